Source: an optimization exercise on an open RTL-to-GDS flow (aim: small area, a short achievable clock period and few clock cycles per item). Production flows keep margins and buffers that such runs may drop.
Where RTL was checked, it was by simulation tests only, not by an equivalence proof against the original.
Runs are listed by start time; runs that overlapped did not see each other's results, and the first one shown may already differ from the original design.
Some runs may be left out. An edit can pass the tests and still lose a function that they never use.
For run 3, only the layout was checked, not whether the RTL still works.
No driver is modelled on the clock port, so clocking that relies on it looks cheaper here than on a real chip.
Power and IR drop assume default switching activity.

## design/flow/run.sh

```bash
#!/bin/bash
# synth_recipe.tcl (not shown) runs the flow's synth.tcl, then flattens the netlist and writes it again
# the make line also repeats each setting of config.mk as NAME=value (left out here)
make -C /OpenROAD-flow-scripts/flow DESIGN_CONFIG=/design/flow/config.mk WORK_HOME=/design/flow/orfs CLKGATE_MAP_FILE= SYNTH_SCRIPT=/design/flow/synth_recipe.tcl finish
```

## design/flow/config.mk

```make
export PLATFORM = sky130hd
export DESIGN_NAME = datamemory_ctrl
export DESIGN_NICKNAME = datamemory_ctrl
export VERILOG_FILES = /design/flow/design.v
export SDC_FILE = /design/flow/constraint.sdc
export NUM_CORES = 4
export LEC_CHECK = 0
export CAP_MARGIN = 20
export CORE_MARGIN = 2
export CORE_UTILIZATION = 40
export SLEW_MARGIN = 20
```

## design/flow/constraint.sdc

```tcl
create_clock -name core_clock -period 6.0 [get_ports {clk}]
set_input_delay 1.2000 -clock core_clock [delete_from_list [all_inputs] [get_ports {clk}]]
set_output_delay 1.2000 -clock core_clock [all_outputs]
set_load 0.01 [all_outputs]
```

## design/flow/design.v

```verilog
module datamemory_ctrl #(
    parameter int DM_ADDRESS = 9,
    parameter int DATA_W     = 32
) (
    input  logic                  clk,
    input  logic                  reset,
    input  logic                  MemRead,
    input  logic                  MemWrite,
    input  logic [DM_ADDRESS-1:0] a,
    input  logic [DATA_W-1:0]     wd,
    input  logic [2:0]            Funct3,
    output logic                  req_ready,
    output logic [DATA_W-1:0]     rd,
    output logic                  rsp_valid,
    output logic                  err
);
    localparam int NB    = DATA_W / 8;
    localparam int LB    = $clog2(NB);
    localparam int WA    = DM_ADDRESS - LB;
    localparam int DEPTH = 2 ** WA;
    logic          take;
    logic          legal_in;
    logic [1:0]    off_in;
    logic [WA-1:0] word_in;
    logic [WA-1:0] word_inc;
    logic [2:0]    nbm1_in;           
    assign take     = !reset && (MemRead || MemWrite);
    assign off_in   = a[LB-1:0];
    assign word_in  = a[DM_ADDRESS-1:LB];
    assign word_inc = word_in + WA'(1);    
    assign nbm1_in  = (Funct3[1:0] == 2'b00) ? 3'd0 : (Funct3[1:0] == 2'b01) ? 3'd1 : 3'd3;
    always_comb begin
        case (Funct3)
            3'b000, 3'b001, 3'b010, 3'b100, 3'b101: legal_in = 1'b1;
            default:                                legal_in = 1'b0;
        endcase
    end
    logic          s1_valid;
    logic          s1_err;
    logic [1:0]    s1_off;
    logic [2:0]    s1_f3;
    logic [WA-1:0] s1_row [NB];
    logic [NB-1:0] s1_we;
    logic [7:0]    s1_wbyte [NB];
    always_ff @(posedge clk) begin
        s1_valid <= take;
        s1_err   <= !legal_in;
        s1_off   <= off_in;
        s1_f3    <= Funct3;
        for (int b = 0; b < NB; b++) begin
            logic [LB-1:0] k;
            k = LB'(b) - off_in;
            s1_row[b]   <= (LB'(b) < off_in) ? word_inc : word_in;
            s1_we[b]    <= take && MemWrite && !MemRead && legal_in &&
                           ({1'b0, k} <= nbm1_in);
            s1_wbyte[b] <= wd[8*int'(k) +: 8];
        end
    end
    logic [7:0]    mem [NB][DEPTH];
    logic [7:0]    s2_raw [NB];
    logic          s2_valid;
    logic          s2_err;
    logic [1:0]    s2_off;
    logic [2:0]    s2_f3;
    always_ff @(posedge clk) begin
        for (int b = 0; b < NB; b++) begin
            if (s1_we[b]) begin
                mem[b][s1_row[b]] <= s1_wbyte[b];
            end
        end
    end
    always_ff @(posedge clk) begin
        for (int b = 0; b < NB; b++) begin
            s2_raw[b] <= mem[b][s1_row[b]];
        end
        s2_valid <= s1_valid && !reset;
        s2_err   <= s1_err;
        s2_off   <= s1_off;
        s2_f3    <= s1_f3;
    end
    logic [DATA_W-1:0] load_raw;
    logic [DATA_W-1:0] load_value;
    logic              sign_bit;
    always_comb begin
        for (int k = 0; k < NB; k++) begin
            load_raw[8*k +: 8] = s2_raw[LB'(s2_off + LB'(k))];
        end
        case (s2_f3[1:0])
            2'b00:   sign_bit = !s2_f3[2] && load_raw[7];
            2'b01:   sign_bit = !s2_f3[2] && load_raw[15];
            default: sign_bit = 1'b0;
        endcase
        load_value = load_raw;
        if (s2_f3[1:0] == 2'b00) load_value[31:8]  = {24{sign_bit}};
        if (s2_f3[1:0] == 2'b01) load_value[31:16] = {16{sign_bit}};
    end
    logic [DATA_W-1:0] rd_reg;
    logic              rsp_valid_reg;
    logic              err_reg;
    always_ff @(posedge clk) begin
        rd_reg        <= load_value;
        rsp_valid_reg <= s2_valid && !reset;
        err_reg       <= s2_err;
    end
    assign req_ready = 1'b1;
    assign rd        = rd_reg;
    assign rsp_valid = rsp_valid_reg;
    assign err       = err_reg;
endmodule
```

==> notes.md, run 1 <==
* Outcome: no timing/DRC/antenna violations
* Max-Cap Viols at 0
* Netlist cell types at 72
* Critical path endpoint category: flop
* RePlAce Congestion at 0.8753
* VDD IR max at 0.2479 mV
* Fin area at 186,000 um2
* Reg2reg path depth at 7
* Top FF cell, synth: edfxtp_1
* Met3 wire len at 30,810 um
* WHS Path Cells at 0
* Pleak at 58.29 nW
* Site row count at 235
* Synth Warn # at 4
* Final worst setup slack at 1.391 ns
* Met2 routed WL at 209,100 um
* Setup TNS at 0 ns
* Clk Latency, worst-skew pair at 0.97 ns
* Max Fanout on Critical Path at 47
* Hold buffer count at cts at 0
* Synthesis-to-finish area growth at 12.82%
* # setup viols final at 0
* CTS tree: done
* DRC at 0
* Drt wl/cell at 29.99 um
* Worst min path class: flop to flop
* Required time worst endpoint at 6.62 ns
* Total power at 65.43 mW
* Crit path DAT at 5.22 ns
* Wl on met1 at 170,100 um
* Vias in the first global route at 82,678
* Root Driver: clkbuf_16
* Worst-Margin Slew at 1.155 ns
* Unrepaired setup endpoints after global routing: no
* Final design utilization at 0.4537
* Slew headroom at 0.2083
* Resize count post-CTS at 0
* Number of H-tree levels at 5
* Chip Height at 646.0 um
* Vias post-DR at slightly above 80,000
* Complex-gate fraction of the synthesized area at 0.02586
* Worst Setup Start Kind: flop
* Seq/Total Area, Yosys at 0.7636
* GR Util All Layers at 0.2005
* Period Utilization, post-route at 0.7681
* Initial antenna violation count at 13
* Pre-CTS setup slack at roughly 1.6 ns
* Highest Signal Layer: met5
* Synth async-reset ratio at 0
* Grt ovf at 0
* Crit path time final at approximately 4.6 ns
* Layout cell share with drive strength beyond 1 at 0.2109
* Worst clock skew at 0.03516 ns
* CTS Buf Count at 427
* Final Max Slew Viols at 0
* Pwr dens at 351.8 nW/um2
* Dpl cell area at 171,700 um2
* Port Buf Inserts at 81
* Via density at 5.758
* CTS Buffer Depth at 4
* First-pass iteration count of the detailed router at 6
* Detailed Route Iter0 Violations at slightly below 10,000
* CTS sink count at roughly 4,200
* Fraction of the mapped netlist area in adder cells at 0.0006831
* Critical path class: flop to flop
* Die width at 646.0 um
* Mapped Cells at between 8,000 and 9,000
* Post-route ant nets at 0
* Post-synth EDFFs at 4,096
* Main combinational cell family by area after synthesis: multiplexers
* Synthesis-stage register bit count at 4,240
* Simple-gate share of the synthesized area at 0.03290
* Clock-pin transition on the worst setup and hold timing paths at around 0.06 ns
* XOR/XNOR Fraction of Synth Area at 0.0009563
* Total wire length at 424,200 um
* Core area at slightly above 400,000 um2
* Post-synthesis mux area share at 0.1619
* Fmax achieved at 0.2170 GHz
* Layout Nets at around 8,400
* Starting Density at 0.4022
* Post-Syn Area per Cell at 20.29 um2
* Die ar. at 417,300 um2
* Post-CTS Setup Inserts at 0
* IO Count at 83
* Largest net degree at the start of global routing at 125
* Detailed placement HPWL at roughly 260,000 um
* Synth Cell Area at 164,900 um2
* Final Hold Violating Endpoints at 0
* Max FFs per register at 4,096
* Fill count at 34,156
* First-pass GRT wire length at 608,800 um
==> cells by family after synthesis <==
kind of cell	Yosys count
AOI/OAI and AO/OA	613
xor gates and xnor gates	18
adders and majority gates	9
buffers and inverters	484
DFF	4240
muxes	1522
other	1
and+or+nand+nor	1237
==> critical path: stages, from the launching register on <==
cell and delay (ns):
dfxtp_4 0.85, buf_4 0.55, buf_4 0.50, mux2_2 0.41, nand3_1 0.10, o31ai_1 0.08, nor4_1 0.97, o2111ai_1 0.70
==> stage by stage <==
step                hold WS (ns)  cells
finish                    0.3269  14147
global route              0.3389  14143
CTS                       0.3280  14137
detailed placement        0.3135  13336
global placement          0.3119  13335
floorplan                 0.3096   8124
==> per-layer routing <==
| layer | vias up | GRT usage |
|---|---|---|
| li1 | 33854 | - |
| met1 | 43446 | 0.2713 |
| met2 | 3455 | 0.3337 |
| met3 | 693 | 0.03311 |
| met4 | 4 | 0.06110 |
| met5 | - | 0 |
==> final timing paths <==
check | startpoint | endpoint | slack [ns]
min | s2_err$_DFF_P_ | err_reg$_DFF_P_ | 0.33
max | s1_row[3][3]$_DFF_P_ | s2_raw[3][1]$_DFF_P_ | 1.39
max reg2reg | s1_row[3][3]$_DFF_P_ | s2_raw[3][1]$_DFF_P_ | 1.39
min reg2reg | s2_err$_DFF_P_ | err_reg$_DFF_P_ | 0.33
==> cells in the mapped netlist, types with 6 or more instances <==
master | n | share of area
nor2_1 | 612 | 0.014
or2_2 | 10 | 0.00038
edfxtp_1 | 4096 | 0.75
a31oi_1 | 22 | 0.00083
clkbuf_1 | 166 | 0.0038
a22o_1 | 22 | 0.0012
nand2_1 | 254 | 0.0058
a32o_1 | 9 | 0.00055
and2_1 | 22 | 0.00083
ha_1 | 9 | 0.00068
o2111ai_1 | 6 | 0.00032
nor2b_1 | 48 | 0.0018
nand3_1 | 141 | 0.0043
a211oi_1 | 37 | 0.0017
nor3_1 | 34 | 0.0010
o211ai_1 | 22 | 0.0010
mux4_2 | 898 | 0.12
buf_2 | 185 | 0.0056
mux2i_1 | 560 | 0.034
xnor2_1 | 16 | 0.00085
mux2_2 | 55 | 0.0038
o221ai_1 | 17 | 0.00090
nand2b_1 | 37 | 0.0014
dfxtp_1 | 144 | 0.017
and3_1 | 11 | 0.00042
a221oi_1 | 24 | 0.0013
buf_4 | 62 | 0.0028
nand4b_1 | 6 | 0.00032
a2111oi_0 | 9 | 0.00048
buf_1 | 44 | 0.0010
nand4_1 | 23 | 0.00087
a22oi_1 | 195 | 0.0089
mux4_1 | 9 | 0.0014
a311oi_1 | 6 | 0.00032
a21oi_1 | 114 | 0.0035
o21ai_0 | 63 | 0.0019
o22ai_1 | 26 | 0.00099
inv_1 | 17 | 0.00039
==> where the power goes <==
group          internal (mW)  switching, mW  total, mW  leakage (nW)
Combinational           1.71           2.92       4.64          13.3
Clock                   15.6           11.2       26.8          6.95
Sequential              33.2          0.779       34.0          38.0
Total                   50.5           14.9       65.4          58.3
==> area by class of cell <==
| class | instances | area, um2 | share of cell area |
|---|---|---|---|
| multi-input combinational | 3400 | 36700 | 0.1973 |
| antenna | 8 | 20.02 | 0.0001076 |
| clock buffer | 528 | 11550 | 0.06210 |
| tap | 5451 | 6820 | 0.03667 |
| inverter | 22 | 82.58 | 0.0004440 |
| sequential | 4240 | 126100 | 0.6778 |
| timing repair buffer | 225 | 2145 | 0.01153 |
| clock inverter | 273 | 2605 | 0.01401 |
==> cells in the final DEF, fill, tap and decap left out, drive strengths merged, types with 11 or more instances in the layout <==
cell,n
xnor2,16
a221oi,24
inv,35
nor2,612
mux2,55
o21ai,66
o22ai,26
clkinvlp,21
clkdlybuf4s50,79
a31oi,22
o221ai,17
a22oi,195
edfxtp,4096
nand2b,37
and2,24
nand3,141
dfxtp,144
nand2,254
clkbuf,528
a22o,22
o211ai,22
bufinv,44
and3,11
buf,145
nor3,34
a211oi,37
clkinv,195
mux4,907
nand4,23
nor2b,48
a21oi,114
mux2i,560
Testbench counts, summed over its fixed seeds: cycles 9,048, items 9,024.
==> run 2, diff against run 1 <==
--- a/design/flow/config.mk
+++ b/design/flow/config.mk
@@ -5,7 +5,9 @@
 export SDC_FILE = /design/flow/constraint.sdc
 export NUM_CORES = 4
 export LEC_CHECK = 0
+export ABC_CLOCK_PERIOD_IN_PS = 2800
 export CAP_MARGIN = 20
 export CORE_MARGIN = 2
 export CORE_UTILIZATION = 40
+export SETUP_SLACK_MARGIN = 3.2
 export SLEW_MARGIN = 20
==> notes.md, run 2 <==
* # setup viols final at 0 (unchanged)
* Number of H-tree levels at 5 (unchanged)
* Post-synth EDFFs at 4,096 (unchanged)
* Seq/Total Area, Yosys at 0.7636 (unchanged)
* Synth top area cells: edfxtp_1 75%, mux4_2 12%, mux2i_1 3.4%
* Unrepaired setup endpoints after global routing: yes
* Setup TNS at 0 ns (unchanged)
* Total power at 66.64 mW (+1.8%)
* Crit path capture: mem[451][1]$_DFFE_PP_
* Via density at 5.854 (+1.7%)
* Top FF cell, synth: edfxtp_1
* Worst-Margin Slew at 1.226 ns (+0.07110 ns)
* Crit path time final at 2.957 ns (-1.652 ns)
* Period Utilization, post-route at 0.4928 (-0.2753)
* Max-Cap Viols at 0 (unchanged)
* Final Hold Violating Endpoints at 0 (unchanged)
* CTS sink count at 4,240 (unchanged)
* Fmax achieved at 0.3382 GHz (+56%)
* Largest net degree at the start of global routing at 105 (-16%)
* Worst clock skew at 0.05274 ns (+0.01758 ns)
* Post-Syn Area per Cell at 20.29 um2 (unchanged)
* Starting Density at 0.4022 (unchanged)
* WHS at 0.3241 ns (-0.002845 ns)
* Reg2reg path depth at 4 (-3)
* Max FFs per register at 4,096 (unchanged)
* Clock-pin transition on the worst setup and hold timing paths at 0.06 ns (about the same)
* Non-Filler Instances at 14,356 (+1.5%)
* Worst min path class: flop to flop
* VDD IR max at 0.2591 mV (+4.5%)
* CTS Buf Count at 429 (+0.47%)
* Vias post-DR at 84,040 (+3.2%)
* Inst Count DP at 13,361 (+0.19%)
* Grt ovf at 0 (unchanged)
* Reg2reg setup slack at 3.04 ns (+1.65 ns)
* Slew headroom at 0.1829 (-0.02538)
* Fill count at 33,576 (-1.7%)
* Layout Nets at 8,588 (+2.6%)
* DRC at 0 (unchanged)
* Crit path DAT at 3.54 ns (-1.68 ns)
* GR Util All Layers at 0.2097 (+0.009202)
* Hold buffer count at cts at 0 (unchanged)
* Pwr dens at 345.8 nW/um2 (-1.7%)
* Synthesis-stage register bit count at 4,240 (unchanged)
* Root Driver: clkbuf_16
* Port Buf Inserts at 81 (unchanged)
* RePlAce Congestion at 0.8896 (+1.6%)
* IO Count at 83 (unchanged)
* Vias in the first global route at 84,167 (+1.8%)
* Initial antenna violation count at 12 (-1)
* Synth Cell Area at 164,900 um2 (unchanged)
* Reg2reg end: mem[451][1]$_DFFE_PP_
* Synth Warn # at 4 (unchanged)
* Outcome: no timing/DRC/antenna violations
* Synth top area share at 0.7461 (unchanged)
* Reg2reg start: s1_row[3][3]$_DFF_P_
* Synthesis-to-finish area growth at 16.90%
* Worst Setup Start Kind: flop
* First-pass GRT wire length at 632,000 um (+3.8%)
* Detailed placement HPWL at 268,600 um (+1.8%)
* Core area at 409,900 um2 (unchanged)
* Most frequent cells in the layout: 4,096 x edfxtp_1, 903 x mux4_2, 550 x mux2i_1
* Post-route ant nets at 0 (unchanged)
* Netlist cell types at 72 (unchanged)
* Max Fanout on Critical Path at 23 (-51%)
* Die ar. at 417,300 um2 (unchanged)
* CTS tree: done
* Site row count at 235 (unchanged)
* Mapped Cells at 8,124 (unchanged)
* Critical path class: flop to flop
* Commonest cells in the netlist: 4,096 x edfxtp_1, 898 x mux4_2, 612 x nor2_1
* Most common cell in the netlist: edfxtp_1
* First-pass iteration count of the detailed router at 6 (unchanged)
* Final design utilization at 0.4702 (+0.01644)
* Total wire length at 449,900 um (+6.1%)
* Clk Latency, worst-skew pair at 1.00 ns (+0.03 ns)
* Pleak at 60.19 nW (+3.3%)
* CTS Buffer Depth at 4 (unchanged)
* Die width at 646.0 um (unchanged)
* Drt wl/cell at 31.34 um (+4.5%)
* Synth area leader: edfxtp_1
* Critical path origin: s1_row[3][3]$_DFF_P_
* Chip Height at 646.0 um (unchanged)
* Layout cell share with drive strength beyond 1 at 0.3039 (+0.09306)
* Synth async-reset ratio at 0 (unchanged)
* Detailed Route Iter0 Violations at 10,317 (+6.9%)
* Critical path endpoint category: flop
* Required time worst endpoint at 6.59 ns (-0.03 ns)
* Most common cell after layout, fill and taps aside: edfxtp_1
* Final Max Slew Viols at 0 (unchanged)
-- run 2: cell counts after synthesis --
Identical to the previous run, type by type.
-- run 2: cell type report --
class / count / area [um2] / share of cell area
sequential: 4240 / 126100 / 0.6542
timing repair buffer: 436 / 5414 / 0.02809
tap: 5451 / 6820 / 0.03539
multi-input combinational: 3402 / 39980 / 0.2074
inverter: 22 / 96.34 / 0.0004999
clock buffer: 539 / 11470 / 0.05950
clock inverter: 258 / 2849 / 0.01478
antenna: 8 / 20.02 / 0.0001039
-- run 2: worst max-delay path, stage by stage (launching register included) --
cell and delay [ns]:
dfxtp_4 0.41, buf_6 0.21, nor2_1 0.33, nand2_1 0.78, nor2_2 0.83
-- run 2: logic make-up (layout without fill, tap and decap cells) --
kind of cell | after synthesis | after routing | share of synthesized area
multiplexers | 1522 | 1522 | 0.1619
adder cells (fa/ha/maj) | 9 | 9 | 0.0006831
other | 1 | 9 | 0.00002275
buffers and inverters | 484 | 1255 | 0.01412
XOR/XNOR | 18 | 18 | 0.0009563
AND/OR/NAND/NOR | 1237 | 1239 | 0.03290
flip-flops | 4240 | 4240 | 0.7636
AO/OA/AOI/OAI | 613 | 613 | 0.02586
-- run 2: power breakdown --
part / internal [mW] / switching, mW
combinational: 2.10 / 3.38
sequential: 33.2 / 0.705
clock: 15.9 / 11.3
total: 51.2 / 15.4
-- run 2: per-stage QoR --
| step | worst slack [ns] | cell area, um2 |
|---|---|---|
| floorplan | 3.074 | 164900 |
| global placement | 2.241 | 171900 |
| detailed placement | 2.227 | 171900 |
| CTS | 2.805 | 190900 |
| global route | 3.070 | 192700 |
| finish | 3.043 | 192700 |
-- run 2: what timing repair did --
action,4_1_cts,5_1_grt
gates resized for setup,931,214
setup buffers,90,63
endpoints found under the setup margin,4089,1868
gates cloned,25,11
pin swaps,9,6
-- run 2: routing by layer --
| metal | track usage | share of wire |
|---|---|---|
| met1 | 0.2860 | 0.40 |
| met2 | 0.3441 | 0.49 |
| met3 | 0.03339 | 0.077 |
| met4 | 0.07105 | 0.036 |
| met5 | 0 | 0 |
-- run 2: worst min-delay path by stage --
| stage | depth (start not counted) | endpoint | slack, ns | startpoint |
|---|---|---|---|---|
| 2_1_floorplan | 0 | err_reg$_DFF_P_ | 0.31 | s2_err$_DFF_P_ |
| 3_3_place_gp | 0 | s2_f3[1]$_DFF_P_ | 0.31 | s1_f3[1]$_DFF_P_ |
| 3_5_place_dp | 0 | s2_f3[1]$_DFF_P_ | 0.31 | s1_f3[1]$_DFF_P_ |
| 4_1_cts | 0 | s2_f3[2]$_DFF_P_ | 0.33 | s1_f3[2]$_DFF_P_ |
| 5_1_grt | 0 | s2_off[1]$_DFF_P_ | 0.33 | s1_off[1]$_DFF_P_ |
| 6_report | 0 | s2_f3[2]$_DFF_P_ | 0.32 | s1_f3[2]$_DFF_P_ |
==> run 3, diff against run 2 <==
--- a/design/flow/design.v
+++ b/design/flow/design.v
@@ -56,22 +56,40 @@
             s1_wbyte[b] <= wd[8*int'(k) +: 8];
         end
     end
-    logic [7:0]    mem [NB][DEPTH];
+    logic [NB-1:0][DEPTH-1:0]      dec;
+    logic [NB-1:0][DEPTH-1:0][7:0] mem;
+    logic [7:0]    bank_rd [NB];
     logic [7:0]    s2_raw [NB];
     logic          s2_valid;
     logic          s2_err;
     logic [1:0]    s2_off;
     logic [2:0]    s2_f3;
+    logic [NB-1:0][DEPTH-1:0] wen;
+    for (genvar gb = 0; gb < NB; gb++) begin : g_bank
+        dmem_row_dec #(.WA(WA)) u_dec (
+            .row (s1_row[gb]),
+            .we  (s1_we[gb]),
+            .sel (dec[gb]),
+            .wen (wen[gb])
+        );
+        dmem_rd_mux #(.DEPTH(DEPTH)) u_rd (
+            .sel  (dec[gb]),
+            .data (mem[gb]),
+            .q    (bank_rd[gb])
+        );
+    end
     always_ff @(posedge clk) begin
         for (int b = 0; b < NB; b++) begin
-            if (s1_we[b]) begin
-                mem[b][s1_row[b]] <= s1_wbyte[b];
+            for (int r = 0; r < DEPTH; r++) begin
+                if (wen[b][r]) begin
+                    mem[b][r] <= s1_wbyte[b];
+                end
             end
         end
     end
     always_ff @(posedge clk) begin
         for (int b = 0; b < NB; b++) begin
-            s2_raw[b] <= mem[b][s1_row[b]];
+            s2_raw[b] <= bank_rd[b];
         end
         s2_valid <= s1_valid && !reset;
         s2_err   <= s1_err;
@@ -107,3 +125,38 @@
     assign rsp_valid = rsp_valid_reg;
     assign err       = err_reg;
 endmodule
+module dmem_row_dec #(
+    parameter int WA = 7
+) (
+    input  logic [WA-1:0]      row,
+    input  logic               we,
+    output logic [2**WA-1:0]   sel,
+    output logic [2**WA-1:0]   wen
+);
+    logic [7:0]           pre_lo;
+    logic [2**(WA-3)-1:0] pre_hi;
+    logic [2**(WA-3)-1:0] pre_hi_we;
+    always_comb begin
+        for (int i = 0; i < 8; i++)         pre_lo[i] = (row[2:0] == 3'(i));
+        for (int i = 0; i < 2**(WA-3); i++) pre_hi[i] = (row[WA-1:3] == (WA-3)'(i));
+        pre_hi_we = pre_hi & {(2**(WA-3)){we}};
+        for (int r = 0; r < 2**WA; r++) begin
+            sel[r] = pre_lo[r % 8] && pre_hi[r / 8];
+            wen[r] = pre_lo[r % 8] && pre_hi_we[r / 8];
+        end
+    end
+endmodule
+module dmem_rd_mux #(
+    parameter int DEPTH = 128
+) (
+    input  logic [DEPTH-1:0]      sel,
+    input  logic [DEPTH-1:0][7:0] data,
+    output logic [7:0]            q
+);
+    always_comb begin
+        q = '0;
+        for (int r = 0; r < DEPTH; r++) begin
+            q = q | (data[r] & {8{sel[r]}});
+        end
+    end
+endmodule
==> design/flow/config.mk (replaced) <==
export PLATFORM = sky130hd
export DESIGN_NAME = datamemory_ctrl
export DESIGN_NICKNAME = datamemory_ctrl
export VERILOG_FILES = /design/flow/design.v
export SDC_FILE = /design/flow/constraint.sdc
export NUM_CORES = 4
export LEC_CHECK = 0
export CAP_MARGIN = 20
export CORE_MARGIN = 2
export CORE_UTILIZATION = 40
export CTS_CLUSTER_DIAMETER = 100
export CTS_CLUSTER_SIZE = 30
export SETUP_SLACK_MARGIN = 2.8
export SLEW_MARGIN = 20
export SYNTH_HIERARCHICAL = 1
==> notes.md, run 3 <==
* Synth Cell Area at 157,100 um2 (-4.7%)
* Drt wl/cell at 28.76 um (-8.2%)
* Crit path DAT at 3.98 ns (+0.44 ns)
* Final Hold Violating Endpoints at 0 (unchanged)
* Critical path class: flop to flop
* RePlAce Congestion at 0.8775 (-1.4%)
* Clock-pin transition on the worst setup and hold timing paths at 0.11 ns (+0.05 ns)
* Commonest cells in the netlist: 4,096 x edfxtp_1, 1,027 x nor2_1, 704 x a22o_1
* Core area at 391,700 um2 (-4.4%)
* DRC at 0 (unchanged)
* Post-synth EDFFs at 4,096 (unchanged)
* Pre-CTS setup slack at 1.293 ns (-0.9337 ns)
* VDD IR max at 0.2325 mV (-10%)
* Setup TNS at 0 ns (unchanged)
* Top FF cell, synth: edfxtp_1
* Critical path endpoint category: flop
* CTS Buf Count at 170 (-60%)
* Fmax achieved at 0.3102 GHz (-8.3%)
* Crit path time final at 3.224 ns (+0.2668 ns)
* Met3 wire len at 28,270 um (-18%)
* # setup viols final at 0 (unchanged)
* Final worst setup slack at 2.776 ns (-0.2668 ns)
* Detailed Route Iter0 Violations at 10,832 (+5.0%)
* Mapped Cells at 8,891 (+9.4%)
* Port Buf Inserts at 81 (unchanged)
* Max Fanout on Critical Path at 16 (-30%)
* Total wire length at 401,300 um (-11%)
* Via density at 5.995 (+2.4%)
* Post-Syn Area per Cell at 17.67 um2 (-13%)
* Clk Latency, worst-skew pair at 0.95 ns (-0.05 ns)
* Synth top area cells: edfxtp_1 78%, a22o_1 3.9%, a221oi_1 3.7%
* Slew headroom at 0.2147 (+0.03176)
* Die ar. at 397,800 um2 (-4.7%)
* Fill count at 33,550 (-0.077%)
* Max stage delay cell, worst path: or4b_1
* Synth Warn # at 16 (+12)
* Largest net degree at the start of global routing at 89 (-15%)
* Max-Cap Viols at 0 (unchanged)
* Worst-Margin Slew at 1.178 ns (-0.04764 ns)
* IO Count at 83 (unchanged)
* CTS Buffer Depth at 4 (unchanged)
* Site row count at 230 (-2.1%)
* Hold buffer count at cts at 0 (unchanged)
* Detailed placement HPWL at 259,100 um (-3.5%)
* Period Utilization, post-route at 0.5373 (+0.04447)
* GR Util All Layers at 0.1955 (-0.01416)
* CP delay by family, top: simple AND/OR/NAND/NOR gates
* Cells along the critical path: or4b_1, nor2_1, a221oi_1, nand4_1, nor4_4, nand3_4
* Met2 routed WL at 200,200 um (-8.7%)
* First-pass iteration count of the detailed router at 6 (unchanged)
* Initial antenna violation count at 17 (+5)
* Synth top area share at 0.7828 (+0.03672)
* Layout Nets at 8,657 (+0.80%)
* Grt ovf at 0 (unchanged)
* First-pass GRT wire length at 576,300 um (-8.8%)
* Worst path max stage delay at 0.58 ns (-0.25 ns)
* Synthesis-to-finish area growth at 7.521%
* Post-route ant nets at 0 (unchanged)
* CTS sink count at 4,240 (unchanged)
* Die width at 630.7 um (-2.4%)
* Final Max Slew Viols at 0 (unchanged)
* Synth async-reset ratio at 0 (unchanged)
* Area occupied by multi-input gates at 28,340 um2 (-29%)
* Sequential Area at 126,000 um2 (about the same)
* Worst Path Buf+Inv at 0 (-1)
* Most common cell in the netlist: edfxtp_1
* Root Driver: clkbuf_16
* Synthesis-stage register bit count at 4,240 (unchanged)
* Netlist cell types at 47 (-35%)
* Vias in the first global route at 82,155 (-2.4%)
* Outcome: no timing/DRC/antenna violations
* Worst min path class: flop to flop
* Most frequent cells in the layout: 4,096 x edfxtp_1, 1,027 x nor2_1, 704 x a22o_1
* Chip Height at 630.7 um (-2.4%)
* Worst clock skew at 0.08433 ns (+0.03160 ns)
* Max FFs per register at 4,096 (unchanged)
* Pwr dens at 301.3 nW/um2 (-13%)
* Number of H-tree levels at 4 (-1)
* Wl on met1 at 161,100 um (-10%)
* Most common cell after layout, fill and taps aside: edfxtp_1
* Unrepaired setup endpoints after global routing: yes
* Highest Signal Layer: met5
* Seq/Total Area, Yosys at 0.8012 (+0.03758)
* CTS tree: done
* Synth area leader: edfxtp_1
* Vias post-DR at 83,646 (-0.47%)
* Worst Setup Start Kind: flop
* Required time worst endpoint at 6.75 ns (+0.16 ns)
* Pleak at 49.56 nW (-18%)
* Starting Density at 0.4012 (-0.001038)
* Layout cell share with drive strength beyond 1 at 0.08268 (-0.2212)
## run 3: cell count changes in the layout (fill, tap and decap cells not counted), moves of 268 or more
cell / previous run / this run
a221oi_1: 19 / 659
a22o_1: 22 / 704
a22oi_1: 186 / 640
clkbuf_16: 446 / 178
mux2i_1: 550 / 0
mux4_2: 903 / 65
nand4_1: 23 / 300
nor2_1: 117 / 1027
## run 3: worst register-to-register path, delay by kind of cell, from the launching register on
| family | cells | cell delay [ns] |
|---|---|---|
| flip-flops | 1 | 0.55 |
| AO/OA/AOI/OAI | 1 | 0.48 |
| AND/OR/NAND/NOR | 5 | 2.04 |
## run 3: path summary, 6_finish.rpt
kind | from | endpoint | slack, ns | depth (start not counted)
max | s1_row[3][4]$_DFF_P_ | s2_raw[3][4]$_DFF_P_ | 2.78 | 6
min | s1_off[0]$_DFF_P_ | s2_off[0]$_DFF_P_ | 0.33 | 0
max reg2reg | s1_row[3][4]$_DFF_P_ | s2_raw[3][4]$_DFF_P_ | 2.78 | 6
min reg2reg | s1_off[0]$_DFF_P_ | s2_off[0]$_DFF_P_ | 0.33 | 0
## run 3: repair_timing
action / CTS / global route
pin swaps: 10 / 16
setup endpoints to repair: 32 / 29
setup buffers: 51 / 19
gates resized for setup: 131 / 39
## run 3: logic make-up (layout without fill, tap and decap cells)
kind of cell	count (synthesis)	after routing	synth area share
buf+inv	786	603	0.02390
flops	4240	4240	0.8012
simple gates	1687	1687	0.05189
xor+xnor	18	18	0.001003
compound gates	2080	2080	0.1115
other cells	1	26	0.00002387
fa+ha+maj	9	9	0.0007167
mux	70	70	0.009843
## run 3: layout make-up
cell class / count / area share
diodes: 25 / 0.0003703
inverters: 7 / 0.0001555
multi-input cells: 3865 / 0.1677
repair buffers: 316 / 0.01678
flip-flops and latches: 4240 / 0.7461
well taps: 5220 / 0.03866
clock buffers: 258 / 0.02820
clock inverters: 22 / 0.001970
## run 3: report_power, final
part | total, mW | switching (mW) | internal, mW
sequential | 34.1 | 0.881 | 33.2
clock | 14.4 | 8.72 | 5.69
combinational | 2.40 | 1.67 | 0.721
## run 3: metal layers
layer | vias up | track usage
li1 | 35880 | -
met1 | 43750 | 0.2629
met2 | 3500 | 0.3348
met3 | 514 | 0.02508
met4 | 2 | 0.05295
met5 | - | 0
## run 3: through the flow
| step | cells | util | instance area [um2] | hold slack (ns) | total power, mW |
|---|---|---|---|---|---|
| after floorplan | 8891 | - | 157100 | 0.3096 | 35.35 |
| after global placement | 13575 | 0.4138 | 162100 | 0.3134 | 36.98 |
| after detailed placement | 13577 | 0.4139 | 162100 | 0.3121 | 37.06 |
| after CTS | 13908 | 0.4301 | 168400 | 0.3349 | 51.23 |
| after global routing | 13952 | 0.4313 | 168900 | 0.3473 | 52.32 |
| final | 13953 | 0.4313 | 168900 | 0.3327 | 50.90 |
==> run 4, diff against run 3 <==
--- a/design/flow/design.v
+++ b/design/flow/design.v
@@ -18,6 +18,8 @@
     localparam int LB    = $clog2(NB);
     localparam int WA    = DM_ADDRESS - LB;
     localparam int DEPTH = 2 ** WA;
+    localparam int NLO   = 8;               
+    localparam int NHI   = DEPTH / NLO;     
     logic          take;
     logic          legal_in;
     logic [1:0]    off_in;
@@ -35,13 +37,14 @@
             default:                                legal_in = 1'b0;
         endcase
     end
-    logic          s1_valid;
-    logic          s1_err;
-    logic [1:0]    s1_off;
-    logic [2:0]    s1_f3;
-    logic [WA-1:0] s1_row [NB];
-    logic [NB-1:0] s1_we;
-    logic [7:0]    s1_wbyte [NB];
+    logic                     s1_valid;
+    logic                     s1_err;
+    logic [1:0]               s1_off;
+    logic [2:0]               s1_f3;
+    logic [NB-1:0][NLO-1:0]   s1_lo_n;      
+    logic [NB-1:0][NHI-1:0]   s1_hi_n;      
+    logic [NB-1:0]            s1_we_n;      
+    logic [NB-1:0][7:0]       s1_wbyte;
     always_ff @(posedge clk) begin
         s1_valid <= take;
         s1_err   <= !legal_in;
@@ -49,31 +52,30 @@
         s1_f3    <= Funct3;
         for (int b = 0; b < NB; b++) begin
             logic [LB-1:0] k;
+            logic [WA-1:0] row;
             k = LB'(b) - off_in;
-            s1_row[b]   <= (LB'(b) < off_in) ? word_inc : word_in;
-            s1_we[b]    <= take && MemWrite && !MemRead && legal_in &&
-                           ({1'b0, k} <= nbm1_in);
+            row = (LB'(b) < off_in) ? word_inc : word_in;
+            for (int i = 0; i < NLO; i++) s1_lo_n[b][i] <= (row[2:0] != 3'(i));
+            for (int i = 0; i < NHI; i++) s1_hi_n[b][i] <= (row[WA-1:3] != (WA-3)'(i));
+            s1_we_n[b]  <= !(take && MemWrite && !MemRead && legal_in &&
+                             ({1'b0, k} <= nbm1_in));
             s1_wbyte[b] <= wd[8*int'(k) +: 8];
         end
     end
-    logic [NB-1:0][DEPTH-1:0]      dec;
+    logic [NB-1:0][DEPTH-1:0]      sel;
+    logic [NB-1:0][DEPTH-1:0]      wen;
     logic [NB-1:0][DEPTH-1:0][7:0] mem;
-    logic [7:0]    bank_rd [NB];
-    logic [7:0]    s2_raw [NB];
-    logic          s2_valid;
-    logic          s2_err;
-    logic [1:0]    s2_off;
-    logic [2:0]    s2_f3;
-    logic [NB-1:0][DEPTH-1:0] wen;
+    logic [NB-1:0][7:0]            bank_rd;
     for (genvar gb = 0; gb < NB; gb++) begin : g_bank
-        dmem_row_dec #(.WA(WA)) u_dec (
-            .row (s1_row[gb]),
-            .we  (s1_we[gb]),
-            .sel (dec[gb]),
+        dmem_row_dec #(.NLO(NLO), .NHI(NHI)) u_dec (
+            .lo_n (s1_lo_n[gb]),
+            .hi_n (s1_hi_n[gb]),
+            .we_n (s1_we_n[gb]),
+            .sel (sel[gb]),
             .wen (wen[gb])
         );
         dmem_rd_mux #(.DEPTH(DEPTH)) u_rd (
-            .sel  (dec[gb]),
+            .sel  (sel[gb]),
             .data (mem[gb]),
             .q    (bank_rd[gb])
         );
@@ -87,10 +89,13 @@
             end
         end
     end
+    logic [NB-1:0][7:0] s2_raw;
+    logic               s2_valid;
+    logic               s2_err;
+    logic [1:0]         s2_off;
+    logic [2:0]         s2_f3;
     always_ff @(posedge clk) begin
-        for (int b = 0; b < NB; b++) begin
-            s2_raw[b] <= bank_rd[b];
-        end
+        s2_raw   <= bank_rd;
         s2_valid <= s1_valid && !reset;
         s2_err   <= s1_err;
         s2_off   <= s1_off;
@@ -126,25 +131,28 @@
     assign err       = err_reg;
 endmodule
 module dmem_row_dec #(
-    parameter int WA = 7
+    parameter int NLO = 8,
+    parameter int NHI = 16
 ) (
-    input  logic [WA-1:0]      row,
-    input  logic               we,
-    output logic [2**WA-1:0]   sel,
-    output logic [2**WA-1:0]   wen
+    input  logic [NLO-1:0]     lo_n,
+    input  logic [NHI-1:0]     hi_n,
+    input  logic               we_n,
+    output logic [NLO*NHI-1:0] sel,
+    output logic [NLO*NHI-1:0] wen
 );
-    logic [7:0]           pre_lo;
-    logic [2**(WA-3)-1:0] pre_hi;
-    logic [2**(WA-3)-1:0] pre_hi_we;
-    always_comb begin
-        for (int i = 0; i < 8; i++)         pre_lo[i] = (row[2:0] == 3'(i));
-        for (int i = 0; i < 2**(WA-3); i++) pre_hi[i] = (row[WA-1:3] == (WA-3)'(i));
-        pre_hi_we = pre_hi & {(2**(WA-3)){we}};
-        for (int r = 0; r < 2**WA; r++) begin
-            sel[r] = pre_lo[r % 8] && pre_hi[r / 8];
-            wen[r] = pre_lo[r % 8] && pre_hi_we[r / 8];
-        end
+    logic [NHI-1:0] hiwe_n;
+    assign hiwe_n = hi_n | {NHI{we_n}};
+    for (genvar r = 0; r < NLO * NHI; r++) begin : g_row
+        dmem_nor2 u_sel (.a(lo_n[r % NLO]), .b(hi_n[r / NLO]),   .y(sel[r]));
+        dmem_nor2 u_wen (.a(lo_n[r % NLO]), .b(hiwe_n[r / NLO]), .y(wen[r]));
     end
+endmodule
+module dmem_nor2 (
+    input  logic a,
+    input  logic b,
+    output logic y
+);
+    assign y = !(a || b);
 endmodule
 module dmem_rd_mux #(
     parameter int DEPTH = 128
@@ -153,10 +161,29 @@
     input  logic [DEPTH-1:0][7:0] data,
     output logic [7:0]            q
 );
-    always_comb begin
-        q = '0;
-        for (int r = 0; r < DEPTH; r++) begin
-            q = q | (data[r] & {8{sel[r]}});
+    localparam int NG = (DEPTH + 2) / 3;
+    logic [3*NG-1:0]      sel_p;
+    logic [3*NG-1:0][7:0] data_p;
+    logic [7:0][NG-1:0]   grp_n;
+    assign sel_p  = (3*NG)'(sel);
+    assign data_p = (3*NG*8)'(data);
+    for (genvar g = 0; g < NG; g++) begin : g_grp
+        for (genvar k = 0; k < 8; k++) begin : g_bit
+            dmem_aoi3 u_aoi (
+                .s (sel_p[3*g +: 3]),
+                .d ({data_p[3*g+2][k], data_p[3*g+1][k], data_p[3*g][k]}),
+                .y (grp_n[k][g])
+            );
         end
     end
+    for (genvar k = 0; k < 8; k++) begin : g_merge
+        assign q[k] = ~&grp_n[k];
+    end
 endmodule
+module dmem_aoi3 (
+    input  logic [2:0] s,
+    input  logic [2:0] d,
+    output logic       y
+);
+    assign y = ~|(s & d);
+endmodule
--- a/design/flow/config.mk
+++ b/design/flow/config.mk
@@ -7,9 +7,9 @@
 export LEC_CHECK = 0
 export CAP_MARGIN = 20
 export CORE_MARGIN = 2
-export CORE_UTILIZATION = 40
+export CORE_UTILIZATION = 55
 export CTS_CLUSTER_DIAMETER = 100
 export CTS_CLUSTER_SIZE = 30
-export SETUP_SLACK_MARGIN = 2.8
+export SETUP_SLACK_MARGIN = 3.4
 export SLEW_MARGIN = 20
 export SYNTH_HIERARCHICAL = 1
==> notes.md, run 4 <==
* Die width at 529.4 um (-16%)
* Worst min path class: flop to flop
* Top FF cell, synth: edfxtp_1
* Crit path time final at 2.686 ns (-0.5373 ns)
* Outcome: no timing/DRC/antenna violations
* Pwr dens at 307.7 nW/um2 (+2.1%)
* Drt wl/cell at 33.32 um (+16%)
* Clk Latency, worst-skew pair at 0.92 ns (-0.03 ns)
* Synth Cell Area at 151,800 um2 (-3.4%)
* Grt ovf at 0 (unchanged)
* Post-route ant nets at 0 (unchanged)
* Crit path DAT at 3.45 ns (-0.53 ns)
* Detailed placement HPWL at 249,800 um (-3.6%)
* Layout cell share with drive strength beyond 1 at 0.08680 (+0.004122)
* Fmax achieved at 0.3722 GHz (+20%)
* Fill count at 19,626 (-42%)
* Synth top area share at 0.8102 (+0.02739)
* CTS Buffer Depth at 4 (unchanged)
* IO Count at 83 (unchanged)
* First-pass iteration count of the detailed router at 14 (+8)
* Max Fanout on Critical Path at 10 (-6)
* Biggest regs: mem: 4096 flops, s1_hi_n: 64 flops
* Reg2reg setup slack at 3.31 ns (+0.54 ns)
* Root Driver: clkbuf_16
* Max FFs per register at 4,096 (unchanged)
* Starting Density at 0.5538 (+0.1527)
* Synthesis-stage register bit count at 4,308 (+1.6%)
* First-pass GRT wire length at 568,600 um (-1.3%)
* WHS Path Cells at 0 (unchanged)
* Post-synth EDFFs at 4,096 (unchanged)
* Non-Filler Instances at 12,004 (-14%)
* Chip Height at 529.4 um (-16%)
* CTS sink count at 4,308 (+1.6%)
* Worst Setup Start Kind: flop
* Required time worst endpoint at 6.77 ns (+0.02 ns)
* Final Hold Violating Endpoints at 0 (unchanged)
* Worst-Margin Slew at 1.117 ns (-0.06068 ns)
* RePlAce Congestion at 0.8707 (-0.77%)
* Setup TNS at 0 ns (unchanged)
* Vias in the first global route at 79,797 (-2.9%)
* Layout Nets at 8,242 (-4.8%)
* Synth top area cells: edfxtp_1 81%, a222oi_1 9.1%, dfxtp_1 2.8%
* Initial antenna violation count at 22 (+5)
* Total power at 50.82 mW (-0.17%)
* Die ar. at 280,200 um2 (-30%)
* Synth async-reset ratio at 0 (unchanged)
* # setup viols final at 0 (unchanged)
* Clock-pin transition on the worst setup and hold timing paths at 0.11 ns (about the same)
* Core area at 274,100 um2 (-30%)
* Critical path class: flop to flop
* Number of H-tree levels at 4 (unchanged)
* Largest net degree at the start of global routing at 102 (+15%)
* Vias post-DR at 84,106 (+0.55%)
* Detailed Route Iter0 Violations at 16,684 (+54%)
* GR Util All Layers at 0.2791 (+0.08359)
* Dpl cell area at 158,000 um2 (-2.5%)
* CTS Buf Count at 170 (unchanged)
* DRC at 0 (unchanged)
* Commonest cells in the netlist: 4,096 x edfxtp_1, 1,376 x a222oi_1, 1,055 x nor2_1
* Total wire length at 400,000 um (-0.32%)
* Slew headroom at 0.2551 (+0.04045)
* Port Buf Inserts at 81 (unchanged)
* Synth area leader: edfxtp_1
* Synthesis-to-finish area growth at 8.806%
* Inst Count DP at 11,597 (-15%)
* Post-Syn Area per Cell at 19.64 um2 (+11%)
* Period Utilization, post-route at 0.4477 (-0.08955)
* Most frequent cells in the layout: 4,096 x edfxtp_1, 1,376 x a222oi_1, 1,043 x nor2_1
* Hold buffer count at cts at 0 (unchanged)
* Final Max Slew Viols at 0 (unchanged)
* Mapped Cells at 7,729 (-13%)
* Reg2reg path depth at 6 (unchanged)
* Final design utilization at 0.6026 (+0.1713)
* Seq/Total Area, Yosys at 0.8382 (+0.03700)
* Critical path endpoint category: flop
* VDD IR max at 0.3265 mV (+40%)
* Max-Cap Viols at 0 (unchanged)
* Synth Warn # at 7 (-9)
* Most common cell in the netlist: edfxtp_1
* Netlist cell types at 62 (+32%)
* Via density at 7.006 (+17%)
* CTS tree: done
* Most common cell after layout, fill and taps aside: edfxtp_1
* Site row count at 192 (-17%)
* Unrepaired setup endpoints after global routing: yes
* Worst clock skew at 0.05726 ns (-0.02708 ns)
* Fin area at 165,200 um2 (-2.2%)
* Pleak at 48.69 nW (-1.7%)
## run 4: changes by cell type in the layout (fill, tap and decap cells not counted), moves of 44 or more
cell      delta
buf_6       +54
a22o_1     -703
a222oi_1  +1376
dfxtp_4     +44
a22oi_1    -640
nand2_1     +59
a221oi_2    -45
buf_4       -83
or2_1       +64
a221oi_1   -659
conb_1      +64
## run 4: worst max-delay path, stage by stage, from the launching register on
cell	delay [ns]
dfxtp_4	0.48
buf_4	0.30
nor2_1	0.20
a222oi_1	0.73
nand4_1	0.36
nor4_4	0.34
nand3_1	0.12
## run 4: per-stage QoR
step	worst slack, ns	hold slack (ns)
CTS	3.278	0.2962
global placement	1.442	0.3100
detailed placement	1.754	0.3120
finish	3.314	0.2972
global route	3.299	0.2996
floorplan	3.369	0.3096
## run 4: final timing paths
check                                         start                 end
worst max-delay path            s1_lo_n[27]$_DFF_P_  s2_raw[30]$_DFF_P_
worst min-delay path              s1_off[0]$_DFF_P_   s2_off[0]$_DFF_P_
worst max register to register  s1_lo_n[27]$_DFF_P_  s2_raw[30]$_DFF_P_
worst min register to register    s1_off[0]$_DFF_P_   s2_off[0]$_DFF_P_
## run 4: cell type report
class	count	area [um2]	area share
multi-input cells	3415	25350	0.1535
clock buffers	266	4678	0.02832
well taps	3686	4612	0.02792
clock inverters	9	100.1	0.0006060
inverters	18	75.07	0.0004545
flip-flops and latches	4308	127600	0.7726
repair buffers	267	2655	0.01607
diodes	35	87.58	0.0005302
## run 4: cells by family after synthesis
logic type / share of synthesized area
buf+inv: 0.002423
other cells: 0.0001236
flops: 0.8382
fa+ha+maj: 0.001154
compound gates: 0.09579
simple gates: 0.05333
xor+xnor: 0.0001731
mux: 0.008835
## run 4: modules after synthesis, one instance, submodules excluded, a selection
module           cells inside  cell area (um2)
dmem_nor2                   1            3.754
datamemory_ctrl          4777           130800
dmem_aoi3                   1            10.01
## run 4: where the power goes
group	total, mW	switching, mW	internal (mW)
Sequential	34.5	0.826	33.7
Combinational	2.30	1.67	0.629
Clock	14.0	8.55	5.49
## run 4: routing by layer
metal,global-route usage,up-vias,part of all wire
li1,-,35255,-
met1,0.4078,43831,0.40
met2,0.4515,4602,0.49
met3,0.03441,418,0.085
met4,0.06913,0,0.026
met5,0,-,0
## run 4: repair_timing
item / in CTS / in global routing
endpoints found under the setup margin: 140 / 115
gates resized for setup: 413 / 73
setup buffers: 81 / 14
pin swaps: 85 / 63
cloned: 0 / 0
Testbench counts for the RTL of run 4, summed over its fixed seeds: cycles 9,048, items 9,024.
==> run 5, diff against run 4 <==
--- a/design/flow/config.mk
+++ b/design/flow/config.mk
@@ -7,8 +7,8 @@
 export LEC_CHECK = 0
 export CAP_MARGIN = 20
 export CORE_MARGIN = 2
-export CORE_UTILIZATION = 55
-export CTS_CLUSTER_DIAMETER = 100
+export CORE_UTILIZATION = 68
+export CTS_CLUSTER_DIAMETER = 60
 export CTS_CLUSTER_SIZE = 30
 export SETUP_SLACK_MARGIN = 3.4
 export SLEW_MARGIN = 20
==> notes.md, run 5 <==
* Seq pwr share at 0.643 (-0.036)
* Combinational Power Share at 0.041 (-0.004)
* Port Buf Inserts at 81 (unchanged)
* Starting Density at 0.6836 (+0.1297)
* Synth Cell Area at 151,800 um2 (unchanged)
* Die width at 476.5 um (-10%)
* IO Count at 83 (unchanged)
* Max FFs per register at 4,096 (unchanged)
* Inst Count DP at 10,879 (-6.2%)
* Detailed placement HPWL at 239,000 um (-4.3%)
* Synth top area cells: edfxtp_1 81%, a222oi_1 9.1%, dfxtp_1 2.8%
* Fmax achieved at 0.3751 GHz (+0.76%)
* CTS sink count at 4,308 (unchanged)
* Worst Setup Start Kind: flop
* Total wire length at 388,900 um (-2.8%)
* Drt wl/cell at 34.14 um (+2.5%)
* Worst min path class: flop to flop
* Clock power frac at 0.316 (+0.040)
* Post-route ant nets at 0 (unchanged)
* Clock-pin transition on the worst setup and hold timing paths at 0.11 ns (about the same)
* Detailed Route Iter0 Violations at 19,716 (+18%)
* Pwr dens at 322.1 nW/um2 (+4.7%)
* Via density at 7.547 (+7.7%)
* Final Max Slew Viols at 0 (unchanged)
* Max-Cap Viols at 0 (unchanged)
* Cell Int Power at 41.48 mW (+4.3%)
* Clk Latency, worst-skew pair at 0.89 ns (-0.03 ns)
* Most frequent cells in the layout: 4,096 x edfxtp_1, 1,376 x a222oi_1, 1,047 x nor2_1
* Biggest regs: mem: 4096 flops, s1_hi_n: 64 flops
* CTS Buffer Depth at 3 (-1)
* Synth area leader: edfxtp_1
* Grt ovf at 0 (unchanged)
* Required time worst endpoint at 6.73 ns (-0.04 ns)
* Max Fanout on Critical Path at 8 (-2)
* Most common cell after layout, fill and taps aside: edfxtp_1
* RePlAce Congestion at 0.8820 (+1.3%)
* Initial antenna violation count at 24 (+9.1%)
* Critical path endpoint category: flop
* Non-Filler Instances at 11,393 (-5.1%)
* Worst clock skew at 0.03815 ns (-0.01910 ns)
* Most common cell in the netlist: edfxtp_1
* Fin area at 166,700 um2 (+0.92%)
* Vias in the first global route at 81,172 (+1.7%)
* Max stage delay cell, worst path: a222oi_1
* VDD IR max at 0.3728 mV (+14%)
* Die ar. at 227,000 um2 (-19%)
* Chip Height at 476.5 um (-10%)
* Post-Syn Area per Cell at 19.64 um2 (unchanged)
* # setup viols final at 0 (unchanged)
* Layout cell share with drive strength beyond 1 at 0.1069 (+0.02008)
* First-pass iteration count of the detailed router at 22 (+8)
* Synthesis-to-finish area growth at 9.804%
* Switch share at 0.2275 (+0.01018)
* Commonest cells in the netlist: 4,096 x edfxtp_1, 1,376 x a222oi_1, 1,055 x nor2_1
* Post-synth EDFFs at 4,096 (unchanged)
* Site row count at 173 (-9.9%)
* Worst Path Buf+Inv at 1 (unchanged)
* Vias post-DR at 85,978 (+2.2%)
* Critical path class: flop to flop
* CTS tree: done
* Setup TNS at 0 ns (unchanged)
* CTS Buf Count at 202 (+19%)
* Final design utilization at 0.7506 (+0.1480)
* Root Driver: clkbuf_16
* Crit path time final at 2.666 ns (-0.02030 ns)
* Synthesis-stage register bit count at 4,308 (unchanged)
* Synth Warn # at 7 (unchanged)
* Crit path DAT at 3.40 ns (-0.05 ns)
* Number of H-tree levels at 4 (unchanged)
* Final Hold Violating Endpoints at 0 (unchanged)
* Synth async-reset ratio at 0 (unchanged)
* Worst path max stage delay at 0.66 ns (-0.07 ns)
* Mapped Cells at 7,729 (unchanged)
* Top FF cell, synth: edfxtp_1
* Hold buffer count at cts at 0 (unchanged)
* GR Util All Layers at 0.3352 (+0.05605)
* Outcome: no timing/DRC/antenna violations
* Slew headroom at 0.2635 (+0.008383)
* Netlist cell types at 62 (unchanged)
* Unrepaired setup endpoints after global routing: yes
* Layout Nets at 8,290 (+0.58%)
* DRC at 0 (unchanged)
* Fill count at 12,626 (-36%)
* CP delay by family, top: simple AND/OR/NAND/NOR gates
* Seq/Total Area, Yosys at 0.8382 (unchanged)
* Synth top area share at 0.8102 (unchanged)
* Largest net degree at the start of global routing at 103 (+0.98%)
* Period Utilization, post-route at 0.4444 (-0.003383)
* Pleak at 49.96 nW (+2.6%)
* First-pass GRT wire length at 558,200 um (-1.8%)
* Dpl cell area at 157,100 um2 (-0.60%)
* Core area at 222,100 um2 (-19%)
* Cells along the critical path: buf_4, nor2_1, a222oi_1, nand4_1, nor4_4, nand3_1
* Psw at 12.22 mW (+11%)
* Worst-Margin Slew at 1.105 ns (-0.01257 ns)
-- run 5: cell types whose count changed in the layout (fill, tap and decap cells not counted), moves of 19 or more --
| cell | previous run | this run |
|---|---|---|
| diode_2 | 35 | 16 |
| buf_6 | 55 | 35 |
| clkbuf_16 | 173 | 210 |
| inv_8 | 3 | 34 |
| inv_6 | 3 | 39 |
| clkinv_8 | 2 | 28 |
| clkbuf_1 | 93 | 18 |
-- run 5: cells by family after synthesis --
logic type,after synthesis,share of synthesized area
AO/OA/AOI/OAI,1495,0.09579
XOR/XNOR,3,0.0001731
adder cells (fa/ha/maj),14,0.001154
buffers and inverters,66,0.002423
flip-flops,4308,0.8382
multiplexers,68,0.008835
other,5,0.0001236
AND/OR/NAND/NOR,1770,0.05333
-- run 5: power groups by stage --
stage | Combinational [mW] | Clock [mW] | Sequential, mW
after global placement | 1.84 | 0 | 35.2
after detailed placement | 1.89 | 0 | 35.3
after floorplan | 0.569 | 0 | 35.1
after CTS | 2.10 | 17.1 | 34.5
after global routing | 2.31 | 18.1 | 34.6
final | 2.22 | 16.9 | 34.5
-- run 5: worst paths after layout --
check	start	end	slack, ns	depth (start not counted)
worst max-delay path	s1_lo_n[21]$_DFF_P_	s2_raw[16]$_DFF_P_	3.33	6
worst min-delay path	s1_err$_DFF_P_	s2_err$_DFF_P_	0.34	0
worst max register to register	s1_lo_n[21]$_DFF_P_	s2_raw[16]$_DFF_P_	3.33	6
worst min register to register	s1_err$_DFF_P_	s2_err$_DFF_P_	0.34	0
-- run 5: cell type report --
| class | count | area (um2) | area share |
|---|---|---|---|
| inverters | 18 | 71.32 | 0.0004278 |
| well taps | 2975 | 3722 | 0.02233 |
| clock inverters | 151 | 1836 | 0.01101 |
| flip-flops and latches | 4308 | 127600 | 0.7656 |
| diodes | 16 | 40.04 | 0.0002402 |
| multi-input cells | 3415 | 25240 | 0.1514 |
| clock buffers | 227 | 5275 | 0.03165 |
| repair buffers | 283 | 2887 | 0.01732 |
-- run 5: through the flow --
step / worst slack (ns) / hold slack (ns) / power, mW
floorplan: 3.369 / 0.3096 / 35.62
global placement: 1.499 / 0.3114 / 37.07
detailed placement: 1.422 / 0.3144 / 37.15
CTS: 3.358 / 0.3387 / 53.72
global route: 3.366 / 0.3562 / 54.96
finish: 3.334 / 0.3377 / 53.70
-- run 5: metal layers --
| metal | global-route usage | part of all wire | vias to the layer above |
|---|---|---|---|
| met5 | 0 | 0.00018 | - |
| met4 | 0.1182 | 0.041 | 10 |
| met3 | 0.05390 | 0.12 | 702 |
| met2 | 0.5241 | 0.48 | 6056 |
| met1 | 0.4913 | 0.36 | 43724 |
| li1 | - | - | 35486 |
-- run 5: timing repair --
action / CTS / global route
gates resized for setup: 373 / 68
cloned: 0 / 3
setup buffers: 79 / 37
endpoints found under the setup margin: 135 / 95
pin swaps: 53 / 69
-- run 5: modules after synthesis, one instance, submodules excluded, a selection --
module           area [um2]  cells inside  flops+latches
datamemory_ctrl      130800          4777           4308
dmem_aoi3             10.01             1              0
dmem_nor2             3.754             1              0
==> run 6, diff against run 5 <==
==> design/flow/flow/run.sh (new file) <==
#!/bin/bash
# Own layout flow: the standard ORFS layout (standard.sh, unchanged
# synthesis), run in two parts so that setup repair aims at the tighter
# target only once the clock tree is built (with ideal clocks before CTS,
# the input and output paths are misjudged by the clock insertion delay),
# and with CTS told not to add dummy loads.
set -euo pipefail
MARGIN=$(cat flow/margin.txt)
export CTS_ARGS="-sink_clustering_enable -repair_clock_nets -sink_clustering_size 30 -sink_clustering_max_diameter 100 -dont_use_dummy_load"
SETUP_SLACK_MARGIN=0 bash standard.sh synth > make_synth.log 2>&1
SETUP_SLACK_MARGIN=0 bash standard.sh floorplan place > make_floorplan_place.log 2>&1
SETUP_SLACK_MARGIN=$MARGIN bash standard.sh cts > make_cts.log 2>&1
SETUP_SLACK_MARGIN=$MARGIN bash standard.sh finish > make_route_finish.log 2>&1
==> design/flow/flow/margin.txt (new file) <==
3.3
==> design/flow/standard.sh (new file) <==
#!/bin/bash
# synth_recipe.tcl (not shown) runs the flow's synth.tcl, then flattens the netlist and writes it again
# the make line also repeats each setting of config.mk as NAME=value (left out here)
make -C /OpenROAD-flow-scripts/flow DESIGN_CONFIG=/design/flow/config.mk WORK_HOME=/design/flow/orfs CLKGATE_MAP_FILE= SYNTH_SCRIPT=/design/flow/synth_recipe.tcl "${@:-finish}"
--- a/design/flow/config.mk
+++ b/design/flow/config.mk
@@ -7,9 +7,6 @@
 export LEC_CHECK = 0
 export CAP_MARGIN = 20
 export CORE_MARGIN = 2
-export CORE_UTILIZATION = 68
-export CTS_CLUSTER_DIAMETER = 60
-export CTS_CLUSTER_SIZE = 30
-export SETUP_SLACK_MARGIN = 3.4
+export CORE_UTILIZATION = 55
 export SLEW_MARGIN = 20
 export SYNTH_HIERARCHICAL = 1
removed: design/flow/run.sh
==> notes.md, run 6 <==
* GR Util All Layers at 0.2768 (-0.05837)
* Met3 usage at 0.02928 (-0.02462)
* Hold endpoint: s2_off[1]$_DFF_P_
* Fill count at 19,855 (+57%)
* Final Hold Violating Endpoints at 0 (unchanged)
* Period Utilization, post-route at 0.4530 (+0.008602)
* Die width at 529.4 um (+11%)
* IO Count at 83 (unchanged)
* Largest net degree at the start of global routing at 108 (+4.9%)
* Final Max Slew Viols at 0 (unchanged)
* Commonest cells in the netlist: 4,096 x edfxtp_1, 1,376 x a222oi_1, 1,055 x nor2_1
* Dpl cell area at 158,000 um2 (+0.60%)
* WHS Path Cells at 0 (unchanged)
* Die ar. at 280,200 um2 (+23%)
* Starting Density at 0.5538 (-0.1297)
* Required time worst endpoint at 6.76 ns (+0.03 ns)
* Routing usage on met1 at 0.4078 (-0.08348)
* Most common cell on crit path: buf_4
* Synthesis-stage register bit count at 4,308 (unchanged)
* Reg2reg end: s2_raw[30]$_DFF_P_
* Total wire length at 398,100 um (+2.4%)
* Post-route ant nets at 0 (unchanged)
* Pre-CTS setup slack at 2.114 ns (+0.6923 ns)
* CTS Buf Count at 166 (-18%)
* Post-synth EDFFs at 4,096 (unchanged)
* Reg2reg start: s1_lo_n[27]$_DFF_P_
* Initial antenna violation count at 27 (+13%)
* Mapped Cells at 7,729 (unchanged)
* Max stage delay cell, worst path: a222oi_1
* CTS tree: done
* Clock power frac at 0.268 (-0.048)
* Clock-pin transition on the worst setup and hold timing paths at 0.12 ns (about the same)
* Final design utilization at 0.5976 (-0.1529)
* M2 GR Usage at 0.4454 (-0.07872)
* Synth Warn # at 7 (unchanged)
* Reg2reg path depth at 8 (+2)
* Pleak at 48.19 nW (-3.6%)
* Drt wl/cell at 33.62 um (-1.5%)
* DRC at 0 (unchanged)
* CTS sink count at 4,308 (unchanged)
* RePlAce Congestion at 0.8540 (-3.2%)
* # setup viols final at 0 (unchanged)
* Area occupied by multi-input gates at 25,160 um2 (-0.32%)
* Worst-Margin Slew at 1.141 ns (+0.03651 ns)
* Crit path time final at 2.718 ns (+0.05161 ns)
* Netlist cell types at 62 (unchanged)
* Unrepaired setup endpoints after global routing: yes
* Sequential Area at 127,600 um2 (about the same)
* Chip Height at 529.4 um (+11%)
* Detailed placement HPWL at 249,100 um (+4.2%)
* Most common cell in the netlist: edfxtp_1
* CTS Buffer Depth at 4 (+1)
* First-pass iteration count of the detailed router at 10 (-55%)
* Fin area at 163,800 um2 (-1.7%)
* First-pass GRT wire length at 565,400 um (+1.3%)
* Hold buffer count at cts at 0 (unchanged)
* Clk Latency, worst-skew pair at 0.90 ns (about the same)
* Vias post-DR at 83,714 (-2.6%)
* Most frequent cells in the layout: 4,096 x edfxtp_1, 1,376 x a222oi_1, 1,053 x nor2_1
* Critical path endpoint category: flop
* Post-Syn Area per Cell at 19.64 um2 (unchanged)
* Synth top area share at 0.8102 (unchanged)
* Outcome: no timing/DRC/antenna violations
* Switch share at 0.2165 (-0.01101)
* Synth Cell Area at 151,800 um2 (unchanged)
* Cell Int Power at 39.24 mW (-5.4%)
* Slew headroom at 0.2392 (-0.02434)
* Critical path class: flop to flop
* Pwr dens at 305.7 nW/um2 (-5.1%)
* Max FFs per register at 4,096 (unchanged)
* Beginning of the worst hold path: s1_off[1]$_DFF_P_
* Synth top area cells: edfxtp_1 81%, a222oi_1 9.1%, dfxtp_1 2.8%
* WHS at 0.3356 ns (-0.002093 ns)
* Setup TNS at 0 ns (unchanged)
* Seq/Total Area, Yosys at 0.8382 (unchanged)
* Port Buf Inserts at 81 (unchanged)
* Layout Nets at 8,201 (-1.1%)
* Site row count at 192 (+11%)
* Final worst setup slack at 3.282 ns (-0.05161 ns)
* Layout cell share with drive strength beyond 1 at 0.07644 (-0.03044)
* Vias in the first global route at 80,057 (-1.4%)
* Fmax achieved at 0.3680 GHz (-1.9%)
* Seq pwr share at 0.690 (+0.047)
* Worst min path class: flop to flop
* Synthesis-to-finish area growth at 7.910%
* Most common cell after layout, fill and taps aside: edfxtp_1
* Number of H-tree levels at 4 (unchanged)
* Top FF cell, synth: edfxtp_1
* Max-Cap Viols at 0 (unchanged)
* Synth area leader: edfxtp_1
* Max Fanout on Critical Path at 8 (unchanged)
* VDD IR max at 0.2538 mV (-32%)
* Cells along the critical path: buf_4, buf_4, buf_4, nor2_1, a222oi_1, nand4_1, nor4_4, nand3_1
* Synth async-reset ratio at 0 (unchanged)
* Detailed Route Iter0 Violations at 17,173 (-13%)
* Root Driver: clkbuf_16
* Worst Setup Start Kind: flop
* Psw at 10.84 mW (-11%)
* Grt ovf at 0 (unchanged)
* Reg2reg setup slack at 3.28 ns (-0.05 ns)
* Grt peak-use layer: met2
* Worst clock skew at 0.06482 ns (+0.02667 ns)
* Crit path DAT at 3.48 ns (+0.08 ns)
* Biggest regs: mem: 4096 flops, s1_hi_n: 64 flops
* Via density at 7.070 (-6.3%)
* Worst path max stage delay at 0.54 ns (-0.12 ns)
* Core area at 274,100 um2 (+23%)
* Combinational Power Share at 0.042 (about the same)
[run 6: layout make-up]
cell class / count / area share
Sequential cell: 4308 / 0.7790
Timing Repair Buffer: 230 / 0.01325
Antenna cell: 17 / 0.0002597
Tap cell: 3686 / 0.02815
Clock buffer: 166 / 0.02536
Inverter: 18 / 0.0004124
Multi-Input combinational cell: 3415 / 0.1536
[run 6: power groups by stage]
stage               sequential, mW  clock (mW)  combinational, mW
global placement              35.2           0               1.90
detailed placement            35.3           0               1.94
floorplan                     35.1           0              0.562
finish                        34.5        13.4               2.11
global route                  34.6        14.6               2.23
CTS                           34.6        13.6               2.06
[run 6: worst max-delay path by stage]
stage,end,slack [ns],from
after global routing,s2_raw[30]$_DFF_P_,3.25,s1_lo_n[27]$_DFF_P_
final,s2_raw[30]$_DFF_P_,3.28,s1_lo_n[27]$_DFF_P_
after CTS,s2_raw[8]$_DFF_P_,3.21,s1_lo_n[10]$_DFF_P_
after floorplan,s1_we_n[2]$_DFF_P_,2.86,a[0]
after global placement,s1_we_n[0]$_DFF_P_,2.13,Funct3[2]
after detailed placement,s1_hi_n[17]$_DFF_P_,2.11,a[3]
[run 6: Yosys stat by module (local to each module, per instance), excerpt]
module | cells | times used | cell area [um2]
dmem_aoi3 | 1 | 1376 | 10.01
datamemory_ctrl | 4777 | 1 | 130800
dmem_nor2 | 1 | 1024 | 3.754
[run 6: kinds of logic after synthesis]
| logic type | share of synthesized area |
|---|---|
| adders and majority gates | 0.001154 |
| DFF | 0.8382 |
| AOI/OAI and AO/OA | 0.09579 |
| and+or+nand+nor | 0.05333 |
| buffers and inverters | 0.002423 |
| xor gates and xnor gates | 0.0001731 |
| muxes | 0.008835 |
| other | 0.0001236 |
[run 6: what timing repair did]
item / CTS / global route
endpoints found under the setup margin: 128 / 88
pin swaps: 46 / 49
gates resized for setup: 343 / 44
setup buffers: 35 / 20
[run 6: per-stage QoR]
step,total power [mW],cells
after floorplan,35.61,7789
after global routing,51.36,11833
final,50.08,11840
after CTS,50.25,11802
after global placement,37.14,11601
after detailed placement,37.21,11601
[run 6: per-layer routing]
metal / up-vias / part of all wire / routed length (um)
met3: 426 / 0.081 / 32350
met1: 43892 / 0.41 / 162100
li1: 35025 / - / -
met4: 2 / 0.027 / 10720
met2: 4369 / 0.48 / 192900
met5: - / 0.000033 / 13
[run 6: critical path, delay by kind of cell, from the launching register on]
kind                   cells  cell delay (ns)
AO/OA/AOI/OAI              1             0.54
buffers and inverters      3             0.56
flip-flops                 1             0.49
AND/OR/NAND/NOR            4             0.97
==> run 7, diff against run 6 <==
--- a/design/flow/design.v
+++ b/design/flow/design.v
@@ -140,11 +140,11 @@
     output logic [NLO*NHI-1:0] sel,
     output logic [NLO*NHI-1:0] wen
 );
-    logic [NHI-1:0] hiwe_n;
-    assign hiwe_n = hi_n | {NHI{we_n}};
+    logic [NLO-1:0] lowe_n;
+    assign lowe_n = lo_n | {NLO{we_n}};
     for (genvar r = 0; r < NLO * NHI; r++) begin : g_row
-        dmem_nor2 u_sel (.a(lo_n[r % NLO]), .b(hi_n[r / NLO]),   .y(sel[r]));
-        dmem_nor2 u_wen (.a(lo_n[r % NLO]), .b(hiwe_n[r / NLO]), .y(wen[r]));
+        dmem_nor2 u_sel (.a(lo_n[r % NLO]),   .b(hi_n[r / NLO]), .y(sel[r]));
+        dmem_nor2 u_wen (.a(lowe_n[r % NLO]), .b(hi_n[r / NLO]), .y(wen[r]));
     end
 endmodule
 module dmem_nor2 (
==> design/flow/run.sh (new file) <==
#!/bin/bash
# synth_recipe.tcl (not shown) runs the flow's synth.tcl, then flattens the netlist and writes it again
# the make line also repeats each setting of config.mk as NAME=value (left out here)
make -C /OpenROAD-flow-scripts/flow DESIGN_CONFIG=/design/flow/config.mk WORK_HOME=/design/flow/orfs CLKGATE_MAP_FILE= SYNTH_SCRIPT=/design/flow/synth_recipe.tcl finish
--- a/design/flow/config.mk
+++ b/design/flow/config.mk
@@ -8,5 +8,8 @@
 export CAP_MARGIN = 20
 export CORE_MARGIN = 2
 export CORE_UTILIZATION = 55
+export CTS_CLUSTER_DIAMETER = 100
+export CTS_CLUSTER_SIZE = 30
+export SETUP_SLACK_MARGIN = 3.4
 export SLEW_MARGIN = 20
 export SYNTH_HIERARCHICAL = 1
removed: design/flow/flow/run.sh
removed: design/flow/flow/margin.txt
removed: design/flow/standard.sh
==> notes.md, run 7 <==
* Outcome: no timing/DRC/antenna violations
* Sequential Area at 127,700 um2 (about the same)
* Max FFs per register at 4,096 (unchanged)
* Post-route ant nets at 0 (unchanged)
* Non-Filler Instances at 11,840 (unchanged)
* Synth async-reset ratio at 0 (unchanged)
* Final Max Slew Viols at 0 (unchanged)
* Initial antenna violation count at 25 (-7.4%)
* RePlAce Congestion at 0.8684 (+1.7%)
* Area occupied by multi-input gates at 25,180 um2 (about the same)
* Worst clock skew at 0.04353 ns (-0.02129 ns)
* Worst path max stage delay at 0.82 ns (+0.28 ns)
* Dpl cell area at 157,700 um2 (-0.19%)
* Reg2reg path depth at 4 (-4)
* Layout cell share with drive strength beyond 1 at 0.08727 (+0.01083)
* DRC at 0 (unchanged)
* Hold endpoint: s2_off[0]$_DFF_P_
* Pre-CTS setup slack at 1.562 ns (-0.5525 ns)
* Synth area leader: edfxtp_1
* First-pass GRT wire length at 580,900 um (+2.7%)
* Synth top area cells: edfxtp_1 81%, a222oi_1 9.1%, dfxtp_1 2.8%
* Critical path class: input pin to flop
* Beginning of the worst hold path: s1_off[0]$_DFF_P_
* VDD IR max at 0.2437 mV (-4.0%)
* Die width at 529.0 um (about the same)
* Hold buffer count at cts at 0 (unchanged)
* Critical path origin: a[7]
* Port Buf Inserts at 81 (unchanged)
* Worst-Margin Slew at 1.154 ns (+0.01308 ns)
* Max stage delay cell, worst path: clkdlybuf4s50_1
* Final worst setup slack at 3.278 ns (-0.004250 ns)
* Reg2reg start: s1_lo_n[27]$_DFF_P_
* Synthesis-to-finish area growth at 8.636%
* Core area at 273,900 um2 (about the same)
* Cells along the critical path: clkdlybuf4s50_1, and2_2, nand4_1, a21oi_2, o21ai_0
* Root Driver: clkbuf_16
* Starting Density at 0.5534 (about the same)
* Seq/Total Area, Yosys at 0.8395 (+0.001356)
* Worst min path class: flop to flop
* CTS tree: done
* Period Utilization, post-route at 0.4537 (+0.0007083)
* Biggest regs: mem: 4096 flops, s1_hi_n: 64 flops
* Final design utilization at 0.6012 (+0.003576)
* Fill count at 19,725 (-0.65%)
* Detailed placement HPWL at 254,100 um (+2.0%)
* Netlist cell types at 62 (unchanged)
* Fmax achieved at 0.3674 GHz (-0.16%)
* # setup viols final at 0 (unchanged)
* CTS Buf Count at 166 (unchanged)
* Most common cell in the netlist: edfxtp_1
* Reg2reg end: mem[3355]$_DFFE_PP_
* Pleak at 48.54 nW (+0.73%)
* Setup TNS at 0 ns (unchanged)
* Post-Syn Area per Cell at 19.70 um2 (+0.31%)
* Vias in the first global route at 80,077 (+0.025%)
* Fin area at 164,700 um2 (+0.51%)
* Worst Path Buf+Inv at 1 (-2)
* WHS Path Cells at 0 (unchanged)
* Number of H-tree levels at 4 (unchanged)
* Post-synth EDFFs at 4,096 (unchanged)
* Largest net degree at the start of global routing at 99 (-8.3%)
* GR Util All Layers at 0.2875 (+0.01072)
* Total power at 50.78 mW (+1.4%)
* Clock-pin transition on the worst setup and hold timing paths at 0.12 ns (about the same)
* Top FF cell, synth: edfxtp_1
* CTS sink count at 4,308 (unchanged)
* Worst Setup Start Kind: input pin
* Site row count at 192 (unchanged)
* Max Fanout on Critical Path at 11 (+3)
* Synth Warn # at 7 (unchanged)
* Chip Height at 529.0 um (about the same)
* Inst Count DP at 11,476 (-1.1%)
* Drt wl/cell at 34.73 um (+3.3%)
* Vias post-DR at 84,175 (+0.55%)
* Synth Cell Area at 151,600 um2 (-0.16%)
* Commonest cells in the netlist: 4,096 x edfxtp_1, 1,376 x a222oi_1, 1,055 x nor2_1
* Final Hold Violating Endpoints at 0 (unchanged)
* Synthesis-stage register bit count at 4,308 (unchanged)
* Pwr dens at 308.4 nW/um2 (+0.87%)
* Crit path time final at 2.722 ns (+0.004250 ns)
* Detailed Route Iter0 Violations at 17,846 (+3.9%)
* Mapped Cells at 7,693 (-0.47%)
* First-pass iteration count of the detailed router at 11 (+1)
* CP delay by family, top: buffers and inverters
* Unrepaired setup endpoints after global routing: yes
* CTS Buffer Depth at 4 (unchanged)
* IO Count at 83 (unchanged)
* Reg2reg setup slack at 3.37 ns (+0.09 ns)
* Synth top area share at 0.8115 (+0.001311)
* Via density at 7.109 (+0.55%)
* Critical path endpoint category: flop
* Max-Cap Viols at 0 (unchanged)
* Total wire length at 411,200 um (+3.3%)
* Required time worst endpoint at 6.72 ns (-0.04 ns)
* Crit path DAT at 3.44 ns (-0.04 ns)
* Most common cell after layout, fill and taps aside: edfxtp_1
* Most frequent cells in the layout: 4,096 x edfxtp_1, 1,376 x a222oi_1, 1,045 x nor2_1
* Slew headroom at 0.2305 (-0.008718)
* WHS at 0.3186 ns (-0.01701 ns)
* Layout Nets at 8,182 (-0.23%)
* Grt ovf at 0 (unchanged)
* Die ar. at 279,800 um2 (-0.16%)
* Clk Latency, worst-skew pair at 0.92 ns (+0.02 ns)
[run 7: logic make-up (layout without fill, tap and decap cells)]
| logic type | count (synthesis) | after routing | share of synthesized area |
|---|---|---|---|
| mux | 68 | 68 | 0.008850 |
| compound gates | 1495 | 1495 | 0.09594 |
| buf+inv | 62 | 536 | 0.002130 |
| fa+ha+maj | 14 | 14 | 0.001156 |
| other cells | 5 | 89 | 0.0001238 |
| flops | 4308 | 4308 | 0.8395 |
| simple gates | 1738 | 1738 | 0.05210 |
| xor+xnor | 3 | 3 | 0.0001734 |
[run 7: worst reg2reg max path: stages, from the launching register on]
cell and delay [ns]:
dfxtp_4 0.47, buf_16 0.22, buf_4 0.16, or2_2 0.61, nor2_1 0.81
[run 7: power breakdown]
group	internal, mW	total [mW]	switching (mW)
Combinational	0.605	2.14	1.53
Clock	5.48	14.1	8.60
Sequential	33.7	34.6	0.899
[run 7: how the worst max path moves through the flow]
stage	to	depth (start not counted)
global placement	s1_hi_n[7]$_DFF_P_	5
detailed placement	s1_hi_n[7]$_DFF_P_	5
floorplan	s1_we_n[2]$_DFF_P_	9
finish	s1_hi_n[7]$_DFF_P_	5
global route	rd[15]	1
CTS	rd[15]	1
[run 7: per-module statistics from Yosys (local to each module, per instance), a selection]
module           copies in the design  flip-flops and latches
dmem_nor2                        1024                       0
dmem_aoi3                        1376                       0
datamemory_ctrl                     1                    4308
[run 7: cell type report]
class | instances | area share
well taps | 3589 | 0.02727
diodes | 24 | 0.0003648
clock inverters | 7 | 0.0004179
multi-input cells | 3383 | 0.1529
repair buffers | 243 | 0.01461
flip-flops and latches | 4308 | 0.7755
inverters | 18 | 0.0004559
clock buffers | 268 | 0.02846
[run 7: repair_timing]
action	CTS	global route
pin swaps	61	57
resized for setup	477	59
setup buffers	43	21
endpoints found under the hold margin	0	0
endpoints found under the setup margin	509	109
[run 7: metal layers]
layer / track usage / vias up / share of wire
li1: - / 35110 / -
met1: 0.4225 / 43619 / 0.39
met2: 0.4632 / 4966 / 0.49
met3: 0.02924 / 480 / 0.094
met4: 0.08100 / 0 / 0.030
met5: 0 / - / 0
Testbench counts for the RTL of run 7, summed over its fixed seeds: cycles 9,048, items 9,024.
==> run 8, diff against run 7 <==
--- a/design/flow/config.mk
+++ b/design/flow/config.mk
@@ -7,9 +7,9 @@
 export LEC_CHECK = 0
 export CAP_MARGIN = 20
 export CORE_MARGIN = 2
-export CORE_UTILIZATION = 55
+export CORE_UTILIZATION = 60
 export CTS_CLUSTER_DIAMETER = 100
 export CTS_CLUSTER_SIZE = 30
-export SETUP_SLACK_MARGIN = 3.4
+export SETUP_SLACK_MARGIN = 3.3
 export SLEW_MARGIN = 20
 export SYNTH_HIERARCHICAL = 1
==> notes.md, run 8 <==
* Post-synthesis mux area share at 0.008850 (unchanged)
* Reg2reg path depth at 6 (+2)
* Reg2reg setup slack at 3.28 ns (-0.09 ns)
* Netlist cell types at 62 (unchanged)
* Site row count at 184 (-4.2%)
* Root Driver: clkbuf_16
* Met3 wire len at 39,740 um (+3.1%)
* RePlAce Congestion at 0.8909 (+2.6%)
* Worst path max stage delay at 0.67 ns (-0.15 ns)
* WHS Path Cells at 0 (unchanged)
* Simple-gate share of the synthesized area at 0.05210 (unchanged)
* Required time worst endpoint at 6.74 ns (+0.02 ns)
* Mapped Cells at 7,693 (unchanged)
* Synthesis-to-finish area growth at 7.753%
* Fmax achieved at 0.3671 GHz (about the same)
* Max-Cap Viols at 0 (unchanged)
* Die width at 506.6 um (-4.2%)
* Synth area leader: edfxtp_1
* Beginning of the worst hold path: s2_err$_DFF_P_
* CTS sink count at 4,308 (unchanged)
* Worst min path class: flop to flop
* Initial antenna violation count at 30 (+20%)
* Clock-pin transition on the worst setup and hold timing paths at 0.11 ns (about the same)
* IO Count at 83 (unchanged)
* First-pass iteration count of the detailed router at 8 (-3)
* Most common cell after layout, fill and taps aside: edfxtp_1
* Drt wl/cell at 35.29 um (+1.6%)
* Critical path class: flop to flop
* Largest net degree at the start of global routing at 96 (-3.0%)
* Synth async-reset ratio at 0 (unchanged)
* Synth Warn # at 7 (unchanged)
* Grt ovf at 0 (unchanged)
* Fin area at 163,300 um2 (-0.81%)
* Worst clock skew at 0.03243 ns (-0.01110 ns)
* Vias in the first global route at 80,289 (+0.26%)
* Chip Height at 506.6 um (-4.2%)
* Crit path DAT at 3.46 ns (+0.02 ns)
* CP delay by family, top: simple AND/OR/NAND/NOR gates
* Seq/Total Area, Yosys at 0.8395 (unchanged)
* Reg2reg end: s2_raw[19]$_DFF_P_
* Post-Syn Area per Cell at 19.70 um2 (unchanged)
* Max FFs per register at 4,096 (unchanged)
* Max stage delay cell, worst path: nor3_1
* Fill count at 16,898 (-14%)
* Worst Setup Start Kind: flop
* Synth Cell Area at 151,600 um2 (unchanged)
* Total power at 50.44 mW (-0.66%)
* Outcome: no timing/DRC/antenna violations
* Wl on met1 at 159,800 um (-0.45%)
* Post-route ant nets at 0 (unchanged)
* Pwr dens at 308.9 nW/um2 (+0.15%)
* Worst-Margin Slew at 1.163 ns (+0.008425 ns)
* Top FF cell, synth: edfxtp_1
* Post-synth EDFFs at 4,096 (unchanged)
* Slew headroom at 0.2220 (-0.008480)
* Port Buf Inserts at 81 (unchanged)
* # setup viols final at 0 (unchanged)
* Dpl cell area at 157,500 um2 (-0.17%)
* Reg2reg start: s1_hi_n[42]$_DFF_P_
* Layout cell share with drive strength beyond 1 at 0.07151 (-0.01577)
* Most common cell in the netlist: edfxtp_1
* Die ar. at 256,600 um2 (-8.3%)
* XOR/XNOR Fraction of Synth Area at 0.0001734 (unchanged)
* Via density at 7.328 (+3.1%)
* Most frequent cells in the layout: 4,096 x edfxtp_1, 1,376 x a222oi_1, 1,046 x nor2_1
* Detailed placement HPWL at 255,800 um (+0.64%)
* Clk Latency, worst-skew pair at 0.86 ns (-0.06 ns)
* Unrepaired setup endpoints after global routing: no
* Max Fanout on Critical Path at 16 (+5)
* Final Hold Violating Endpoints at 0 (unchanged)
* Highest Signal Layer: met4
* Starting Density at 0.6034 (+0.05000)
* Detailed Route Iter0 Violations at 17,549 (-1.7%)
* Synthesis-stage register bit count at 4,308 (unchanged)
* Commonest cells in the netlist: 4,096 x edfxtp_1, 1,376 x a222oi_1, 1,055 x nor2_1
* Crit path time final at 2.724 ns (+0.001880 ns)
* Setup TNS at 0 ns (unchanged)
* Final Max Slew Viols at 0 (unchanged)
* DRC at 0 (unchanged)
* First-pass GRT wire length at 578,400 um (-0.43%)
* Pre-CTS setup slack at 2.119 ns (+0.5571 ns)
* Layout Nets at 8,138 (-0.54%)
* Hold endpoint: err_reg$_DFF_P_
* Final worst setup slack at 3.276 ns (-0.001880 ns)
* Pleak at 48.10 nW (-0.89%)
* Met2 routed WL at 194,700 um (-2.5%)
* GR Util All Layers at 0.3121 (+0.02454)
* CTS tree: done
* VDD IR max at 0.3125 mV (+28%)
* Complex-gate fraction of the synthesized area at 0.09594 (unchanged)
* Synth top area cells: edfxtp_1 81%, a222oi_1 9.1%, dfxtp_1 2.8%
* WHS at 0.3360 ns (+0.01741 ns)
* Critical path endpoint category: flop
* Synth top area share at 0.8115 (unchanged)
* Main combinational cell family by area after synthesis: compound AO/OA/AOI/OAI gates
* Vias post-DR at 84,694 (+0.62%)
* Hold buffer count at cts at 0 (unchanged)
* Number of H-tree levels at 4 (unchanged)
* Biggest regs: mem: 4096 flops, s1_hi_n: 64 flops
* CTS Buf Count at 161 (-3.0%)
* Core area at 251,200 um2 (-8.3%)
* Total wire length at 407,900 um (-0.80%)
* Period Utilization, post-route at 0.4540 (about the same)
* Cells along the critical path: buf_4, nor2_1, a222oi_1, nand4_1, nor3_1, nand3_1
* Fraction of the mapped netlist area in adder cells at 0.001156 (unchanged)
* Worst Path Buf+Inv at 1 (unchanged)
* CTS Buffer Depth at 3 (-1)
-- run 8: cell counts after synthesis --
Identical to the previous run, type by type.
-- run 8: report_power, final --
group	leakage (nW)	switching, mW	total, mW	internal [mW]
registers	38.6	0.911	34.6	33.6
logic	7.30	1.48	2.01	0.524
clock network	2.24	8.49	13.9	5.39
total	48.1	10.9	50.4	39.6
-- run 8: stage by stage --
step,utilization,instances
floorplan,-,7753
global placement,0.6268,11242
detailed placement,0.6269,11243
CTS,0.6487,11532
global route,0.6502,11555
finish,0.6502,11558
-- run 8: modules after synthesis, one instance, submodules excluded, a selection --
module | times used | cells | flops+latches
datamemory_ctrl | 1 | 4777 | 4308
dmem_aoi3 | 1376 | 1 | 0
dmem_nor2 | 1024 | 1 | 0
-- run 8: repair_timing --
action                     in CTS  in global routing
setup endpoints to repair     406                100
setup buffers                   7                 11
pin swaps                      31                 41
gates resized for setup       264                 72
-- run 8: final cells by class --
cell class                 instances  area (um2)  area share
clock buffer                     277        4654     0.02850
multi-input combinational       3383       24880      0.1524
clock inverter                     5       43.79   0.0002681
inverter                          18       71.32   0.0004367
tap                             3348        4189     0.02565
antenna                           15       37.54   0.0002298
timing repair buffer             204        1897     0.01161
sequential                      4308      127500      0.7810
-- run 8: cells by family (layout without fill, tap and decap cells) --
group | Yosys count | after routing
compound gates | 1495 | 1495
xor+xnor | 3 | 3
fa+ha+maj | 14 | 14
buf+inv | 62 | 504
flops | 4308 | 4308
mux | 68 | 68
other cells | 5 | 80
simple gates | 1738 | 1738
-- run 8: per-layer routing --
metal,GRT usage,vias to the layer above
met5,0,-
met4,0.09818,0
met3,0.04289,575
met2,0.4891,5133
met1,0.4629,43965
li1,-,35021
-- run 8: worst max-delay path by stage --
stage                                    from  cells past startpoint             endpoint  slack [ns]
after global placement    s1_lo_n[19]$_DFF_P_                      6   s2_raw[21]$_DFF_P_        2.10
after global routing      s1_lo_n[28]$_DFF_P_                      6   s2_raw[27]$_DFF_P_        3.29
final                     s1_hi_n[42]$_DFF_P_                      6   s2_raw[19]$_DFF_P_        3.28
after detailed placement                 a[3]                      6  s1_hi_n[34]$_DFF_P_        2.12
after floorplan                          a[1]                      9   s1_we_n[2]$_DFF_P_        3.28
after CTS                 s1_lo_n[12]$_DFF_P_                      6    s2_raw[8]$_DFF_P_        3.11
==> run 9, diff against run 8 <==
--- a/design/flow/config.mk
+++ b/design/flow/config.mk
@@ -7,9 +7,9 @@
 export LEC_CHECK = 0
 export CAP_MARGIN = 20
 export CORE_MARGIN = 2
-export CORE_UTILIZATION = 60
+export CORE_UTILIZATION = 55
 export CTS_CLUSTER_DIAMETER = 100
 export CTS_CLUSTER_SIZE = 30
-export SETUP_SLACK_MARGIN = 3.3
+export SETUP_SLACK_MARGIN = 3.33
 export SLEW_MARGIN = 20
 export SYNTH_HIERARCHICAL = 1
==> notes.md, run 9 <==
* RePlAce Congestion at 0.8818 (-1.0%)
* Post-route ant nets at 0 (unchanged)
* Most frequent cells in the layout: 4,096 x edfxtp_1, 1,376 x a222oi_1, 1,046 x nor2_1
* Die ar. at 279,800 um2 (+9.0%)
* Pre-CTS setup slack at 1.338 ns (-0.7808 ns)
* Crit path DAT at 1.62 ns (-1.84 ns)
* Final worst setup slack at 3.176 ns (-0.1003 ns)
* Beginning of the worst hold path: s1_f3[1]$_DFF_P_
* Biggest regs: mem: 4096 flops, s1_hi_n: 64 flops
* Post-Syn Area per Cell at 19.70 um2 (unchanged)
* Synth Warn # at 7 (unchanged)
* Most common cell after layout, fill and taps aside: edfxtp_1
* Initial antenna violation count at 17 (-43%)
* DRC at 0 (unchanged)
* Commonest cells in the netlist: 4,096 x edfxtp_1, 1,376 x a222oi_1, 1,055 x nor2_1
* Drt wl/cell at 34.52 um (-2.2%)
* CTS tree: done
* CP delay by family, top: flip-flops
* Layout Nets at 8,132 (-0.074%)
* Final Hold Violating Endpoints at 0 (unchanged)
* Met3 usage at 0.03292 (-0.009975)
* Pwr dens at 309.9 nW/um2 (+0.33%)
* Critical path class: flop to output port
* Worst Setup Start Kind: flop
* Cells along the critical path: buf_2
* Setup TNS at 0 ns (unchanged)
* Period Utilization, post-route at 0.4707 (+0.01672)
* Port Buf Inserts at 81 (unchanged)
* IO Count at 83 (unchanged)
* Chip Height at 529.0 um (+4.4%)
* Post-synth EDFFs at 4,096 (unchanged)
* Detailed placement HPWL at 254,200 um (-0.63%)
* Crit path time final at 2.824 ns (+0.1003 ns)
* Die width at 529.0 um (+4.4%)
* Layout cell share with drive strength beyond 1 at 0.07701 (+0.005501)
* Seq/Total Area, Yosys at 0.8395 (unchanged)
* Reg2reg path depth at 6 (unchanged)
* Synth area leader: edfxtp_1
* Reg2reg setup slack at 3.29 ns (about the same)
* Worst path max stage delay at 0.53 ns (-0.14 ns)
* Worst min path class: flop to flop
* Max stage delay cell, worst path: dfxtp_4
* Mapped Cells at 7,693 (unchanged)
* Clock-pin transition on the worst setup and hold timing paths at 0.11 ns (about the same)
* Vias post-DR at 84,023 (-0.79%)
* Netlist cell types at 62 (unchanged)
* Synth Cell Area at 151,600 um2 (unchanged)
* GR Util All Layers at 0.2843 (-0.02779)
* Pleak at 48.15 nW (about the same)
* Unrepaired setup endpoints after global routing: yes
* Synth top area cells: edfxtp_1 81%, a222oi_1 9.1%, dfxtp_1 2.8%
* Most common cell in the netlist: edfxtp_1
* VDD IR max at 0.2515 mV (-20%)
* Hold buffer count at cts at 0 (unchanged)
* Max FFs per register at 4,096 (unchanged)
* Synthesis-stage register bit count at 4,308 (unchanged)
* Routing usage on met1 at 0.4148 (-0.04803)
* CTS Buf Count at 166 (+3.1%)
* WHS at 0.3241 ns (-0.01191 ns)
* WHS Path Cells at 0 (unchanged)
* Worst-Margin Slew at 1.142 ns (-0.02083 ns)
* M2 GR Usage at 0.4549 (-0.03424)
* Starting Density at 0.5534 (-0.05000)
* Detailed Route Iter0 Violations at 17,348 (-1.1%)
* Core area at 273,900 um2 (+9.0%)
* Reg2reg start: s1_lo_n[27]$_DFF_P_
* Final Max Slew Viols at 0 (unchanged)
* CTS Buffer Depth at 4 (+1)
* Fmax achieved at 0.3541 GHz (-3.6%)
* Number of H-tree levels at 4 (unchanged)
* Hold endpoint: s2_f3[1]$_DFF_P_
* Clk Latency, worst-skew pair at 0.91 ns (+0.05 ns)
* CTS sink count at 4,308 (unchanged)
* Outcome: no timing/DRC/antenna violations
* Synth top area share at 0.8115 (unchanged)
* Synthesis-to-finish area growth at 8.041%
* Total wire length at 407,100 um (-0.20%)
* Max Fanout on Critical Path at 12 (-4)
* First-pass GRT wire length at 577,200 um (-0.21%)
* First-pass iteration count of the detailed router at 13 (+5)
* Root Driver: clkbuf_16
* Required time worst endpoint at 4.80 ns (-1.94 ns)
* # setup viols final at 0 (unchanged)
* Critical path endpoint category: output port
* Synth async-reset ratio at 0 (unchanged)
* Grt ovf at 0 (unchanged)
* Worst clock skew at 0.04397 ns (+0.01153 ns)
* Site row count at 192 (+4.3%)
* Vias in the first global route at 80,280 (-0.011%)
* Grt peak-use layer: met2
* Top FF cell, synth: edfxtp_1
* Max-Cap Viols at 0 (unchanged)
* Reg2reg end: s2_raw[24]$_DFF_P_
* Largest net degree at the start of global routing at 96 (unchanged)
* Via density at 7.125 (-2.8%)
* Worst Path Buf+Inv at 1 (unchanged)
* Slew headroom at 0.2387 (+0.01675)
run 9: cell counts after synthesis:
Identical to the previous run, type by type.
run 9: cell families after synthesis:
logic type,after synthesis,share of synthesized area
XOR/XNOR,3,0.0001734
AO/OA/AOI/OAI,1495,0.09594
AND/OR/NAND/NOR,1738,0.05210
flip-flops,4308,0.8395
buffers and inverters,62,0.002130
adder cells (fa/ha/maj),14,0.001156
multiplexers,68,0.008850
other,5,0.0001238
run 9: Yosys stat by module (local to each module, per instance), a selection:
module           cells  flops+latches  copies in the design  area [um2]
datamemory_ctrl   4777           4308                     1      130800
dmem_aoi3            1              0                  1376       10.01
dmem_nor2            1              0                  1024       3.754
run 9: metrics by stage:
step,util,power [mW],cells,cell area [um2]
after detailed placement,0.5761,37.17,11487,157800
after global placement,0.5761,37.10,11487,157800
after floorplan,-,35.60,7753,151800
final,0.5979,50.74,11792,163800
after CTS,0.5967,50.93,11766,163400
after global routing,0.5979,52.06,11788,163700
run 9: timing repair:
item | CTS | global route
resized for setup | 381 | 66
pin swaps | 31 | 51
setup buffers | 0 | 4
setup endpoints to repair | 400 | 81
run 9: worst max-delay path by stage:
| stage | start | to | slack [ns] | cells past startpoint |
|---|---|---|---|---|
| finish | rsp_valid_reg$_DFF_P_ | rsp_valid | 3.18 | 1 |
| global route | rsp_valid_reg$_DFF_P_ | rsp_valid | 3.14 | 1 |
| CTS | rsp_valid_reg$_DFF_P_ | rsp_valid | 3.03 | 1 |
| detailed placement | a[5] | s1_hi_n[7]$_DFF_P_ | 1.34 | 5 |
| global placement | a[5] | s1_hi_n[7]$_DFF_P_ | 1.37 | 5 |
| floorplan | a[1] | s1_we_n[2]$_DFF_P_ | 3.28 | 9 |
run 9: power by group:
part           total, mW  internal (mW)  switching [mW]
sequential          34.5           33.7           0.861
combinational       2.05          0.521            1.53
clock               14.2           5.54            8.63
run 9: layout make-up:
type                    instances  area, um2
clock buffers                 269       4742
repair buffers                193       1669
well taps                    3589       4491
inverters                      18      67.56
diodes                         22      55.05
multi-input cells            3383      25090
clock inverters                10      81.33
fillers                     19767     110100
flip-flops and latches       4308     127600
run 9: per-layer routing:
| layer | wire, um | up-vias |
|---|---|---|
| met5 | 46 | - |
| met4 | 13060 | 6 |
| met3 | 35850 | 510 |
| met2 | 196600 | 4652 |
| met1 | 161500 | 43862 |
| li1 | - | 34993 |
==> run 10, diff against run 9 <==
--- a/design/flow/config.mk
+++ b/design/flow/config.mk
@@ -7,9 +7,9 @@
 export LEC_CHECK = 0
 export CAP_MARGIN = 20
 export CORE_MARGIN = 2
-export CORE_UTILIZATION = 55
+export CORE_UTILIZATION = 60
 export CTS_CLUSTER_DIAMETER = 100
 export CTS_CLUSTER_SIZE = 30
-export SETUP_SLACK_MARGIN = 3.33
+export SETUP_SLACK_MARGIN = 3.36
 export SLEW_MARGIN = 20
 export SYNTH_HIERARCHICAL = 1
==> notes.md, run 10 <==
* Pleak at 48.20 nW (+0.11%)
* Synth Warn # at 7 (unchanged)
* Crit path time final at 2.690 ns (-0.1344 ns)
* VDD IR max at 0.3085 mV (+23%)
* Switch share at 0.2156 (-0.001619)
* First-pass GRT wire length at 579,500 um (+0.39%)
* Via density at 7.335 (+2.9%)
* CP delay by family, top: simple AND/OR/NAND/NOR gates
* GR Util All Layers at 0.3126 (+0.02833)
* Seq/Total Area, Yosys at 0.8395 (unchanged)
* Largest net degree at the start of global routing at 96 (unchanged)
* Final Hold Violating Endpoints at 0 (unchanged)
* Mapped Cells at 7,693 (unchanged)
* Initial antenna violation count at 28 (+11)
* Chip Height at 506.6 um (-4.2%)
* Detailed Route Iter0 Violations at 18,023 (+3.9%)
* Cells along the critical path: buf_4, nor2_1, a222oi_1, nand4_1, nor3_1, nand3_1
* CTS Buffer Depth at 3 (-1)
* Cell Int Power at 39.57 mW (-0.39%)
* Drt wl/cell at 35.29 um (+2.2%)
* Most common cell in the netlist: edfxtp_1
* # setup viols final at 0 (unchanged)
* Root Driver: clkbuf_16
* Worst clock skew at 0.03562 ns (-0.008345 ns)
* Post-synth EDFFs at 4,096 (unchanged)
* Fill count at 16,875 (-15%)
* Slew headroom at 0.2235 (-0.01517)
* First-pass iteration count of the detailed router at 10 (-3)
* Grt ovf at 0 (unchanged)
* Synthesis-to-finish area growth at 7.886%
* CTS Buf Count at 161 (-3.0%)
* Total wire length at 408,300 um (+0.30%)
* Most common cell after layout, fill and taps aside: edfxtp_1
* Vias post-DR at 84,861 (+1.0%)
* Required time worst endpoint at 6.74 ns (+1.94 ns)
* Netlist cell types at 62 (unchanged)
* Fmax achieved at 0.3718 GHz (+5.0%)
* Detailed placement HPWL at 255,800 um (+0.63%)
* Crit path DAT at 3.43 ns (+1.81 ns)
* Non-Filler Instances at 11,570 (-1.9%)
* Critical path endpoint category: flop
* Seq pwr share at 0.685 (+0.005)
* Outcome: no timing/DRC/antenna violations
* Layout Nets at 8,151 (+0.23%)
* Inst Count DP at 11,243 (-2.1%)
* Synth async-reset ratio at 0 (unchanged)
* Clk Latency, worst-skew pair at 0.87 ns (-0.04 ns)
* Dpl cell area at 157,500 um2 (-0.20%)
* Core area at 251,200 um2 (-8.3%)
* Clock power frac at 0.275 (-0.004)
* DRC at 0 (unchanged)
* Max Fanout on Critical Path at 16 (+4)
* Biggest regs: mem: 4096 flops, s1_hi_n: 64 flops
* Worst Setup Start Kind: flop
* Vias in the first global route at 80,353 (+0.091%)
* Fin area at 163,500 um2 (-0.14%)
* Commonest cells in the netlist: 4,096 x edfxtp_1, 1,376 x a222oi_1, 1,055 x nor2_1
* Synth area leader: edfxtp_1
* Synth Cell Area at 151,600 um2 (unchanged)
* Synth top area share at 0.8115 (unchanged)
* Unrepaired setup endpoints after global routing: yes
* Die ar. at 256,600 um2 (-8.3%)
* Synth top area cells: edfxtp_1 81%, a222oi_1 9.1%, dfxtp_1 2.8%
* Synthesis-stage register bit count at 4,308 (unchanged)
* Worst min path class: flop to flop
* Layout cell share with drive strength beyond 1 at 0.07956 (+0.002549)
* CTS tree: done
* RePlAce Congestion at 0.8909 (+1.0%)
* Number of H-tree levels at 4 (unchanged)
* Site row count at 184 (-4.2%)
* Max-Cap Viols at 0 (unchanged)
* IO Count at 83 (unchanged)
* Combinational Power Share at 0.040 (about the same)
* Worst-Margin Slew at 1.165 ns (+0.02276 ns)
* Die width at 506.6 um (-4.2%)
* Critical path class: flop to flop
* Max FFs per register at 4,096 (unchanged)
* Worst Path Buf+Inv at 1 (unchanged)
* Top FF cell, synth: edfxtp_1
* Final Max Slew Viols at 0 (unchanged)
* Period Utilization, post-route at 0.4483 (-0.02240)
* Port Buf Inserts at 81 (unchanged)
* Total power at 50.44 mW (-0.60%)
* Clock-pin transition on the worst setup and hold timing paths at 0.11 ns (about the same)
* Psw at 10.88 mW (-1.3%)
* Hold buffer count at cts at 0 (unchanged)
* Setup TNS at 0 ns (unchanged)
* Worst path max stage delay at 0.66 ns (+0.13 ns)
* CTS sink count at 4,308 (unchanged)
* Pwr dens at 308.5 nW/um2 (-0.45%)
* Max stage delay cell, worst path: nor3_1
* Post-Syn Area per Cell at 19.70 um2 (unchanged)
* Most frequent cells in the layout: 4,096 x edfxtp_1, 1,376 x a222oi_1, 1,039 x nor2_1
* Starting Density at 0.6034 (+0.05000)
* Post-route ant nets at 0 (unchanged)
[run 10: path summary, 6_finish.rpt]
kind / from / endpoint / slack (ns) / depth (start not counted)
setup / recovery: s1_hi_n[42]$_DFF_P_ / s2_raw[19]$_DFF_P_ / 3.31 / 6
hold / removal: s2_err$_DFF_P_ / err_reg$_DFF_P_ / 0.34 / 0
setup reg to reg: s1_hi_n[42]$_DFF_P_ / s2_raw[19]$_DFF_P_ / 3.31 / 6
hold reg to reg: s2_err$_DFF_P_ / err_reg$_DFF_P_ / 0.34 / 0
[run 10: modules after synthesis, one instance, submodules excluded, a selection]
module / flops+latches / cells
datamemory_ctrl: 4308 / 4777
dmem_nor2: 0 / 1
dmem_aoi3: 0 / 1
[run 10: routing by layer]
metal,track usage,vias to the layer above,routed length (um)
li1,-,35073,-
met1,0.4635,44000,159000
met2,0.4909,5208,195800
met3,0.04229,578,40270
met4,0.09764,2,13260
met5,0,-,20
[run 10: what timing repair did]
action	CTS	global route
pin swaps	39	62
endpoints found under the setup margin	610	81
gates resized for setup	372	74
setup buffers	15	16
[run 10: power groups by stage]
stage / logic [mW] / registers (mW) / clock network (mW)
2_1_floorplan: 0.562 / 35.0 / 0
3_3_place_gp: 1.88 / 35.2 / 0
3_5_place_dp: 1.92 / 35.2 / 0
4_1_cts: 1.98 / 34.6 / 14.0
5_1_grt: 2.12 / 34.6 / 15.1
6_report: 2.02 / 34.6 / 13.9
[run 10: final cells by class]
cell class              instances  area, um2  share of cell area
diodes                         14      35.03           0.0002143
clock buffers                 277       4654             0.02846
clock inverters                 5      43.79           0.0002678
inverters                      18      71.32           0.0004362
multi-input cells            3383      24970              0.1527
flip-flops and latches       4308     127600              0.7802
well taps                    3348       4189             0.02562
repair buffers                217       1986             0.01214
[run 10: cells by family (layout without fill, tap and decap cells)]
family / count (synthesis) / after routing / synth area share
flip-flops: 4308 / 4308 / 0.8395
AND/OR/NAND/NOR: 1738 / 1738 / 0.05210
AO/OA/AOI/OAI: 1495 / 1495 / 0.09594
multiplexers: 68 / 68 / 0.008850
buffers and inverters: 62 / 517 / 0.002130
adder cells (fa/ha/maj): 14 / 14 / 0.001156
other: 5 / 79 / 0.0001238
XOR/XNOR: 3 / 3 / 0.0001734
[run 10: per-stage QoR]
step / util / hold WS (ns) / setup slack (ns)
6_report: 0.6510 / 0.3362 / 3.310
5_1_grt: 0.6510 / 0.3417 / 3.297
4_1_cts: 0.6495 / 0.3385 / 3.221
3_5_place_dp: 0.6269 / 0.3132 / 2.119
3_3_place_gp: 0.6268 / 0.3119 / 2.096
2_1_floorplan: - / 0.3096 / 3.284
==> run 11, diff against run 10 <==
--- a/design/flow/design.v
+++ b/design/flow/design.v
@@ -65,7 +65,8 @@
     logic [NB-1:0][DEPTH-1:0]      sel;
     logic [NB-1:0][DEPTH-1:0]      wen;
     logic [NB-1:0][DEPTH-1:0][7:0] mem;
-    logic [NB-1:0][7:0]            bank_rd;
+    localparam int NP = ((DEPTH + 2) / 3 + 15) / 16;
+    logic [NB-1:0][7:0][NP-1:0]    bank_pz;    
     for (genvar gb = 0; gb < NB; gb++) begin : g_bank
         dmem_row_dec #(.NLO(NLO), .NHI(NHI)) u_dec (
             .lo_n (s1_lo_n[gb]),
@@ -77,7 +78,7 @@
         dmem_rd_mux #(.DEPTH(DEPTH)) u_rd (
             .sel  (sel[gb]),
             .data (mem[gb]),
-            .q    (bank_rd[gb])
+            .pz   (bank_pz[gb])
         );
     end
     always_ff @(posedge clk) begin
@@ -89,17 +90,25 @@
             end
         end
     end
-    logic [NB-1:0][7:0] s2_raw;
+    logic [NB-1:0][7:0][NP-1:0] s2_pz;
+    logic [NB-1:0][7:0]         s2_raw;
     logic               s2_valid;
     logic               s2_err;
     logic [1:0]         s2_off;
     logic [2:0]         s2_f3;
     always_ff @(posedge clk) begin
-        s2_raw   <= bank_rd;
+        s2_pz    <= bank_pz;
         s2_valid <= s1_valid && !reset;
         s2_err   <= s1_err;
         s2_off   <= s1_off;
         s2_f3    <= s1_f3;
+    end
+    always_comb begin
+        for (int b = 0; b < NB; b++) begin
+            for (int k = 0; k < 8; k++) begin
+                s2_raw[b][k] = ~&s2_pz[b][k];
+            end
+        end
     end
     logic [DATA_W-1:0] load_raw;
     logic [DATA_W-1:0] load_value;
@@ -155,11 +164,12 @@
     assign y = !(a || b);
 endmodule
 module dmem_rd_mux #(
-    parameter int DEPTH = 128
+    parameter int DEPTH = 128,
+    parameter int NP    = ((DEPTH + 2) / 3 + 15) / 16
 ) (
     input  logic [DEPTH-1:0]      sel,
     input  logic [DEPTH-1:0][7:0] data,
-    output logic [7:0]            q
+    output logic [7:0][NP-1:0]    pz
 );
     localparam int NG = (DEPTH + 2) / 3;
     logic [3*NG-1:0]      sel_p;
@@ -177,7 +187,11 @@
         end
     end
     for (genvar k = 0; k < 8; k++) begin : g_merge
-        assign q[k] = ~&grp_n[k];
+        for (genvar j = 0; j < NP; j++) begin : g_part
+            localparam int LO = 16 * j;
+            localparam int HI = (16 * j + 15 < NG - 1) ? 16 * j + 15 : NG - 1;
+            assign pz[k][j] = &grp_n[k][HI:LO];
+        end
     end
 endmodule
 module dmem_aoi3 (
==> notes.md, run 11 <==
* Max Fanout on Critical Path at 17 (+1)
* Root Driver: clkbuf_16
* Final worst setup slack at 3.349 ns (+0.03930 ns)
* First-pass GRT wire length at 573,800 um (-0.98%)
* Synth top area cells: edfxtp_1 80%, a222oi_1 9.0%, dfxtp_1 3.6%
* Site row count at 185 (+0.54%)
* Sequential Area at 128,800 um2 (+0.94%)
* CTS sink count at 4,372 (+1.5%)
* RePlAce Congestion at 0.8657 (-2.8%)
* Vias in the first global route at 79,897 (-0.57%)
* Top FF cell, synth: edfxtp_1
* Final Max Slew Viols at 0 (unchanged)
* Core area at 253,900 um2 (+1.1%)
* Post-synth EDFFs at 4,096 (unchanged)
* WHS Path Cells at 0 (unchanged)
* Total power at 51.05 mW (+1.2%)
* Slew headroom at 0.2084 (-0.01518)
* Die width at 509.0 um (+0.46%)
* Combinational Power Share at 0.039 (about the same)
* Synth async-reset ratio at 0 (unchanged)
* Cell Int Power at 40.08 mW (+1.3%)
* Netlist cell types at 49 (-21%)
* Layout Nets at 8,158 (+0.086%)
* Layout cell share with drive strength beyond 1 at 0.06878 (-0.01078)
* Max-Cap Viols at 0 (unchanged)
* Synth Cell Area at 153,000 um2 (+0.94%)
* Setup TNS at 0 ns (unchanged)
* Max FFs per register at 4,096 (unchanged)
* Chip Height at 509.0 um (+0.46%)
* Fmax achieved at 0.3773 GHz (+1.5%)
* Mapped Cells at 7,733 (+0.52%)
* GR Util All Layers at 0.3083 (-0.004341)
* Worst min path class: flop to flop
* Post-Syn Area per Cell at 19.78 um2 (+0.41%)
* DRC at 0 (unchanged)
* Most common cell after layout, fill and taps aside: edfxtp_1
* Final design utilization at 0.6455 (-0.005528)
* First-pass iteration count of the detailed router at 10 (unchanged)
* Post-CTS Setup Inserts at 0 (-15)
* Drt wl/cell at 34.95 um (-0.98%)
* IO Count at 83 (unchanged)
* Synthesis-stage register bit count at 4,372 (+1.5%)
* Beginning of the worst hold path: s1_off[1]$_DFF_P_
* Synthesis-to-finish area growth at 7.138%
* Pwr dens at 311.5 nW/um2 (+0.97%)
* Synth area leader: edfxtp_1
* Crit path time final at 2.651 ns (-0.03930 ns)
* Port Buf Inserts at 81 (unchanged)
* Largest net degree at the start of global routing at 97 (+1.0%)
* Number of H-tree levels at 4 (unchanged)
* Detailed Route Iter0 Violations at 17,223 (-4.4%)
* Area occupied by multi-input gates at 24,600 um2 (-1.5%)
* Initial antenna violation count at 24 (-14%)
* Pleak at 48.35 nW (+0.31%)
* Post-route ant nets at 0 (unchanged)
* Commonest cells in the netlist: 4,096 x edfxtp_1, 1,376 x a222oi_1, 1,059 x nor2_1
* Fill count at 17,359 (+2.9%)
* Synth Warn # at 7 (unchanged)
* Clk Latency, worst-skew pair at 0.87 ns (about the same)
* Clock-pin transition on the worst setup and hold timing paths at 0.11 ns (about the same)
* Synth top area share at 0.8040 (-0.007533)
* Switch share at 0.2149 (-0.0007275)
* Final Hold Violating Endpoints at 0 (unchanged)
* Worst Setup Start Kind: flop
* Reg2reg setup slack at 3.35 ns (+0.04 ns)
* Grt ovf at 0 (unchanged)
* Pre-CTS setup slack at 2.072 ns (-0.04645 ns)
* Worst clock skew at 0.02495 ns (-0.01067 ns)
* Most frequent cells in the layout: 4,096 x edfxtp_1, 1,376 x a222oi_1, 1,059 x nor2_1
* Seq/Total Area, Yosys at 0.8401 (about the same)
* Biggest regs: mem: 4096 flops, s2_pz: 96 flops, s1_hi_n: 64 flops
* VDD IR max at 0.3612 mV (+17%)
* Starting Density at 0.6025 (-0.0009517)
* Clock power frac at 0.276 (about the same)
* Reg2reg path depth at 5 (-1)
* Required time worst endpoint at 6.76 ns (+0.02 ns)
* Unrepaired setup endpoints after global routing: yes
* Critical path endpoint category: flop
* Vias post-DR at 84,263 (-0.70%)
* Outcome: no timing/DRC/antenna violations
* Seq pwr share at 0.685 (about the same)
* CTS Buf Count at 164 (+1.9%)
* Most common cell in the netlist: edfxtp_1
* CTS tree: done
* CTS Buffer Depth at 3 (unchanged)
* Die ar. at 259,000 um2 (+0.93%)
* # setup viols final at 0 (unchanged)
* Reg2reg start: s1_lo_n[10]$_DFF_P_
* Reg2reg end: s2_pz[25]$_DFF_P_
* Hold endpoint: s2_off[1]$_DFF_P_
* Crit path DAT at 3.41 ns (-0.02 ns)
* Critical path class: flop to flop
* Psw at 10.97 mW (+0.86%)
* Detailed placement HPWL at 252,600 um (-1.3%)
* Total wire length at 405,300 um (-0.73%)
* Period Utilization, post-route at 0.4418 (-0.006550)
* Worst-Margin Slew at 1.187 ns (+0.02277 ns)
* Via density at 7.265 (-0.95%)
-- run 11: cell count changes after synthesis, moves of 15 or more --
cell | before | now
a21o_1 | 1 | 18
nor4_1 | 68 | 4
nor4_2 | 0 | 64
nand2_1 | 90 | 25
dfxtp_1 | 212 | 276
mux4_2 | 52 | 34
nand3_1 | 79 | 108
a21oi_1 | 31 | 16
-- run 11: how the worst max path moves through the flow --
stage | start | end | slack (ns) | depth (start not counted)
global route | rd_reg[7]$_DFF_P_ | rd[7] | 3.33 | 1
finish | s1_lo_n[10]$_DFF_P_ | s2_pz[25]$_DFF_P_ | 3.35 | 5
CTS | rd_reg[7]$_DFF_P_ | rd[7] | 3.17 | 1
global placement | a[4] | s1_lo_n[9]$_DFF_P_ | 2.17 | 6
floorplan | a[1] | s1_we_n[2]$_DFF_P_ | 3.32 | 10
detailed placement | a[4] | s1_hi_n[31]$_DFF_P_ | 2.07 | 5
-- run 11: repair_timing --
action / 4_1_cts / 5_1_grt
pin swaps: 0 / 1
hold buffers: 0 / 0
setup endpoints to repair: 194 / 78
gates cloned: 0 / 0
gates resized for setup: 226 / 30
-- run 11: kinds of logic after synthesis --
logic type / count (synthesis) / share of synthesized area
mux: 56 / 0.006445
compound gates: 1478 / 0.09433
buf+inv: 57 / 0.001677
fa+ha+maj: 14 / 0.001145
flops: 4372 / 0.8401
other cells: 5 / 0.0001227
xor+xnor: 26 / 0.001611
simple gates: 1725 / 0.05456
-- run 11: layout make-up --
cell class,count,share of cell area
clock buffers,278,0.02856
clock inverters,7,0.0006870
inverters,14,0.0003359
repair buffers,180,0.008718
diodes,18,0.0002748
well taps,3366,0.02570
flip-flops and latches,4372,0.7856
multi-input cells,3364,0.1501
-- run 11: critical path, stage by stage, from the launching register on --
cell      delay [ns]
dfxtp_1         0.37
buf_4           0.45
nor2_1          0.27
a222oi_1        0.75
nand4_1         0.29
nor4_2          0.40
-- run 11: per-module statistics from Yosys, one instance, submodules excluded, excerpt --
module / cell area [um2] / flip-flops and latches / times used
datamemory_ctrl: 132000 / 4372 / 1
dmem_aoi3: 10.01 / 0 / 1376
dmem_nor2: 3.754 / 0 / 1024
-- run 11: per-layer routing --
metal / part of all wire / up-vias / track usage
li1: - / 35122 / -
met3: 0.098 / 511 / 0.04381
met2: 0.48 / 4894 / 0.4861
met5: 0.000027 / - / 0
met1: 0.39 / 43734 / 0.4549
met4: 0.032 / 2 / 0.09077
-- run 11: power groups by stage --
| stage | Sequential (mW) | Combinational (mW) | Clock [mW] |
|---|---|---|---|
| 2_1_floorplan | 35.5 | 0.593 | 0 |
| 3_3_place_gp | 35.6 | 1.94 | 0 |
| 3_5_place_dp | 35.6 | 1.98 | 0 |
| 4_1_cts | 35.0 | 1.95 | 14.3 |
| 5_1_grt | 35.0 | 2.07 | 15.3 |
| 6_report | 35.0 | 1.97 | 14.1 |
-- run 11: metrics by stage --
stage | cell area [um2] | hold WS, ns | cells
floorplan | 153300 | 0.3096 | 7793
global placement | 159000 | 0.3113 | 11295
detailed placement | 159000 | 0.3127 | 11295
CTS | 163800 | 0.3290 | 11580
global route | 163900 | 0.3314 | 11597
finish | 163900 | 0.3297 | 11599
Testbench counts for the RTL of run 11, summed over its fixed seeds: cycles 9,048, items 9,024.
==> run 12, diff against run 11 <==
--- a/design/flow/config.mk
+++ b/design/flow/config.mk
@@ -7,9 +7,9 @@
 export LEC_CHECK = 0
 export CAP_MARGIN = 20
 export CORE_MARGIN = 2
-export CORE_UTILIZATION = 60
+export CORE_UTILIZATION = 55
 export CTS_CLUSTER_DIAMETER = 100
 export CTS_CLUSTER_SIZE = 30
-export SETUP_SLACK_MARGIN = 3.36
+export SETUP_SLACK_MARGIN = 3.38
 export SLEW_MARGIN = 20
 export SYNTH_HIERARCHICAL = 1
==> notes.md, run 12 <==
* Post-Syn Area per Cell at 19.78 um2 (unchanged)
* Starting Density at 0.5533 (-0.04918)
* Detailed Route Iter0 Violations at 17,222 (-0.0058%)
* Inst Count DP at 11,619 (+2.9%)
* Hold buffer count at cts at 0 (unchanged)
* Required time worst endpoint at 4.80 ns (-1.96 ns)
* Initial antenna violation count at 32 (+33%)
* Vias in the first global route at 79,990 (+0.12%)
* Via density at 7.029 (-3.2%)
* CTS sink count at 4,372 (unchanged)
* Met3 wire len at 36,980 um (-7.2%)
* IO Count at 83 (unchanged)
* First-pass iteration count of the detailed router at 10 (unchanged)
* First-pass GRT wire length at 576,200 um (+0.41%)
* CTS Buf Count at 165 (+0.61%)
* Seq pwr share at 0.685 (about the same)
* Chip Height at 531.4 um (+4.4%)
* Critical path endpoint category: output port
* Combinational Power Share at 0.038 (about the same)
* Mapped Cells at 7,733 (unchanged)
* Worst clock skew at 0.03222 ns (+0.007264 ns)
* Fmax achieved at 0.3756 GHz (-0.46%)
* Top FF cell, synth: edfxtp_1
* Die ar. at 282,400 um2 (+9.0%)
* Post-route ant nets at 0 (unchanged)
* Clock-pin transition on the worst setup and hold timing paths at 0.12 ns (about the same)
* Synthesis-to-finish area growth at 7.525%
* RePlAce Congestion at 0.8655 (about the same)
* Biggest regs: mem: 4096 flops, s2_pz: 96 flops, s1_hi_n: 64 flops
* Synth Cell Area at 153,000 um2 (unchanged)
* Most common cell after layout, fill and taps aside: edfxtp_1
* Worst Setup Start Kind: flop
* Met2 routed WL at 195,800 um (+0.96%)
* Synth async-reset ratio at 0 (unchanged)
* Wl on met1 at 162,000 um (+2.2%)
* Clock power frac at 0.277 (about the same)
* Synth top area cells: edfxtp_1 80%, a222oi_1 9.0%, dfxtp_1 3.6%
* Grt ovf at 0 (unchanged)
* Final Max Slew Viols at 0 (unchanged)
* Synth area leader: edfxtp_1
* Netlist cell types at 49 (unchanged)
* DRC at 0 (unchanged)
* Synthesis-stage register bit count at 4,372 (unchanged)
* CTS Buffer Depth at 3 (unchanged)
* Most common cell in the netlist: edfxtp_1
* Max stage delay cell, worst path: dfxtp_4
* Total wire length at 407,000 um (+0.40%)
* Seq/Total Area, Yosys at 0.8401 (unchanged)
* Site row count at 193 (+4.3%)
* Vias post-DR at 83,926 (-0.40%)
* Psw at 11.09 mW (+1.1%)
* Largest net degree at the start of global routing at 100 (+3.1%)
* CTS tree: done
* Unrepaired setup endpoints after global routing: yes
* Worst-Margin Slew at 1.130 ns (-0.05762 ns)
* Port Buf Inserts at 81 (unchanged)
* Fill count at 20,046 (+15%)
* Slew headroom at 0.2468 (+0.03841)
* Commonest cells in the netlist: 4,096 x edfxtp_1, 1,376 x a222oi_1, 1,059 x nor2_1
* Pwr dens at 311.2 nW/um2 (about the same)
* Switch share at 0.2167 (+0.001785)
* Worst Path Buf+Inv at 1 (unchanged)
* Die width at 531.4 um (+4.4%)
* Period Utilization, post-route at 0.4438 (+0.002040)
* Pleak at 48.35 nW (about the same)
* Detailed placement HPWL at 253,600 um (+0.40%)
* CP delay by family, top: flip-flops
* Clk Latency, worst-skew pair at 0.88 ns (about the same)
* Root Driver: clkbuf_16
* GR Util All Layers at 0.2801 (-0.02814)
* Drt wl/cell at 34.08 um (-2.5%)
* Crit path time final at 2.663 ns (+0.01224 ns)
* Synth Warn # at 7 (unchanged)
* Most frequent cells in the layout: 4,096 x edfxtp_1, 1,376 x a222oi_1, 1,059 x nor2_1
* # setup viols final at 0 (unchanged)
* Max Fanout on Critical Path at 1 (-16)
* Outcome: no timing/DRC/antenna violations
* Layout cell share with drive strength beyond 1 at 0.06941 (+0.0006340)
* Core area at 276,500 um2 (+8.9%)
* Max FFs per register at 4,096 (unchanged)
* Crit path DAT at 1.46 ns (-1.95 ns)
* Max-Cap Viols at 0 (unchanged)
* Post-synth EDFFs at 4,096 (unchanged)
* Number of H-tree levels at 4 (unchanged)
* Worst min path class: flop to flop
* Cell Int Power at 40.09 mW (about the same)
* Critical path class: flop to output port
* Cells along the critical path: buf_6
* Highest Signal Layer: met4
* Non-Filler Instances at 11,940 (+2.9%)
* Setup TNS at 0 ns (unchanged)
* Worst path max stage delay at 0.47 ns (-0.28 ns)
* Synth top area share at 0.8040 (unchanged)
* Final Hold Violating Endpoints at 0 (unchanged)
* VDD IR max at 0.3152 mV (-13%)
* Layout Nets at 8,143 (-0.18%)
run 12: cell counts after synthesis:
Identical to the previous run, type by type.
run 12: final cells by class:
type	instances	area (um2)	share of cell area
Antenna cell	23	57.56	0.0003499
Clock buffer	284	4649	0.02826
Clock inverter	14	236.5	0.001438
Inverter	14	55.05	0.0003347
Multi-Input combinational cell	3364	24590	0.1495
Sequential cell	4372	128800	0.7832
Tap cell	3705	4636	0.02818
Timing Repair Buffer	164	1440	0.008755
run 12: routing by layer:
metal  vias up  track usage
met5         -            0
met4         0      0.08076
met3       499      0.03419
met2      4713       0.4494
met1     43609       0.4085
li1      35105            -
run 12: through the flow:
step	setup WS, ns	util	hold WS (ns)	cell area, um2	power, mW
after floorplan	3.327	-	0.3096	153400	36.09
after global placement	1.923	0.5761	0.3104	159300	37.59
after detailed placement	1.838	0.5761	0.3154	159300	37.65
after CTS	3.160	0.5945	0.3408	164400	51.42
after global routing	3.305	0.5949	0.3453	164500	52.50
final	3.337	0.5949	0.3388	164500	51.18
run 12: power by group through the flow:
stage                     Clock (mW)  Sequential [mW]  Combinational (mW)
after floorplan                    0             35.5               0.594
after global placement             0             35.7                1.88
after detailed placement           0             35.7                1.92
after CTS                       14.4             35.1                1.92
after global routing            15.4             35.1                2.03
final                           14.2             35.1                1.93
run 12: kinds of logic after synthesis:
group	share of synthesized area
DFF	0.8401
other	0.0001227
buffers and inverters	0.001677
muxes	0.006445
and+or+nand+nor	0.05456
xor gates and xnor gates	0.001611
adders and majority gates	0.001145
AOI/OAI and AO/OA	0.09433
run 12: worst paths after layout:
| check | from | end | slack, ns | cells after the start |
|---|---|---|---|---|
| max | rd_reg[10]$_DFF_P_ | rd[10] | 3.34 | 1 |
| min | s1_err$_DFF_P_ | s2_err$_DFF_P_ | 0.34 | 0 |
| max reg2reg | s1_lo_n[5]$_DFF_P_ | s2_pz[4]$_DFF_P_ | 3.37 | 5 |
| min reg2reg | s1_err$_DFF_P_ | s2_err$_DFF_P_ | 0.34 | 0 |
run 12: what timing repair did:
item / in CTS / in global routing
setup buffers: 0 / 0
resized for setup: 269 / 30
hold endpoints to repair: 0 / 0
endpoints found under the setup margin: 470 / 96
pin swaps: 2 / 4
run 12: per-module statistics from Yosys, one instance, submodules excluded, excerpt:
module | flip-flops and latches | times used
dmem_nor2 | 0 | 1024
dmem_aoi3 | 0 | 1376
datamemory_ctrl | 4372 | 1

static timing again, ports no longer ideal:
Ports are ideal in the flow. The routed layouts listed here were re-timed in OpenROAD.
Step 1 (the two cells are an assumption about what drives the block):
set clk [get_ports {clk}]
set_driving_cell -lib_cell sky130_fd_sc_hd__clkbuf_16 $clk
set_driving_cell -lib_cell sky130_fd_sc_hd__buf_2 [delete_from_list [all_inputs] $clk]
Step 2 moves the port delays by t, midway between the first and last clock arrival at a register: inputs arrive t later, outputs are due t later. That takes back most of the time a late clock gives input paths.
Three values: ideal ports, drivers, drivers and shift; two values: the first two.
run | t (ns) | setup WS [ns] | clock arrival spread, ns | worst register clock-pin slew, ns
run 1 | 1.050 | 1.391 / 1.391 / 1.391 | 0.046 / 0.045 | 0.07 / 0.07
run 2 | 1.074 | 3.043 / 3.043 / 2.358 | 0.065 / 0.065 | 0.07 / 0.07
run 3 | 1.022 | 2.776 / 2.776 / 2.508 | 0.102 / 0.102 | 0.12 / 0.12
run 4 | 0.978 | 3.314 / 3.252 / 2.411 | 0.063 / 0.062 | 0.12 / 0.12
run 5 | 0.974 | 3.334 / 3.318 / 2.362 | 0.042 / 0.042 | 0.11 / 0.11
run 6 | 0.966 | 3.282 / 3.230 / 2.361 | 0.070 / 0.070 | 0.12 / 0.12
run 7 | 0.997 | 3.278 / 3.207 / 2.220 | 0.052 / 0.051 | 0.12 / 0.12
run 8 | 0.942 | 3.276 / 3.269 / 2.390 | 0.038 / 0.039 | 0.12 / 0.12
run 9 | 0.987 | 3.176 / 3.082 / 2.267 | 0.046 / 0.046 | 0.12 / 0.12
run 10 | 0.944 | 3.310 / 3.286 / 2.483 | 0.039 / 0.039 | 0.12 / 0.12
run 11 | 0.947 | 3.349 / 3.264 / 2.450 | 0.033 / 0.033 | 0.12 / 0.12
run 12 | 0.962 | 3.337 / 3.244 / 2.431 | 0.037 / 0.037 | 0.12 / 0.12
After both steps every run listed still meets setup and hold. The setup slack of run 7, which loses most, moves by -0.071 ns with the drivers and by -1.058 ns with both steps.
